Source: an optimization exercise on an open RTL-to-GDS flow (aim: small area and a short achievable clock period). Production flows keep margins and buffers that such runs may drop.
In this exercise RTL edits were held to simulation tests only and were not proved equivalent to the original.
Runs are listed by start time; runs that overlapped did not see each other's results, and the first one shown may already differ from the original design.
Not every run is shown, and edits may drop behaviour that the tests do not exercise. The clock port is modelled as an ideal driver; clocking choices that lean on that would not hold on a real chip.

**run.sh**
```bash
#!/bin/bash
# synth_recipe.tcl (not shown) runs the flow's synth.tcl, then flattens the netlist and writes it again
# the make line also repeats each setting of config.mk as NAME=value (left out here)
make -C /OpenROAD-flow-scripts/flow DESIGN_CONFIG=/design/flow/config.mk WORK_HOME=/design/flow/orfs CLKGATE_MAP_FILE= SYNTH_SCRIPT=/design/flow/synth_recipe.tcl finish
```
**config.mk**
```make
export PLATFORM = sky130hd
export DESIGN_NAME = dcache_top
export DESIGN_NICKNAME = dcache_top
export VERILOG_FILES = /design/flow/design.v
export SDC_FILE = /design/flow/constraint.sdc
export NUM_CORES = 4
export LEC_CHECK = 0
export CAP_MARGIN = 20
export CORE_MARGIN = 2
export CORE_UTILIZATION = 40
export PLACE_DENSITY = 0.6
export SLEW_MARGIN = 20
```
**constraint.sdc**
```tcl
create_clock -name core_clock -period 6.5 [get_ports {clk}]
set_input_delay 1.3000 -clock core_clock [delete_from_list [all_inputs] [get_ports {clk}]]
set_output_delay 1.3000 -clock core_clock [all_outputs]
set_load 0.01 [all_outputs]
```
**design.v**
```verilog
`timescale 1ns/1ps
package cache_pkg;
	localparam int ADDR_WIDTH = 32;                  
	localparam int DATA_WIDTH = 32;
	localparam int BYTE_SEL_WIDTH = $clog2(DATA_WIDTH / 8);
	localparam int TAG_MAX = 28;
	localparam int META_WIDTH = TAG_MAX + 2;
	typedef logic [DATA_WIDTH-1:0] word_t;
	typedef logic [DATA_WIDTH/8-1:0] byte_en_t;
	typedef struct packed {
		logic               valid;
		logic               dirty;
		logic [TAG_MAX-1:0] tag;
	} line_meta_t;
endpackage
`timescale 1ns/1ps
package mem_bus_pkg;
	localparam logic BUS_READ  = 1'b0;    
	localparam logic BUS_WRITE = 1'b1;    
	typedef enum logic [2:0] {
		IDLE      = 3'd0,    
		WB_BURST  = 3'd1,    
		WB_DONE   = 3'd2,    
		RF_BURST  = 3'd3,    
		RF_FINISH = 3'd4     
	} miss_state_t;
endpackage
`timescale 1ns/1ps
`timescale 1ns/1ps
`timescale 1ns/1ps
`timescale 1ns/1ps
module dcache_top (
	input  logic        clk,
	input  logic        rst,
	input  logic [31:0] cpu_addr,
	input  logic [3:0]  cpu_byte_en,
	input  logic        cpu_read,
	input  logic        cpu_write,
	input  logic [31:0] cpu_wr_data,
	output logic [31:0] cpu_rd_data,
	output logic        cpu_stall,
	output logic [31:0] mem_addr,
	output logic        mem_addr_valid,
	output logic        mem_we,
	output logic [31:0] mem_wr_data,
	output logic        mem_wr_valid,
	output logic        mem_wr_last,
	input  logic        mem_addr_ready,
	input  logic        mem_rd_valid,
	input  logic [31:0] mem_rd_data,
	input  logic        mem_wr_ready,
	input  logic        mem_wr_done
);
	localparam int NW = 2;     
	localparam int NS = 4;     
	localparam int NO = 4;     
	localparam int TW = 26;    
	logic [NW-1:0][NS-1:0][TW-1:0]   tag_q;
	logic [NW-1:0][NS-1:0]           valid_q;
	logic [NW-1:0][NS-1:0]           dirty_q;
	logic [NW-1:0][NS*NO-1:0][31:0]  data_q;     
	logic       busy;       
	logic       s_wb;       
	logic       s_wbd;      
	logic       s_rf;       
	logic       s_rff;      
	logic [1:0] beat;       
	logic       rr;         
	logic       vway;       
	logic       mav;        
	logic [TW-1:0] cpu_tag;
	logic [1:0]    idx;
	logic [1:0]    cpu_off;
	logic          cpu_req;
	assign cpu_tag = cpu_addr[31:6];
	assign idx     = cpu_addr[5:4];
	assign cpu_off = cpu_addr[3:2];
	assign cpu_req = cpu_read | cpu_write;
	logic [NS-1:0] set_dec;
	for (genvar s = 0; s < NS; s++) begin : g_set_dec
		assign set_dec[s] = (idx == 2'(s));
	end
	logic [NW-1:0][NS-1:0] eq;      
	logic [NW-1:0]         hit_w;
	logic                  hit;
	for (genvar w = 0; w < NW; w++) begin : g_hit
		for (genvar s = 0; s < NS; s++) begin : g_set
			assign eq[w][s] = (tag_q[w][s] == cpu_tag);
		end
		assign hit_w[w] = |(set_dec & valid_q[w] & eq[w]);
	end
	assign hit = |hit_w;
	logic v0, v1, victim_way, wb_needed;
	assign v0 = |(set_dec & valid_q[0]);
	assign v1 = |(set_dec & valid_q[1]);
	assign victim_way = v0 ? (v1 ? rr : 1'b1) : 1'b0;
	assign wb_needed  = v0 & v1 & |(set_dec & (rr ? dirty_q[1] : dirty_q[0]));
	logic miss;
	assign miss = cpu_req & ~hit;
	assign cpu_stall = cpu_req & (busy | ~hit);
	logic [1:0]          rd_off;
	logic [NS*NO-1:0]    rsel;         
	logic [NW-1:0][31:0] rword;
	assign rd_off = busy ? beat : cpu_off;
	for (genvar k = 0; k < NS * NO; k++) begin : g_rsel
		assign rsel[k] = set_dec[k / NO] & (rd_off == 2'(k % NO));
	end
	logic [NW-1:0][NS*NO-1:0][31:0] term;
	logic [NW-1:0][NS-1:0][31:0]    grp;
	for (genvar w = 0; w < NW; w++) begin : g_rword
		for (genvar k = 0; k < NS * NO; k++) begin : g_term
			assign term[w][k] = {32{rsel[k]}} & data_q[w][k];
		end
		for (genvar s = 0; s < NS; s++) begin : g_grp
			assign grp[w][s] = (term[w][s*NO] | term[w][s*NO+1]) | (term[w][s*NO+2] | term[w][s*NO+3]);
		end
		assign rword[w] = (grp[w][0] | grp[w][1]) | (grp[w][2] | grp[w][3]);
	end
	assign cpu_rd_data = hit_w[1] ? rword[1] : rword[0];
	assign mem_wr_data = vway ? rword[1] : rword[0];
	logic [TW-1:0] vtag;
	assign vtag = vway ? tag_q[1][idx] : tag_q[0][idx];
	assign mem_addr_valid = mav;
	assign mem_we         = s_wb;
	assign mem_wr_valid   = s_wb;
	assign mem_wr_last    = s_wb & (beat == 2'd3);
	assign mem_addr       = s_wb ? {vtag, idx, 4'b0000} : {cpu_addr[31:4], 4'b0000};
	logic          wen;
	logic [NW-1:0] wway;
	logic [3:0]    wbe;
	logic [31:0]   wdata;
	assign wen   = busy ? (s_rf & mem_rd_valid) : cpu_write;
	assign wway  = busy ? {vway, ~vway} : hit_w;
	assign wbe   = busy ? 4'hf : cpu_byte_en;
	assign wdata = busy ? mem_rd_data : cpu_wr_data;
	for (genvar w = 0; w < NW; w++) begin : g_dway
		for (genvar k = 0; k < NS * NO; k++) begin : g_word
			for (genvar b = 0; b < 4; b++) begin : g_byte
				always_ff @(posedge clk) begin
					if (wen & wway[w] & rsel[k] & wbe[b])
						data_q[w][k][8*b +: 8] <= wdata[8*b +: 8];
				end
			end
		end
	end
	logic [NW-1:0][NS-1:0] fill;
	for (genvar w = 0; w < NW; w++) begin : g_mway
		for (genvar s = 0; s < NS; s++) begin : g_mset
			assign fill[w][s] = s_rff & (vway == 1'(w)) & set_dec[s];
			always_ff @(posedge clk) begin
				if (fill[w][s]) begin
					tag_q[w][s]   <= cpu_tag;
					dirty_q[w][s] <= 1'b0;
				end else if (~busy & cpu_write & hit_w[w] & set_dec[s]) begin
					dirty_q[w][s] <= 1'b1;
				end
			end
			always_ff @(posedge clk or negedge rst) begin
				if (!rst)
					valid_q[w][s] <= 1'b0;
				else if (fill[w][s])
					valid_q[w][s] <= 1'b1;
			end
		end
	end
	always_ff @(posedge clk or negedge rst) begin
		if (!rst) begin
			busy  <= 1'b0;
			s_wb  <= 1'b0;
			s_wbd <= 1'b0;
			s_rf  <= 1'b0;
			s_rff <= 1'b0;
			beat  <= 2'd0;
			rr    <= 1'b0;
			mav   <= 1'b0;
		end else begin
			if (mav & mem_addr_ready)
				mav <= 1'b0;
			if (~busy & miss) begin
				busy <= 1'b1;
				mav  <= 1'b1;
				s_wb <= wb_needed;
				s_rf <= ~wb_needed;
			end
			if (s_wb & mem_wr_ready) begin
				beat <= beat + 2'd1;
				if (beat == 2'd3) begin
					s_wb  <= 1'b0;
					s_wbd <= 1'b1;
				end
			end
			if (s_wbd & mem_wr_done) begin
				s_wbd <= 1'b0;
				s_rf  <= 1'b1;
				mav   <= 1'b1;
			end
			if (s_rf & mem_rd_valid) begin
				beat <= beat + 2'd1;
				if (beat == 2'd3) begin
					s_rf  <= 1'b0;
					s_rff <= 1'b1;
				end
			end
			if (s_rff) begin
				s_rff <= 1'b0;
				busy  <= 1'b0;
				rr    <= ~rr;
			end
		end
	end
	always_ff @(posedge clk) begin
		if (~busy)
			vway <= victim_way;
	end
endmodule
```
==> metrics.csv, run 1 <==
metric,value,unit
status,finished clean,
cts_sinks,1258,
slew_viol_final,0,
start_kind,primary input,
synthMuxAreaShare,9.51,%
initial_core_util,40.1,%
post-cts-setup-buffer-count,0,
ant_nets,0,
setup_tns,0,ps
hold_buffers,0,
row_count,136,
reg2reg_depth,9,
cts_root_buf,clkbuf_16,
fillers,11700,
dieWidth,375,um
clk_path_buf_depth,3,
numPortBuffers,202,
synth-edff-count,1233,
fp.dieH,375,um
crit_type,in -> out,
antenna_found_initial,0,
cp.required,5200,ps
async_reset_ff_share,1.35,%
netlist_area,55000,sq um
finClkSkew,44.3,ps
drive_above_1_share,17.6,%
rsz0062_at_grt,no,
worstReg2RegStart,tag_q[160],
grt_usage,24.8,%
hp-class,reg -> reg,
antenna_cells,0,
synth_cell_types,63,
hpwl,115000,um
drt_first_pass_iters,6,
grt_pass1_wl,251000,um
h-tree-depth,4,
grt_start_max_net_pins,78,
synth-xor-area-share,3.35,%
timing.final.crit_share,97.3,%
crit_arrival,5030,ps
finalHoldViolations,0,
numCtsBuffers,132,
synthAdderAreaFrac,0.137,%
vias,35200,
worstMarginPinSlew,1030,ps
fin_nets,3943,
route.detailed.drc,0,
synth_warnings,1,
layout_commonest_cell,edfxtp_1,
die-area,140000,sq um
rrSetupSlack,2420,ps
dr.first_iter.drc_count,5153,
synthCells,3489,
synth_comb_area_leader,compound AO/OA/AOI/OAI gates,
post_drt_wl_per_cell,31.0,um
synth_simple_gate_area_share,5.76,%
whs_endpoint,valid_q[6],
routed_wl,177000,um
clk-insertion-delay-late,790,ps
hold_start,valid_q[6],
synth-compound-area-share,9.94,%
setup_viol,0,
area_growth,17.3,%
worst-path-max-fanout,7,
gp_congestion,0.928,
ioPinCount,209,
slew_headroom,30.9,%
fp.coreArea,137000,sq um
maxCapViolCount,0,
path_clk_slew,60,ps
synth_top_flop_cell,edfxtp_1,
synth_seq_cells,1258,
r2r_end,data_q[538],
max_clock_freq,158,MHz
end_kind,output pin,
syn_area_per_cell,15.8,sq um
hold_depth,1,
grt_remaining_overflow,0,
period_needed,6330,ps
post_cts_resized,0,
via_per_inst,6.15,
first_global_vias,34100,
cts_tree,built,
layout_common_cells,"edfxtp_1, a22oi_1, nor2_1",
synth_seq_area_share,68.4,%
## flip-flops by register name (all words and copies together), names as in the netlist, 2 cells and up
name / count
data_q: 1024
tag_q: 208
dirty_q: 8
valid_q: 8
beat: 2
## cell families (layout without fill, tap and decap cells)
kind of cell | Yosys count | in the layout
compound gates | 734 | 734
xor+xnor | 210 | 210
fa+ha+maj | 6 | 6
buf+inv | 281 | 717
flops | 1258 | 1258
mux | 340 | 340
other cells | 1 | 4
simple gates | 659 | 659
## area by class of cell
type	instances	area, sq um	share of cell area, %
Multi-Input combinational cell	1953	15800	24.6
Clock inverter	80	1080	1.67
Clock buffer	153	3380	5.25
Timing Repair Buffer	456	4210	6.53
Inverter	28	105	0.163
Tap cell	1794	2240	3.48
Sequential cell	1258	37600	58.3
## through the flow
stage / hold slack [ps] / cell area [sq um] / cells / setup slack, ps / utilization (%)
floorplan: 431 / 55000 / 3492 / 943 / -
CTS: 467 / 64500 / 5722 / 301 / 47.1
finish: 466 / 64500 / 5722 / 174 / 47.1
global route: 479 / 64500 / 5722 / 94.7 / 47.1
global placement: 449 / 60000 / 5489 / 352 / 43.8
detailed placement: 453 / 60000 / 5489 / 313 / 43.8
## cells in the mapped netlist, drive strengths merged, types with 3 or more instances
| master | instances | area share, % |
|---|---|---|
| nand4b | 3 | 0.048 |
| or2 | 12 | 0.14 |
| clkbuf | 69 | 0.54 |
| a31oi | 5 | 0.057 |
| nand3 | 102 | 0.93 |
| o21ai | 54 | 0.49 |
| o221ai | 8 | 0.13 |
| mux4 | 140 | 5.7 |
| o2bb2ai | 3 | 0.048 |
| a22o | 81 | 1.3 |
| nand4 | 71 | 0.81 |
| mux2 | 57 | 1.2 |
| o211ai | 19 | 0.26 |
| buf | 184 | 2.1 |
| mux2i | 143 | 2.6 |
| inv | 28 | 0.19 |
| xnor2 | 46 | 0.73 |
| a22oi | 358 | 4.9 |
| a221oi | 83 | 1.3 |
| dfxtp | 8 | 0.29 |
| and3 | 5 | 0.057 |
| a211oi | 12 | 0.16 |
| nor2b | 4 | 0.046 |
| edfxtp | 1233 | 67 |
| o22ai | 14 | 0.16 |
| nor4 | 68 | 0.80 |
| nand2 | 84 | 0.57 |
| ha | 6 | 0.14 |
| and2 | 27 | 0.31 |
| a21o | 3 | 0.041 |
| a21oi | 74 | 0.76 |
| nand2b | 3 | 0.034 |
| a21boi | 4 | 0.055 |
| nor3 | 27 | 0.25 |
| xor2 | 164 | 2.6 |
| a311oi | 3 | 0.048 |
| dfrtp | 17 | 0.77 |
| nor2 | 250 | 1.7 |
## metal layers
metal  up-vias  GRT usage, %  routed length, um
met3       312          4.99              17000
met2      2054          38.5              81500
met4         0          8.26               5930
met1     18100          35.0              72700
met5         -             0                  0
li1      14800             -                  -
## critical path, cell delays in order
cell             delay (ps)
clkdlybuf4s50_1         940
xor2_1                  300
nor4_1                  100
nand4_1                 100
o22ai_1                 200
nor2_1                  810
nor3_1                   90
a21oi_1                 500
clkdlybuf4s50_1         650
## worst max-delay path by stage
stage / slack, ps / startpoint / cells past startpoint / end
floorplan: 940 / cpu_addr[4] / 15 / mem_addr[30]
global placement: 350 / cpu_addr[10] / 9 / cpu_rd_data[29]
detailed placement: 310 / cpu_addr[10] / 9 / cpu_rd_data[29]
CTS: 300 / cpu_addr[10] / 9 / cpu_rd_data[29]
global route: 90 / cpu_addr[10] / 9 / cpu_rd_data[29]
finish: 170 / cpu_addr[12] / 9 / cpu_rd_data[29]
Power of run 1 is not shown: the default activity estimate is doubtful for this run.
==> run 2: changes to the inputs <==
--- a/config.mk
+++ b/config.mk
@@ -11,2 +11,3 @@
 export PLACE_DENSITY = 0.6
+export SETUP_SLACK_MARGIN = 2.5
 export SLEW_MARGIN = 20
==> run 2 against run 1 <==
- still clean
- clock skew shrank 8.4 ps
- area after synthesis is the same
- first-iteration DRC count grew 6.0%
- die area is the same
==> metrics.csv, run 2 <==
metric,value,unit,change
synth_comb_area_leader,compound AO/OA/AOI/OAI gates,,unchanged
cp.required,5200,ps,about the same
yosysTopAreaCellShare,67.4,%,unchanged
setup_viol,0,,unchanged
vias,39200,,was 35.2k
synth_cell_types,63,,unchanged
largest_reg_flops,1024,,unchanged
grt_pass1_wl,287000,um,was 251000 um
synthAdderAreaFrac,0.137,%,unchanged
via_per_inst,6.36,,was 6.15
start_kind,primary input,,unchanged
maxCapViolCount,0,,unchanged
dr.first_iter.drc_count,5464,,was 5153
rrSetupSlack,2790,ps,was 2420 ps
worstReg2RegStart,tag_q[112],,was tag_q[160]
route.detailed.drc,0,,unchanged
drt_first_pass_iters,6,,unchanged
synthMuxAreaShare,9.51,%,unchanged
synth_seq_cells,1258,,unchanged
fp.coreArea,137000,sq um,unchanged
worstMarginPinSlew,1310,ps,was 1030 ps
first_global_vias,37700,,was 34.1k
grt_start_max_net_pins,65,,was 78
hpwl,118000,um,was 115000 um
cts_sinks,1258,,unchanged
slew_viol_final,0,,unchanged
setup.worst_path.start,cpu_addr[4],,was cpu_addr[12]
r2r_end,data_q[633],,was data_q[538]
layout_common_cells,"edfxtp_1, buf_4, a22oi_1",,"was edfxtp_1, a22oi_1, nor2_1"
synth_commonest_cells,"edfxtp_1, a22oi_1, nor2_1",,unchanged
dieWidth,375,um,unchanged
crit_slowest_cell,a221oi_2,,was clkdlybuf4s50_1
synth_seq_area_share,68.4,%,unchanged
timing.final.crit_share,77.4,%,was 97.3%
fin_nets,4371,,was 3943
setup_tns,0,ps,unchanged
path_clk_slew,60,ps,about the same
rsz0062_at_grt,yes,,was no
post_drt_wl_per_cell,33.8,um,was 31.0 um
gp_congestion,0.921,,was 0.928
finalHoldViolations,0,,unchanged
clk-insertion-delay-late,790,ps,about the same
finClkSkew,35.8,ps,was 44.3 ps
slew_headroom,12.2,%,was 30.9%
crit_type,in -> out,,unchanged
numCtsBuffers,133,,was 132
cts_root_buf,clkbuf_16,,unchanged
initial_core_util,40.1,%,unchanged
syn_area_per_cell,15.8,sq um,unchanged
antenna_found_initial,7,,was 0
synthCells,3489,,unchanged
cpPeakStageDelay,270,ps,was 940 ps
row_count,136,,unchanged
top_register,data_q,,unchanged
h-tree-depth,4,,unchanged
synth-compound-area-share,9.94,%,unchanged
netlist_area,55000,sq um,unchanged
hp-class,reg -> reg,,unchanged
drive_above_1_share,42.0,%,was 17.6%
layout_commonest_cell,edfxtp_1,,unchanged
whs_endpoint,dirty_q[3],,was valid_q[6]
ant_nets,0,,unchanged
synth-edff-count,1233,,unchanged
async_reset_ff_share,1.35,%,unchanged
crit_chain,buf_16 > buf_6 > buf_6 > buf_6 > ha_4 > buf_12 > and2_4 > buf_12 > buf_6 > a22o_1 > a221oi_2 > nand3_2 > nor2_4 > buf_6 > mux2i_1 > buf_2,,was clkdlybuf4s50_1 > xor2_1 > nor4_1 > nand4_1 > o22ai_1 > nor2_1 > nor3_1 > a21oi_1 > clkdlybuf4s50_1
status,finished clean,,unchanged
area_growth,35.8,%,was 17.3%
yosysTopAreaCell,edfxtp_1,,unchanged
synth-xor-area-share,3.35,%,unchanged
end_kind,output pin,,unchanged
die-area,140000,sq um,unchanged
fp.dieH,375,um,unchanged
worst-path-max-fanout,8,,was 7
crit_path_frequent_cell,buf_6,,was clkdlybuf4s50_1
reg2reg_depth,12,,was 9
reg.largest.list,"data_q x1024, tag_q x208",,unchanged
clk_path_buf_depth,3,,unchanged
period_needed,5030,ps,was 6330 ps
synthTopCellsByArea,"edfxtp_1, mux4_2, a22oi_1",,unchanged
synth_top_flop_cell,edfxtp_1,,unchanged
ioPinCount,209,,unchanged
hold_start,dirty_q[3],,was valid_q[6]
synth_warnings,1,,unchanged
synth.most_common_cell,edfxtp_1,,unchanged
synth_simple_gate_area_share,5.76,%,unchanged
grt_usage,28.8,%,was 24.8%
cts_tree,built,,unchanged
crit_arrival,3730,ps,was 5030 ps
hold_depth,2,,was 1
numPortBuffers,202,,unchanged
routed_wl,208000,um,was 177000 um
max_clock_freq,199,MHz,was 158 MHz
grt_remaining_overflow,0,,unchanged
[run 2: cell types whose count changed in the layout (fill, tap and decap cells not counted), moves of 109 or more]
cell             delta
buf_4             +117
buf_6             +117
clkdlybuf4s50_1   -119
nor2_4            +168
buf_12            +109
nor2_1            -198
[run 2: worst max-delay path: cells and delay by family]
family          cells  cell delay (ps)
simple gates        3              570
mux                 1               50
fa+ha+maj           1              160
compound gates      2              490
buf+inv             9             1140
[run 2: cells by family after synthesis]
| group | after synthesis |
|---|---|
| buffers and inverters | 281 |
| other | 1 |
| and+or+nand+nor | 659 |
| xor gates and xnor gates | 210 |
| DFF | 1258 |
| AOI/OAI and AO/OA | 734 |
| adders and majority gates | 6 |
| muxes | 340 |
[run 2: worst max-delay path by stage]
stage                                  to  slack [ps]  cells past startpoint
after floorplan              mem_addr[14]        1560                     15
after global placement    cpu_rd_data[14]           8                     10
after detailed placement   mem_wr_data[4]         260                      9
after CTS                    mem_addr[14]        1520                     13
after global routing      mem_wr_data[22]        1440                     14
final                      cpu_rd_data[8]        1470                     16
[run 2: through the flow]
step | cell area [sq um] | hold WS [ps] | setup slack, ps | utilization (%) | instances
after detailed placement | 60500 | 454 | 261 | 44.2 | 5402
after global placement | 60500 | 442 | 8.03 | 44.1 | 5400
after floorplan | 56200 | 431 | 1560 | - | 3492
after CTS | 72600 | 472 | 1520 | 53.0 | 6060
after global routing | 74600 | 494 | 1440 | 54.5 | 6156
final | 74700 | 467 | 1470 | 54.5 | 6158
[run 2: cell type report]
cell class / instances / area [sq um]
multi-input combinational: 1967 / 20500
sequential: 1258 / 37600
antenna: 2 / 5.00
timing repair buffer: 869 / 9970
tap: 1794 / 2240
clock inverter: 66 / 607
clock buffer: 174 / 3590
inverter: 28 / 133
fill: 10600 / 62300
[run 2: layer usage]
metal  GRT usage (%)  up-vias  wire length [um]
li1                -    15700                 -
met1            38.0    20000             77600
met2            44.8     2829             95400
met3            6.84      664             23100
met4            13.7       10             12100
met5               0        -                63
[run 2: repair_timing]
action / in CTS / in global routing
gates resized for setup: 1184 / 264
endpoints found under the setup margin: 1115 / 553
pin swaps: 300 / 252
hold buffers: 0 / 0
setup buffers: 369 / 91
gates cloned: 49 / 5
Power of run 2 is not shown: the default activity estimate is doubtful for this run.
==> run 3: changes to the inputs <==
--- a/config.mk
+++ b/config.mk
@@ -7,6 +7,7 @@
 export LEC_CHECK = 0
+export ABC_CLOCK_PERIOD_IN_PS = 3500
 export CAP_MARGIN = 20
 export CORE_MARGIN = 2
-export CORE_UTILIZATION = 40
-export PLACE_DENSITY = 0.6
+export CORE_UTILIZATION = 60
+export PLACE_DENSITY = 0.75
 export SETUP_SLACK_MARGIN = 2.5
==> run 3 against run 2 <==
- now fails the layout checks on capacitance limit, slew limit
- wire length is 14% higher
- synthesized cell count is the same
- sequential share of layout area increased by 1.5 points
- count of clock-buffer cells in the layout down 35
- setup slack lost 68 ps
- clock skew is 39 ps higher
- largest cell class unchanged
==> metrics.csv, run 3 <==
metric,value,unit,change
worstReg2RegStart,tag_q[128],,was tag_q[112]
worstMarginPinSlew,1540,ps,was 1310 ps
fp.dieH,307,um,was 375 um
cp.required,5200,ps,about the same
hp-class,reg -> reg,,unchanged
top_register,data_q,,unchanged
ioPinCount,209,,unchanged
crit_arrival,3800,ps,was 3730 ps
timing.final.crit_share,78.4,%,was 77.4%
row_count,111,,was 136
synth_seq_area_share,68.4,%,unchanged
finClkSkew,75.0,ps,was 35.8 ps
syn_area_per_cell,15.8,sq um,unchanged
first_global_vias,40500,,was 37.7k
slew_headroom,-3.11,%,was 12.2%
period_needed,5100,ps,was 5030 ps
grt_start_max_net_pins,65,,unchanged
slew_viol_final,27,,was 0
synth-edff-count,1233,,unchanged
antenna_found_initial,10,,was 7
synth_top_flop_cell,edfxtp_1,,unchanged
worst-path-max-fanout,11,,was 8
numPortBuffers,202,,unchanged
setup_viol,0,,unchanged
max_clock_freq,196,MHz,was 199 MHz
setup.worst_path.start,cpu_addr[5],,was cpu_addr[4]
fp.coreArea,91200,sq um,was 137000 sq um
path_clk_slew,60,ps,about the same
finalHoldViolations,0,,unchanged
end_kind,output pin,,unchanged
start_kind,primary input,,unchanged
place_area,59400,sq um,was 60500 sq um
yosysTopAreaCell,edfxtp_1,,unchanged
cts_sinks,1258,,unchanged
cts_root_buf,clkbuf_16,,unchanged
synth_seq_cells,1258,,unchanged
synth_warnings,1,,unchanged
setup_tns,0,ps,unchanged
dieWidth,307,um,was 375 um
ff_latch_area,37600,sq um,about the same
grt_remaining_overflow,0,,unchanged
status,finished with violations,,was finished clean
r2r_end,data_q[899],,was data_q[633]
async_reset_ff_share,1.35,%,unchanged
ant_nets,0,,unchanged
netlist_area,55000,sq um,unchanged
synth_commonest_cells,"edfxtp_1, a22oi_1, nor2_1",,unchanged
h-tree-depth,3,,was 4
fillers,4434,,was 10.6k
drive_above_1_share,40.2,%,was 42.0%
rsz0062_at_grt,yes,,unchanged
gp_congestion,0.994,,was 0.921
crit_type,in -> out,,unchanged
routed_wl,237000,um,was 208000 um
largest_reg_flops,1024,,unchanged
numCtsBuffers,121,,was 133
multi_input_area,19800,sq um,was 20500 sq um
clk_path_buf_depth,3,,unchanged
grt_pass1_wl,299000,um,was 287000 um
clk-insertion-delay-late,780,ps,was 790 ps
die-area,94000,sq um,was 140000 sq um
synth_cell_types,63,,unchanged
via_per_inst,7.84,,was 6.36
drt_first_pass_iters,16,,was 6
fin_ws,1400,ps,was 1470 ps
place_ws,412,ps,was 261 ps
crit_end,mem_wr_data[6],,was cpu_rd_data[8]
dr.first_iter.drc_count,8874,,was 5464
final_area,72400,sq um,was 74700 sq um
synthCells,3489,,unchanged
post_drt_wl_per_cell,43.2,um,was 33.8 um
layout_commonest_cell,edfxtp_1,,unchanged
rrSetupSlack,2630,ps,was 2790 ps
area_growth,31.8,%,was 35.8%
layout_common_cells,"edfxtp_1, buf_4, a22oi_1",,unchanged
route.detailed.drc,0,,unchanged
fin_nets,4308,,was 4371
hpwl,113000,um,was 118000 um
so.violations,"capacitance limit, slew limit",,
reg2reg_depth,9,,was 12
synthTopCellsByArea,"edfxtp_1, mux4_2, a22oi_1",,unchanged
synth.most_common_cell,edfxtp_1,,unchanged
whs,475,ps,was 467 ps
vias,43000,,was 39.2k
cts_tree,built,,unchanged
yosysTopAreaCellShare,67.4,%,unchanged
maxCapViolCount,3,,was 0
grt_usage,45.4,%,was 28.8%
reg.largest.list,"data_q x1024, tag_q x208",,unchanged
initial_core_util,60.2,%,was 40.1%
run 3: cell type report:
type | count | share of cell area (%)
antenna | 5 | 0.0173
clock buffer | 139 | 4.30
clock inverter | 85 | 1.18
inverter | 28 | 0.181
multi-input combinational | 1969 | 27.3
sequential | 1258 | 51.9
tap | 1186 | 2.05
timing repair buffer | 816 | 13.1
run 3: stage by stage:
step           instances  utilization [%]
3_5_place_dp        4767             65.1
4_1_cts             5356             76.7
5_1_grt             5482             79.4
3_3_place_gp        4767             65.1
2_1_floorplan       3492                -
6_report            5486             79.4
run 3: worst max-delay path, stage by stage:
cell	delay, ps
buf_16	130
buf_12	140
buf_6	110
ha_4	180
and2_4	250
buf_6	150
buf_8	140
a22o_1	210
a221oi_2	510
nand3_1	180
nor2_2	190
mux2i_1	90
buf_2	180
run 3: logic make-up after synthesis:
family / Yosys count / share of synthesized area [%]
XOR/XNOR: 210 / 3.35
flip-flops: 1258 / 68.4
other: 1 / 0.00682
adder cells (fa/ha/maj): 6 / 0.137
multiplexers: 340 / 9.51
buffers and inverters: 281 / 2.88
AND/OR/NAND/NOR: 659 / 5.76
AO/OA/AOI/OAI: 734 / 9.94
run 3: worst min path at each step:
stage	start	end	slack (ps)	cells after the start
floorplan	dirty_q[4]	dirty_q[4]	430	2
global placement	dirty_q[6]	dirty_q[6]	440	2
detailed placement	dirty_q[0]	dirty_q[0]	450	2
CTS	valid_q[0]	valid_q[0]	470	1
global route	s_wbd	s_wbd	490	1
finish	s_wbd	s_wbd	470	1
run 3: what timing repair did:
item                       in CTS  in global routing
gates cloned                   51                 10
gates resized for setup      1055                266
setup endpoints to repair    1121                609
hold buffers                    0                  0
pin swaps                     296                228
setup buffers                 314                112
run 3: routing by layer:
| metal | GRT usage (%) | routed length, um | up-vias |
|---|---|---|---|
| met4 | 37.0 | 28400 | 4 |
| li1 | - | - | 15600 |
| met1 | 52.8 | 68300 | 20500 |
| met3 | 12.7 | 35900 | 1791 |
| met2 | 71.0 | 104000 | 5169 |
| met5 | 0 | 31 | - |
Power of run 3 is not shown: the default activity estimate is doubtful for this run.
==> run 4: changes to the inputs <==
--- a/design.v
+++ b/design.v
@@ -120,4 +120,3 @@
 	assign mem_wr_data = vway ? rword[1] : rword[0];
-	logic [TW-1:0] vtag;
-	assign vtag = vway ? tag_q[1][idx] : tag_q[0][idx];
+	logic [TW-1:0] wb_tag;     
 	assign mem_addr_valid = mav;
@@ -126,3 +125,3 @@
 	assign mem_wr_last    = s_wb & (beat == 2'd3);
-	assign mem_addr       = s_wb ? {vtag, idx, 4'b0000} : {cpu_addr[31:4], 4'b0000};
+	assign mem_addr       = s_wb ? {wb_tag, idx, 4'b0000} : {cpu_tag, idx, 4'b0000};
 	logic          wen;
@@ -211,4 +210,6 @@
 	always_ff @(posedge clk) begin
-		if (~busy)
-			vway <= victim_way;
+		if (~busy) begin
+			vway   <= victim_way;
+			wb_tag <= victim_way ? tag_q[1][idx] : tag_q[0][idx];
+		end
 	end
--- a/config.mk
+++ b/config.mk
@@ -7,3 +7,2 @@
 export LEC_CHECK = 0
-export ABC_CLOCK_PERIOD_IN_PS = 3500
 export CAP_MARGIN = 20
@@ -14 +13,2 @@
 export SLEW_MARGIN = 20
+export TNS_END_PERCENT = 5
==> run 4 against run 3 <==
- now clean on timing, DRC and antenna
- flip-flop and latch count increased by 26
- global-route usage decreased by 1.5 points
- sequential share of layout area increased by 2.1 points
- first-iteration DRC count decreased by 12%
- hold slack improved by 4.2 ps
- utilization decreased by 0.65 points
- critical path depth unchanged
- final cell count decreased by 1.0%
- non-clock buffer count decreased by 4
- critical path type unchanged
==> metrics.csv, run 4 <==
metric,value,unit,change
status,finished clean,,was finished with violations
period_needed,4990,ps,was 5100 ps
fin_ws,1510,ps,was 1400 ps
antenna_found_initial,11,,was 10
clk_path_buf_depth,3,,unchanged
synthCells,3438,,was 3489
cts_sinks,1284,,was 1258
synth_warnings,1,,unchanged
end_kind,output pin,,unchanged
synth_seq_cells,1284,,was 1258
finalHoldViolations,0,,unchanged
clk-insertion-delay-late,780,ps,about the same
yosysTopAreaCell,edfxtp_1,,unchanged
grt_usage,43.9,%,was 45.4%
dieWidth,306,um,was 307 um
row_count,110,,was 111
setup_viol,0,,unchanged
post_drt_wl_per_cell,40.9,um,was 43.2 um
top_register,data_q,,unchanged
final_area,71100,sq um,was 72400 sq um
fp.coreArea,90300,sq um,was 91200 sq um
drive_above_1_share,36.1,%,was 40.2%
path_clk_slew,60,ps,about the same
initial_core_util,60.7,%,was 60.2%
layout_commonest_cell,edfxtp_1,,unchanged
final_cells,5429,,was 5486
via_per_inst,7.55,,was 7.84
place_area,60500,sq um,was 59400 sq um
crit_path_frequent_cell,buf_16,,was buf_6
vias,41000,,was 43.0k
crit_type,in -> out,,unchanged
cts_tree,built,,unchanged
synth-edff-count,1259,,was 1233
hp-class,reg -> reg,,unchanged
crit_arrival,3690,ps,was 3800 ps
dr.first_iter.drc_count,7776,,was 8874
worstMarginPinSlew,1200,ps,was 1540 ps
fp.dieH,306,um,was 307 um
slew_viol_final,0,,was 27
rsz0062_at_grt,yes,,unchanged
worst-path-max-fanout,7,,was 11
gp_congestion,0.955,,was 0.994
cts_root_buf,clkbuf_16,,unchanged
grt_pass1_wl,288000,um,was 299000 um
grt_remaining_overflow,0,,unchanged
synth_commonest_cells,"edfxtp_1, a22oi_1, nor2_1",,unchanged
max_clock_freq,201,MHz,was 196 MHz
numCtsBuffers,130,,was 121
drt_first_pass_iters,7,,was 16
layout_common_cells,"edfxtp_1, buf_4, a22oi_1",,unchanged
cp.required,5200,ps,about the same
ioPinCount,209,,unchanged
maxCapViolCount,0,,was 3
h-tree-depth,4,,was 3
synth_top_flop_cell,edfxtp_1,,unchanged
hpwl,112000,um,was 113000 um
place_ws,516,ps,was 412 ps
reg.largest.list,"data_q x1024, tag_q x208, wb_tag x26",,"was data_q x1024, tag_q x208"
crit_slowest_cell,nor2_2,,was a221oi_2
routed_wl,222000,um,was 237000 um
synth.most_common_cell,edfxtp_1,,unchanged
start_kind,primary input,,unchanged
die-area,93800,sq um,was 94000 sq um
numPortBuffers,202,,unchanged
syn_area_per_cell,16.0,sq um,was 15.8 sq um
setup_tns,0,ps,unchanged
hold_buffers,0,,unchanged
area_growth,29.6,%,was 31.8%
netlist_area,54800,sq um,was 55000 sq um
fin_nets,4259,,was 4308
first_global_vias,39500,,was 40.5k
largest_reg_flops,1024,,unchanged
dp.cells,4836,,was 4767
cpPeakStageDelay,360,ps,was 510 ps
finClkSkew,54.7,ps,was 75.0 ps
timing.final.crit_share,76.7,%,was 78.4%
synthTopCellsByArea,"edfxtp_1, mux4_2, a22oi_1",,unchanged
async_reset_ff_share,1.32,%,was 1.35%
crit_buf_inv,7,,was 6
slew_headroom,19.9,%,was -3.11%
synth_seq_area_share,70.0,%,was 68.4%
crit_family,buffers and inverters,,unchanged
route.detailed.drc,0,,unchanged
yosysTopAreaCellShare,68.9,%,was 67.4%
grt_start_max_net_pins,121,,was 65
crit_chain,buf_16 > ha_4 > buf_8 > and2_4 > buf_6 > buf_12 > buf_16 > a22oi_2 > nand4_1 > buf_4 > nor2_2 > mux2i_2 > buf_2,,was buf_16 > buf_12 > buf_6 > ha_4 > and2_4 > buf_6 > buf_8 > a22o_1 > a221oi_2 > nand3_1 > nor2_2 > mux2i_1 > buf_2
synth_cell_types,53,,was 63
ant_nets,0,,unchanged
run 4: cell types whose count changed in the layout (fill, tap and decap cells not counted), moves of 29 or more:
cell / before / now
a21oi_1: 34 / 91
nor2_2: 50 / 18
nor2_1: 55 / 201
buf_4: 321 / 386
buf_2: 94 / 65
nor2_4: 145 / 39
run 4: cells by family after synthesis:
family / share of synthesized area [%]
flip-flops: 70.0
AO/OA/AOI/OAI: 9.80
AND/OR/NAND/NOR: 5.31
multiplexers: 9.09
buffers and inverters: 2.30
XOR/XNOR: 3.35
adder cells (fa/ha/maj): 0.137
other: 0.00684
run 4: per-stage QoR:
stage,hold WS (ps),utilization [%]
floorplan,431,-
global placement,443,67.0
detailed placement,454,67.0
CTS,472,76.9
global route,496,78.7
finish,479,78.7
run 4: area by class of cell:
cell class | instances | area [sq um]
inverter | 13 | 97.6
multi-input combinational | 1904 | 17900
antenna | 4 | 10.0
clock buffer | 152 | 3360
timing repair buffer | 812 | 9070
tap | 1176 | 1470
fill | 4579 | 19200
sequential | 1284 | 38400
clock inverter | 84 | 817
run 4: worst min-delay path: cells and delay by family, from the launching register on:
kind	cells	cell delay [ps]
AO/OA/AOI/OAI	1	50
flip-flops	1	330
AND/OR/NAND/NOR	1	70
run 4: worst paths after layout:
check                       startpoint              end  slack (ps)  depth (start not counted)
setup / recovery           cpu_addr[5]  cpu_rd_data[25]        1510                         13
hold reg to reg             dirty_q[5]       dirty_q[5]         480                          2
setup reg to reg            tag_q[125]      data_q[619]        2400                         16
hold / removal              dirty_q[5]       dirty_q[5]         480                          2
max in group asynchronous          rst             busy        4740                          1
min in group asynchronous          rst          beat[1]        1060                          1
run 4: layer usage:
metal	part of all wire, %	vias to the layer above	track usage [%]
li1	-	15300	-
met1	30	19800	51.3
met2	45	4430	69.4
met3	15	1376	12.1
met4	10	18	33.4
met5	0.15	-	0
run 4: timing repair:
item                        CTS  global route
gates cloned                 47             7
pin swaps                   192           120
resized for setup           761           173
setup buffers               211            88
setup endpoints to repair  1126           896
Power of run 4 is not shown: the default activity estimate is doubtful for this run.
==> run 5: changes to the inputs <==
==> flow/run.sh (new file) <==
#!/bin/bash
# The standard layout with three changes to how it is made:
#  - ports get plain buffers (buf_4) instead of the resizer's default pick, a delay cell;
#  - the clock tree uses clkbuf_4/clkbuf_8 and no dummy loads;
# Everything else (synthesis, floorplan, power grid, placement, routing) is the standard flow's.
set -euo pipefail
cat >> config.mk <<'EOC'
export BUFFER_PORTS_ARGS = -buffer_cell sky130_fd_sc_hd__buf_4
export CTS_ARGS = -sink_clustering_enable -repair_clock_nets -dont_use_dummy_load -buf_list {sky130_fd_sc_hd__clkbuf_4 sky130_fd_sc_hd__clkbuf_8}
EOC
bash standard.sh > flow_make.log 2>&1
==> standard.sh (new file) <==
#!/bin/bash
# synth_recipe.tcl (not shown) runs the flow's synth.tcl, then flattens the netlist and writes it again
# the make line also repeats each setting of config.mk as NAME=value (left out here)
make -C /OpenROAD-flow-scripts/flow DESIGN_CONFIG=/design/flow/config.mk WORK_HOME=/design/flow/orfs CLKGATE_MAP_FILE= SYNTH_SCRIPT=/design/flow/synth_recipe.tcl "${@:-finish}"
--- a/config.mk
+++ b/config.mk
@@ -14 +14,3 @@
 export TNS_END_PERCENT = 5
+export BUFFER_PORTS_ARGS = -buffer_cell sky130_fd_sc_hd__buf_4
+export CTS_ARGS = -sink_clustering_enable -repair_clock_nets -dont_use_dummy_load -buf_list {sky130_fd_sc_hd__clkbuf_4 sky130_fd_sc_hd__clkbuf_8}
removed: run.sh
==> run 5 against run 4 <==
- via count is 7.4% lower
- highest routed layer unchanged
- largest cell class unchanged
- critical path type unchanged
- critical path depth is 1 lower
- first-iteration DRC count is 8.9% lower
- setup slack better by 150 ps
- sequential share of layout area is 5.0 points higher
- global-route usage is 3.5 points lower
- area after synthesis stayed put
- design area is 8.5% lower
- non-clock buffer count is 268 lower
- hold slack worse by 160 ps
- register-to-register slack worse by 140 ps
- clock skew is 68 ps higher
==> metrics.csv, run 5 <==
metric,value,unit,change
status,finished clean,,unchanged
slew_headroom,27.1,%,was 19.9%
start_kind,primary input,,unchanged
cp.required,5200,ps,about the same
synth_top_flop_cell,edfxtp_1,,unchanged
final_cells,5149,,was 5429
grt_usage,40.4,%,was 43.9%
hold_buffers,0,,unchanged
cts_root_buf,clkbuf_8,,was clkbuf_16
netlist_area,54800,sq um,unchanged
setup_viol,0,,unchanged
top_register,data_q,,unchanged
synth_warnings,1,,unchanged
timing.final.crit_share,74.4,%,was 76.7%
finalHoldViolations,0,,unchanged
crit_chain,buf_16 > inv_8 > ha_4 > buf_4 > nand2_4 > nor4_4 > nand4_1 > nor4_1 > or4_4 > o41a_1 > nor2_4 > buf_4,,was buf_16 > ha_4 > buf_8 > and2_4 > buf_6 > buf_12 > buf_16 > a22oi_2 > nand4_1 > buf_4 > nor2_2 > mux2i_2 > buf_2
wl_met2,88200,um,was 100000 um
yosysTopAreaCell,edfxtp_1,,unchanged
vias,38000,,was 41.0k
yosysTopAreaCellShare,68.9,%,unchanged
synthCells,3438,,unchanged
drt_first_pass_iters,6,,was 7
cts_tree,built,,unchanged
layout_commonest_cell,edfxtp_1,,unchanged
drive_above_1_share,33.2,%,was 36.1%
first_global_vias,37100,,was 39.5k
synth_commonest_cells,"edfxtp_1, a22oi_1, nor2_1",,unchanged
rsz0062_at_grt,yes,,unchanged
grt_remaining_overflow,0,,unchanged
reg.largest.list,"data_q x1024, tag_q x208, wb_tag x26",,unchanged
clk_path_buf_depth,3,,unchanged
slew_viol_final,0,,unchanged
crit_buf_inv,4,,was 7
worst-path-max-fanout,7,,unchanged
whs,314,ps,was 479 ps
synth_seq_area_share,70.0,%,unchanged
crit_type,in -> out,,unchanged
fin_nets,4084,,was 4259
synth_cell_types,53,,unchanged
layout_common_cells,"edfxtp_1, buf_4, a22oi_1",,unchanged
synth-edff-count,1259,,unchanged
largest_reg_flops,1024,,unchanged
dieWidth,306,um,unchanged
route.detailed.drc,0,,unchanged
initial_core_util,60.7,%,unchanged
ant_nets,0,,unchanged
fp.coreArea,90300,sq um,unchanged
dr.first_iter.drc_count,7084,,was 7776
numPortBuffers,202,,unchanged
cpPeakStageDelay,370,ps,was 360 ps
maxCapViolCount,0,,unchanged
setup_tns,0,ps,unchanged
gp_congestion,1.01,,was 0.955
dr_wl_met3,27400,um,was 32500 um
period_needed,4840,ps,was 4990 ps
dp.cells,4785,,was 4836
topRoutingLayerUsed,met5,,unchanged
grt_start_max_net_pins,156,,was 121
crit_path_frequent_cell,buf_4,,was buf_16
finClkSkew,122,ps,was 54.7 ps
fin_ws,1660,ps,was 1510 ps
async_reset_ff_share,1.32,%,unchanged
area_growth,18.7,%,was 29.6%
cts_sinks,1284,,unchanged
ioPinCount,209,,unchanged
row_count,110,,unchanged
crit_slowest_cell,nor4_1,,was nor2_2
clk-insertion-delay-late,900,ps,was 780 ps
routed_wl,193000,um,was 222000 um
post_drt_wl_per_cell,37.5,um,was 40.9 um
hpwl,105000,um,was 112000 um
syn_area_per_cell,16.0,sq um,unchanged
place_ws,998,ps,was 516 ps
h-tree-depth,4,,unchanged
synthTopCellsByArea,"edfxtp_1, mux4_2, a22oi_1",,unchanged
worstMarginPinSlew,1090,ps,was 1200 ps
fp.dieH,306,um,unchanged
crit_family,simple AND/OR/NAND/NOR gates,,was buffers and inverters
hp-class,in -> async,,was reg -> reg
crit_arrival,3540,ps,was 3690 ps
antenna_found_initial,7,,was 11
die-area,93800,sq um,unchanged
max_clock_freq,207,MHz,was 201 MHz
met1_length,60400,um,was 66000 um
via_per_inst,7.37,,was 7.55
numCtsBuffers,194,,was 130
synth_seq_cells,1284,,unchanged
path_clk_slew,60,ps,about the same
grt_pass1_wl,266000,um,was 288000 um
end_kind,output pin,,unchanged
synth.most_common_cell,edfxtp_1,,unchanged
-- run 5: worst paths after layout --
check	startpoint	endpoint	slack [ps]	cells past startpoint
setup reg to reg	tag_q[30]	data_q[390]	2260	10
max in group asynchronous	rst	busy	5910	1
hold / removal	rst	valid_q[7]	310	1
setup / recovery	cpu_addr[5]	cpu_stall	1660	12
hold reg to reg	dirty_q[4]	dirty_q[4]	470	2
min in group core_clock	dirty_q[4]	dirty_q[4]	470	2
-- run 5: final cells by class --
class / count / area (sq um)
fillers: 5431 / 25200
repair buffers: 544 / 5040
diodes: 5 / 12.5
multi-input cells: 1933 / 17400
well taps: 1176 / 1470
clock buffers: 194 / 2670
flip-flops and latches: 1284 / 38400
inverters: 13 / 63.8
-- run 5: stage by stage --
step | utilization (%) | area (sq um)
floorplan | - | 56300
global placement | 65.7 | 59300
detailed placement | 65.7 | 59300
CTS | 71.3 | 64300
global route | 72.1 | 65100
finish | 72.1 | 65100
-- run 5: what timing repair did --
item | CTS | global route
resized for setup | 185 | 83
pin swaps | 67 | 46
setup endpoints to repair | 579 | 602
gates cloned | 41 | 7
setup buffers | 95 | 22
-- run 5: logic make-up after synthesis --
| kind of cell | Yosys count | share of synthesized area, % |
|---|---|---|
| AO/OA/AOI/OAI | 727 | 9.80 |
| flip-flops | 1284 | 70.0 |
| AND/OR/NAND/NOR | 615 | 5.31 |
| buffers and inverters | 258 | 2.30 |
| multiplexers | 337 | 9.09 |
| other | 1 | 0.00684 |
| XOR/XNOR | 210 | 3.35 |
| adder cells (fa/ha/maj) | 6 | 0.137 |
-- run 5: per-layer routing --
layer | up-vias | global-route usage, %
met1 | 18600 | 49.5
met4 | 10 | 28.2
met5 | - | 0
met2 | 3647 | 63.1
li1 | 14800 | -
met3 | 901 | 10.6
Power of run 5 is not shown: the default activity estimate is doubtful for this run.
==> run 6: changes to the inputs <==
--- a/design.v
+++ b/design.v
@@ -28,3 +28,198 @@
 `timescale 1ns/1ps
+module cache_read_mux #(
+	parameter int N = 16,     
+	parameter int W = 32      
+) (
+	input  logic [N-1:0]   sel,     
+	input  logic [N*W-1:0] d,       
+	output logic [W-1:0]   q
+);
+	always_comb begin
+		q = '0;
+		for (int k = 0; k < N; k++)
+			q = q | ({W{sel[k]}} & d[k*W +: W]);
+	end
+endmodule
+module cache_dec4 (
+	input  logic [1:0] a,
+	output logic [3:0] y
+);
+	assign y[0] = ~a[1] & ~a[0];
+	assign y[1] = ~a[1] &  a[0];
+	assign y[2] =  a[1] & ~a[0];
+	assign y[3] =  a[1] &  a[0];
+endmodule
+module cache_sel16 (
+	input  logic [3:0]  s,
+	input  logic [3:0]  o,
+	output logic [15:0] k
+);
+	for (genvar i = 0; i < 16; i++) begin : g_k
+		assign k[i] = s[i / 4] & o[i % 4];
+	end
+endmodule
+module cache_word_read #(
+	parameter int W = 32
+) (
+	input  logic [15:0]     sel,    
+	input  logic [16*W-1:0] d,      
+	output logic [W-1:0]    qn      
+);
+	logic [7:0][W-1:0] p;    
+	logic [1:0][W-1:0] h;    
+	for (genvar i = 0; i < 8; i++) begin : g_pair
+		cache_aoi22 #(.W(W)) u_p (
+			.s0 (sel[2*i]),     .d0 (d[(2*i)*W +: W]),
+			.s1 (sel[2*i+1]),   .d1 (d[(2*i+1)*W +: W]),
+			.y  (p[i])
+		);
+	end
+	for (genvar j = 0; j < 2; j++) begin : g_half
+		cache_nand4 #(.W(W)) u_h (
+			.a (p[4*j]), .b (p[4*j+1]), .c (p[4*j+2]), .d (p[4*j+3]),
+			.y (h[j])
+		);
+	end
+	cache_nor2 #(.W(W)) u_q (.a(h[0]), .b(h[1]), .y(qn));
+endmodule
+module cache_aoi22 #(
+	parameter int W = 32
+) (
+	input  logic         s0,
+	input  logic         s1,
+	input  logic [W-1:0] d0,
+	input  logic [W-1:0] d1,
+	output logic [W-1:0] y
+);
+	assign y = ~(({W{s0}} & d0) | ({W{s1}} & d1));
+endmodule
+module cache_nand4 #(
+	parameter int W = 32
+) (
+	input  logic [W-1:0] a,
+	input  logic [W-1:0] b,
+	input  logic [W-1:0] c,
+	input  logic [W-1:0] d,
+	output logic [W-1:0] y
+);
+	assign y = ~(a & b & c & d);
+endmodule
+module cache_nor2 #(
+	parameter int W = 32
+) (
+	input  logic [W-1:0] a,
+	input  logic [W-1:0] b,
+	output logic [W-1:0] y
+);
+	assign y = ~(a | b);
+endmodule
+module cache_dec4n (
+	input  logic [1:0] a,
+	output logic [3:0] yn
+);
+	for (genvar i = 0; i < 4; i++) begin : g_y
+		assign yn[i] = ~(a == 2'(i));
+	end
+endmodule
+module cache_offsel_n (
+	input  logic [1:0] off,
+	input  logic [3:0] boh,     
+	input  logic       idle,
+	output logic [3:0] yn
+);
+	for (genvar i = 0; i < 4; i++) begin : g_y
+		assign yn[i] = ~(boh[i] | (idle & (off == 2'(i))));
+	end
+endmodule
+module cache_sel16n (
+	input  logic [3:0]  sn,
+	input  logic [3:0]  on,
+	output logic [15:0] k
+);
+	for (genvar i = 0; i < 16; i++) begin : g_k
+		assign k[i] = ~(sn[i / 4] | on[i % 4]);
+	end
+endmodule
 `timescale 1ns/1ps
+module cache_tag_match #(
+	parameter int TW = 26
+) (
+	input  logic [TW-1:0] stored,
+	input  logic [TW-1:0] addr_tag,
+	output logic [2:0]    eqp        
+);
+	localparam int NG = (TW + 2) / 3;    
+	logic [8:0] ne;       
+	for (genvar g = 0; g < 9; g++) begin : g_grp
+		localparam int LO = 3 * g;
+		localparam int GW = (LO >= TW) ? 1 : ((TW - LO < 3) ? TW - LO : 3);
+		if (LO < TW) begin : g_cmp
+			cache_ne #(.W(GW)) u_ne (
+				.a  (stored[LO +: GW]),
+				.b  (addr_tag[LO +: GW]),
+				.ne (ne[g])
+			);
+		end else begin : g_none
+			assign ne[g] = 1'b0;
+		end
+	end
+	for (genvar j = 0; j < 3; j++) begin : g_part
+		assign eqp[j] = ~|ne[3*j +: 3];
+	end
+endmodule
+module cache_ne #(
+	parameter int W = 4
+) (
+	input  logic [W-1:0] a,
+	input  logic [W-1:0] b,
+	output logic         ne
+);
+	assign ne = ~&(a ~^ b);
+endmodule
+module cache_hit_mux #(
+	parameter int NS = 4,
+	parameter int W  = 8
+) (
+	input  logic [NS-1:0]      sv1,    
+	input  logic [NS-1:0][2:0] eq1,    
+	input  logic [W-1:0]       d0n,    
+	input  logic [W-1:0]       d1n,    
+	output logic [W-1:0]       q
+);
+	logic [NS-1:0] h;
+	logic          sel1;
+	for (genvar s = 0; s < NS; s++) begin : g_s
+		assign h[s] = sv1[s] & (&eq1[s]);
+	end
+	assign sel1 = |h;
+	assign q = ~(sel1 ? d1n : d0n);
+endmodule
+module cache_stall #(
+	parameter int NS = 4
+) (
+	input  logic               req,
+	input  logic               busy,
+	input  logic [NS-1:0]      sv0,
+	input  logic [NS-1:0]      sv1,
+	input  logic [NS-1:0][2:0] eq0,
+	input  logic [NS-1:0][2:0] eq1,
+	output logic               stall
+);
+	logic [NS-1:0] h;
+	for (genvar s = 0; s < NS; s++) begin : g_s
+		assign h[s] = (sv0[s] & (&eq0[s])) | (sv1[s] & (&eq1[s]));
+	end
+	assign stall = req & (busy | ~|h);
+endmodule
+module cache_setv #(
+	parameter int NS = 4
+) (
+	input  logic [1:0]    idx,
+	input  logic [NS-1:0] valid,
+	output logic [NS-1:0] sv
+);
+	for (genvar s = 0; s < NS; s++) begin : g_s
+		assign sv[s] = (idx == 2'(s)) & valid[s];
+	end
+endmodule
 `timescale 1ns/1ps
@@ -70,2 +265,4 @@
 	logic       mav;        
+	logic [3:0] burst_oh;   
+	logic       idle_q;     
 	logic [TW-1:0] cpu_tag;
@@ -79,13 +276,19 @@
 	logic [NS-1:0] set_dec;
-	for (genvar s = 0; s < NS; s++) begin : g_set_dec
-		assign set_dec[s] = (idx == 2'(s));
-	end
-	logic [NW-1:0][NS-1:0] eq;      
-	logic [NW-1:0]         hit_w;
-	logic                  hit;
+	cache_dec4 u_set_dec   (.a(idx), .y(set_dec));
+	logic [NW-1:0][NS-1:0][2:0] eqp;     
+	logic [NW-1:0][NS-1:0]      match;   
+	logic [NW-1:0]              hit_w;
+	logic                       hit;
+	logic [NW-1:0][NS-1:0]      sv_h;    
 	for (genvar w = 0; w < NW; w++) begin : g_hit
 		for (genvar s = 0; s < NS; s++) begin : g_set
-			assign eq[w][s] = (tag_q[w][s] == cpu_tag);
+			cache_tag_match #(.TW(TW)) u_match (
+				.stored   (tag_q[w][s]),
+				.addr_tag (cpu_tag),
+				.eqp      (eqp[w][s])
+			);
+			assign match[w][s] = valid_q[w][s] & (&eqp[w][s]);
 		end
-		assign hit_w[w] = |(set_dec & valid_q[w] & eq[w]);
+		assign hit_w[w] = |(set_dec & match[w]);
+		cache_setv #(.NS(NS)) u_sv (.idx(idx), .valid(valid_q[w]), .sv(sv_h[w]));
 	end
@@ -99,24 +302,45 @@
 	assign miss = cpu_req & ~hit;
-	assign cpu_stall = cpu_req & (busy | ~hit);
-	logic [1:0]          rd_off;
+	cache_stall #(.NS(NS)) u_stall (
+		.req     (cpu_req),
+		.busy    (busy),
+		.sv0     (sv_h[0]),
+		.sv1     (sv_h[1]),
+		.eq0     (eqp[0]),
+		.eq1     (eqp[1]),
+		.stall   (cpu_stall)
+	);
 	logic [NS*NO-1:0]    rsel;         
-	logic [NW-1:0][31:0] rword;
-	assign rd_off = busy ? beat : cpu_off;
-	for (genvar k = 0; k < NS * NO; k++) begin : g_rsel
-		assign rsel[k] = set_dec[k / NO] & (rd_off == 2'(k % NO));
-	end
-	logic [NW-1:0][NS*NO-1:0][31:0] term;
-	logic [NW-1:0][NS-1:0][31:0]    grp;
+	logic [NW-1:0][31:0] rword_n;      
+	logic [NS-1:0]       set_n, set_n_r;
+	logic [NO-1:0]       off_n;
+	cache_dec4n    u_set_n   (.a(idx), .yn(set_n));
+	cache_dec4n    u_set_n_r (.a(idx), .yn(set_n_r));
+	cache_offsel_n u_off_n   (.off(cpu_off), .boh(burst_oh), .idle(idle_q), .yn(off_n));
+	cache_sel16n   u_rsel    (.sn(set_n), .on(off_n), .k(rsel));    
+	logic [NW-1:0][NS*NO-1:0] rsel_r;    
 	for (genvar w = 0; w < NW; w++) begin : g_rword
-		for (genvar k = 0; k < NS * NO; k++) begin : g_term
-			assign term[w][k] = {32{rsel[k]}} & data_q[w][k];
-		end
-		for (genvar s = 0; s < NS; s++) begin : g_grp
-			assign grp[w][s] = (term[w][s*NO] | term[w][s*NO+1]) | (term[w][s*NO+2] | term[w][s*NO+3]);
-		end
-		assign rword[w] = (grp[w][0] | grp[w][1]) | (grp[w][2] | grp[w][3]);
+		cache_sel16n u_rsel (.sn(set_n_r), .on(off_n), .k(rsel_r[w]));
+		cache_word_read #(.W(32)) u_rd (
+			.sel (rsel_r[w]),
+			.d   (data_q[w]),
+			.qn  (rword_n[w])
+		);
+	end
+	for (genvar b = 0; b < 4; b++) begin : g_rbyte
+		cache_hit_mux #(.NS(NS), .W(8)) u_hmux (
+			.sv1     (sv_h[1]),
+			.eq1     (eqp[1]),
+			.d0n     (rword_n[0][8*b +: 8]),
+			.d1n     (rword_n[1][8*b +: 8]),
+			.q       (cpu_rd_data[8*b +: 8])
+		);
 	end
-	assign cpu_rd_data = hit_w[1] ? rword[1] : rword[0];
-	assign mem_wr_data = vway ? rword[1] : rword[0];
+	assign mem_wr_data = ~(vway ? rword_n[1] : rword_n[0]);
 	logic [TW-1:0] wb_tag;     
+	logic [TW-1:0] vtag;       
+	cache_read_mux #(.N(NW * NS), .W(TW)) u_vtag (
+		.sel ({set_dec & {NS{victim_way}}, set_dec & {NS{~victim_way}}}),
+		.d   (tag_q),
+		.q   (vtag)
+	);
 	assign mem_addr_valid = mav;
@@ -174,2 +398,4 @@
 			mav   <= 1'b0;
+			burst_oh <= 4'b0000;
+			idle_q   <= 1'b1;
 		end else begin
@@ -182,2 +408,4 @@
 				s_rf <= ~wb_needed;
+				burst_oh <= 4'b0001;
+				idle_q   <= 1'b0;
 			end
@@ -185,2 +413,3 @@
 				beat <= beat + 2'd1;
+				burst_oh <= {burst_oh[2:0], burst_oh[3]};
 				if (beat == 2'd3) begin
@@ -197,2 +426,3 @@
 				beat <= beat + 2'd1;
+				burst_oh <= {burst_oh[2:0], burst_oh[3]};
 				if (beat == 2'd3) begin
@@ -205,2 +435,4 @@
 				busy  <= 1'b0;
+				burst_oh <= 4'b0000;
+				idle_q   <= 1'b1;
 				rr    <= ~rr;
@@ -212,3 +444,3 @@
 			vway   <= victim_way;
-			wb_tag <= victim_way ? tag_q[1][idx] : tag_q[0][idx];
+			wb_tag <= vtag;
 		end
==> flow/run.sh (replaced) <==
#!/bin/bash
# The standard layout with two changes to how it is made:
#  - ports get plain buffers (buf_4) instead of the resizer's default pick, a delay cell;
#  - the clock tree uses clkbuf_4/clkbuf_8 and no dummy loads.
# Synthesis, floorplan, power grid, placement, repair and routing are the standard flow's.
# make's full output goes to flow_make.log here; ORFS keeps each step's log under orfs/logs.
set -euo pipefail
cat >> config.mk <<'EOC'
export BUFFER_PORTS_ARGS = -buffer_cell sky130_fd_sc_hd__buf_4
export CTS_ARGS = -sink_clustering_enable -repair_clock_nets -dont_use_dummy_load -buf_list {sky130_fd_sc_hd__clkbuf_4 sky130_fd_sc_hd__clkbuf_8}
EOC
bash standard.sh > flow_make.log 2>&1
--- a/config.mk
+++ b/config.mk
@@ -11,5 +11,7 @@
 export PLACE_DENSITY = 0.75
-export SETUP_SLACK_MARGIN = 2.5
+export SETUP_SLACK_MARGIN = 2.2
 export SLEW_MARGIN = 20
-export TNS_END_PERCENT = 5
+export SYNTH_HIERARCHICAL = 1
+export SYNTH_MINIMUM_KEEP_SIZE = 0
+export TNS_END_PERCENT = 100
 export BUFFER_PORTS_ARGS = -buffer_cell sky130_fd_sc_hd__buf_4
==> run 6 against run 5 <==
- critical path type unchanged
- maximum frequency grew 6.0%
- first-iteration DRC count down 35%
- critical path depth grew 1
==> metrics.csv, run 6 <==
metric,value,unit,change
hold_buffers,0,,unchanged
numPortBuffers,202,,unchanged
area_growth,15.4,%,was 18.7%
synth.most_common_cell,edfxtp_1,,unchanged
post_drt_wl_per_cell,30.6,um,was 37.5 um
fin_util,70.0,%,was 72.1%
start_kind,primary input,,unchanged
numCtsBuffers,193,,was 194
fp.dieH,298,um,was 306 um
grt_remaining_overflow,0,,unchanged
worst-path-max-fanout,12,,was 7
async_reset_ff_share,1.71,%,was 1.32%
top_register,data_q,,unchanged
setup_viol,0,,unchanged
initial_core_util,60.6,%,was 60.7%
synth_seq_area_share,74.5,%,was 70.0%
max_clock_freq,219,MHz,was 207 MHz
vias,31400,,was 38.0k
ioPinCount,209,,unchanged
worstMarginPinSlew,1250,ps,was 1090 ps
fp.coreArea,85300,sq um,was 90300 sq um
hpwl,85600,um,was 105000 um
dp.cells,4333,,was 4785
grt_usage,30.9,%,was 40.4%
gp_congestion,0.854,,was 1.01
row_count,107,,was 110
synth_cell_types,52,,was 53
antenna_found_initial,7,,unchanged
dieWidth,298,um,was 306 um
hp-class,in -> async,,unchanged
slew_headroom,16.4,%,was 27.1%
synth_seq_cells,1289,,was 1284
timing.final.crit_share,70.2,%,was 74.4%
setup_tns,0,ps,unchanged
synth_warnings,8,,was 1
routed_wl,141000,um,was 193000 um
finClkSkew,87.0,ps,was 122 ps
rrSetupSlack,3140,ps,was 2260 ps
largest_reg_flops,1024,,unchanged
cts_root_buf,clkbuf_8,,unchanged
path_clk_slew,60,ps,about the same
die-area,88600,sq um,was 93800 sq um
clk-insertion-delay-late,880,ps,was 900 ps
via_per_inst,6.80,,was 7.37
status,finished clean,,unchanged
crit_type,in -> out,,unchanged
synthTopCellsByArea,"edfxtp_1, a22oi_1, xnor2_1",,"was edfxtp_1, mux4_2, a22oi_1"
period_needed,4560,ps,was 4840 ps
grt_start_max_net_pins,37,,was 156
synth_top_flop_cell,edfxtp_1,,unchanged
netlist_area,51700,sq um,was 54800 sq um
ant_nets,0,,unchanged
grt_pass1_wl,200000,um,was 266000 um
yosysTopAreaCell,edfxtp_1,,unchanged
whs,324,ps,was 314 ps
route.detailed.drc,0,,unchanged
first_global_vias,31100,,was 37.1k
finalHoldViolations,0,,unchanged
layout_commonest_cell,edfxtp_1,,unchanged
h-tree-depth,4,,unchanged
cts_tree,built,,unchanged
layout_common_cells,"edfxtp_1, a22oi_1, buf_4",,"was edfxtp_1, buf_4, a22oi_1"
cp.required,5200,ps,about the same
r2r_end,data_q[155],,was data_q[390]
maxCapViolCount,0,,unchanged
worstReg2RegStart,tag_q[56],,was tag_q[30]
slew_viol_final,0,,unchanged
syn_area_per_cell,16.8,sq um,was 16.0 sq um
synthCells,3072,,was 3438
rsz0062_at_grt,yes,,unchanged
cts_sinks,1289,,was 1284
reg.largest.list,"data_q x1024, tag_q x208, wb_tag x26",,unchanged
synth_commonest_cells,"edfxtp_1, a22oi_1, xnor2_1",,"was edfxtp_1, a22oi_1, nor2_1"
crit_arrival,3260,ps,was 3540 ps
final_cells,4627,,was 5149
drt_first_pass_iters,6,,unchanged
reg2reg_depth,8,,was 10
end_kind,output pin,,unchanged
fin_nets,3587,,was 4084
dr.first_iter.drc_count,4580,,was 7084
yosysTopAreaCellShare,73.1,%,was 68.9%
synth-edff-count,1259,,unchanged
clk_path_buf_depth,3,,unchanged
drive_above_1_share,27.1,%,was 33.2%
## run 6: cell type report
| cell class | instances | area, sq um |
|---|---|---|
| clock buffer | 193 | 2660 |
| multi-input combinational | 1630 | 13400 |
| sequential | 1289 | 38500 |
| inverter | 3 | 21.3 |
| tap | 1144 | 1430 |
| antenna | 7 | 17.5 |
| timing repair buffer | 361 | 3610 |
| fill | 5117 | 25600 |
## run 6: Yosys stat by module, one instance, submodules excluded, excerpt
module,cell area [sq um],flops+latches,times used,cells inside
dcache_top,41400,1289,1,1676
cache_sel16n,60.1,0,3,16
cache_offsel_n,32.5,0,1,6
cache_dec4,26.3,0,1,4
cache_dec4n,22.5,0,2,4
## run 6: logic make-up (layout without fill, tap and decap cells)
kind of cell | count (synthesis) | after routing | share of synthesized area, %
compound gates | 659 | 659 | 9.57
xor+xnor | 210 | 210 | 3.56
fa+ha+maj | 1 | 1 | 0.0242
buf+inv | 156 | 557 | 2.45
flops | 1289 | 1289 | 74.5
mux | 127 | 127 | 2.62
other cells | 1 | 11 | 0.00725
simple gates | 629 | 629 | 7.29
## run 6: worst max path at each step
stage	slack, ps	start	endpoint
floorplan	2350	cpu_addr[3]	cpu_rd_data[0]
global placement	1340	cpu_addr[5]	cpu_rd_data[3]
detailed placement	1280	cpu_addr[5]	mem_wr_data[6]
CTS	2090	cpu_addr[3]	mem_wr_data[9]
global route	1920	cpu_addr[3]	cpu_rd_data[22]
finish	1940	cpu_addr[3]	cpu_rd_data[22]
## run 6: stage by stage
step	setup WS [ps]	cell area [sq um]
floorplan	2350	51700
global placement	1340	54000
detailed placement	1280	54000
CTS	2090	58900
global route	1920	59700
finish	1940	59700
## run 6: what timing repair did
action,4_1_cts,5_1_grt
gates cloned,10,3
gates resized for setup,327,85
setup endpoints to repair,65,65
pin swaps,137,57
setup buffers,62,19
## run 6: critical path, stage by stage
cell	delay, ps
buf_12	90
inv_8	40
a31oi_4	190
buf_6	140
buf_8	120
nor2_4	50
buf_12	150
clkbuf_16	190
a22oi_2	170
nand4_1	290
nor2_4	250
mux2i_1	110
buf_4	160
## run 6: metal layers
metal | up-vias | wire [um] | track usage (%)
li1 | 13100 | - | -
met4 | 6 | 6730 | 13.6
met1 | 15800 | 49500 | 39.0
met3 | 397 | 15300 | 7.52
met5 | - | 39 | 0
met2 | 2096 | 69900 | 51.2
Power of run 6 is not shown: the default activity estimate is doubtful for this run.
==> run 7: changes to the inputs <==
==> flow/run.sh (replaced) <==
#!/bin/bash
# The standard layout with two changes to how it is made:
#  - ports get plain buffers (buf_2) instead of the resizer's default pick, a delay cell;
#  - the clock tree uses clkbuf_4/clkbuf_8, clusters of up to 15 sinks within 60 um,
#    and no dummy loads.
# Synthesis, floorplan, power grid, placement, repair and routing are the standard flow's.
# make's full output goes to flow_make.log here; ORFS keeps each step's log under orfs/logs.
set -euo pipefail
cat >> config.mk <<'EOC'
export BUFFER_PORTS_ARGS = -buffer_cell sky130_fd_sc_hd__buf_2
export CTS_ARGS = -sink_clustering_enable -repair_clock_nets -dont_use_dummy_load -sink_clustering_size 15 -sink_clustering_max_diameter 60 -buf_list {sky130_fd_sc_hd__clkbuf_4 sky130_fd_sc_hd__clkbuf_8}
EOC
bash standard.sh > flow_make.log 2>&1
==> config.mk (replaced) <==
export PLATFORM = sky130hd
export DESIGN_NAME = dcache_top
export DESIGN_NICKNAME = dcache_top
export VERILOG_FILES = /design/flow/design.v
export SDC_FILE = /design/flow/constraint.sdc
export NUM_CORES = 4
export LEC_CHECK = 0
export CAP_MARGIN = 20
export CORE_MARGIN = 2
export CORE_UTILIZATION = 70
export PLACE_DENSITY = 0.8
export SETUP_SLACK_MARGIN = 2.2
export SLEW_MARGIN = 20
export SYNTH_HIERARCHICAL = 1
export SYNTH_MINIMUM_KEEP_SIZE = 0
export TNS_END_PERCENT = 100
export BUFFER_PORTS_ARGS = -buffer_cell sky130_fd_sc_hd__buf_2
export CTS_ARGS = -sink_clustering_enable -repair_clock_nets -dont_use_dummy_load -sink_clustering_size 15 -sink_clustering_max_diameter 60 -buf_list {sky130_fd_sc_hd__clkbuf_4 sky130_fd_sc_hd__clkbuf_8}
==> run 7 against run 6 <==
- still clean
- final cell count shrank 5.6%
- non-clock buffer count grew 2
- hold slack gained 160 ps
- synthesized cell count is the same
- design area shrank 1.2%
- global-route usage grew 5.0 points
- maximum frequency grew 1.3%
- wire length grew 1.7%
- register-to-register slack lost 260 ps
- count of clock-buffer cells in the layout shrank 96
- sequential share of layout area grew 0.81 points
- die area shrank 14%
==> metrics.csv, run 7 <==
metric,value,unit,change
dr.first_iter.drc_count,4905,,was 4580
cts_tree,built,,unchanged
cts_root_buf,clkbuf_8,,unchanged
cp.required,5200,ps,about the same
cts_sinks,1289,,unchanged
clk_path_buf_depth,3,,unchanged
dieWidth,276,um,was 298 um
maxCapViolCount,0,,unchanged
period_needed,4500,ps,was 4560 ps
clk-insertion-delay-late,760,ps,was 880 ps
numCtsBuffers,97,,was 193
synth-edff-count,1259,,unchanged
path_clk_slew,90,ps,was 60 ps
slew_viol_final,0,,unchanged
drt_first_pass_iters,19,,was 6
synth.most_common_cell,edfxtp_1,,unchanged
grt_start_max_net_pins,37,,unchanged
routed_wl,144000,um,was 141000 um
via_per_inst,7.30,,was 6.80
synthTopCellsByArea,"edfxtp_1, a22oi_1, xnor2_1",,unchanged
status,finished clean,,unchanged
rrSetupSlack,2880,ps,was 3140 ps
ant_nets,0,,unchanged
synth_commonest_cells,"edfxtp_1, a22oi_1, xnor2_1",,unchanged
synth_top_flop_cell,edfxtp_1,,unchanged
layout_common_cells,"edfxtp_1, a22oi_1, buf_2",,"was edfxtp_1, a22oi_1, buf_4"
syn_area_per_cell,16.8,sq um,unchanged
synth_cell_types,52,,unchanged
drive_above_1_share,28.9,%,was 27.1%
setup_viol,0,,unchanged
gp_congestion,0.896,,was 0.854
reg2reg_depth,8,,unchanged
netlist_area,51700,sq um,unchanged
initial_core_util,70.8,%,was 60.6%
ioPinCount,209,,unchanged
fp.coreArea,73100,sq um,was 85300 sq um
worst-path-max-fanout,16,,was 12
die-area,76100,sq um,was 88600 sq um
synth_warnings,8,,unchanged
synth_seq_area_share,74.5,%,unchanged
finalHoldViolations,0,,unchanged
post_drt_wl_per_cell,33.0,um,was 30.6 um
grt_pass1_wl,196000,um,was 200000 um
hp-class,reg -> reg,,was in -> async
reg.largest.list,"data_q x1024, tag_q x208, wb_tag x26",,unchanged
synth_seq_cells,1289,,unchanged
timing.final.crit_share,69.3,%,was 70.2%
route.detailed.drc,0,,unchanged
worstMarginPinSlew,1280,ps,was 1250 ps
layout_commonest_cell,edfxtp_1,,unchanged
synthCells,3072,,unchanged
setup_tns,0,ps,unchanged
hpwl,83400,um,was 85600 um
grt_remaining_overflow,0,,unchanged
hold_depth,2,,
first_global_vias,30800,,was 31.1k
multi_input_area,14400,sq um,was 13400 sq um
h-tree-depth,3,,was 4
largest_reg_flops,1024,,unchanged
slew_headroom,14.8,%,was 16.4%
area_growth,13.9,%,was 15.4%
crit_arrival,3200,ps,was 3260 ps
rsz0062_at_grt,yes,,unchanged
finClkSkew,75.4,ps,was 87.0 ps
top_register,data_q,,unchanged
start_kind,primary input,,unchanged
crit_type,in -> out,,unchanged
fillers,3444,,was 5117
numPortBuffers,202,,unchanged
vias,31900,,was 31.4k
ff_latch_area,38500,sq um,unchanged
fin_nets,3494,,was 3587
max_clock_freq,222,MHz,was 219 MHz
grt_usage,35.9,%,was 30.9%
yosysTopAreaCellShare,73.1,%,unchanged
end_kind,output pin,,unchanged
async_reset_ff_share,1.71,%,unchanged
yosysTopAreaCell,edfxtp_1,,unchanged
fp.dieH,276,um,was 298 um
row_count,99,,was 107
antenna_found_initial,18,,was 7
[run 7: worst paths after layout]
path	startpoint	endpoint
worst max register to register	tag_q[56]	data_q[135]
min in group asynchronous	rst	s_rf
worst max-delay path	cpu_addr[3]	mem_wr_data[17]
max in group asynchronous	rst	idle_q
worst min-delay path	dirty_q[5]	dirty_q[5]
worst min register to register	dirty_q[5]	dirty_q[5]
[run 7: layer usage]
metal | up-vias | GRT usage (%) | part of all wire, %
met1 | 15900 | 47.6 | 33
met2 | 2489 | 57.3 | 48
met5 | - | 0 | 0.033
met3 | 532 | 7.49 | 13
met4 | 6 | 18.0 | 6.4
li1 | 13000 | - | -
[run 7: area by class of cell]
cell class / instances / area share, %
clock buffer: 97 / 2.27
multi-input combinational: 1631 / 24.5
sequential: 1289 / 65.4
antenna: 24 / 0.102
timing repair buffer: 363 / 5.70
inverter: 3 / 0.0361
tap: 959 / 2.04
[run 7: repair_timing]
action	in CTS	in global routing
setup buffers	59	23
hold buffers	0	0
setup endpoints to repair	65	65
endpoints found under the hold margin	0	0
cloned	8	9
pin swaps	117	113
resized for setup	407	215
[run 7: cell families (layout without fill, tap and decap cells)]
family          after synthesis  count (layout)  share of synthesized area (%)
flops                      1289            1289                           74.5
simple gates                629             630                           7.29
fa+ha+maj                     1               1                         0.0242
other cells                   1              28                        0.00725
buf+inv                     156             463                           2.45
compound gates              659             659                           9.57
mux                         127             127                           2.62
xor+xnor                    210             210                           3.56
[run 7: per-stage QoR]
step / worst slack [ps] / area [sq um] / hold WS [ps] / std cells / utilization (%)
detailed placement: 1270 / 53300 / 464 / 4146 / 72.9
floorplan: 2350 / 51700 / 431 / 3075 / -
global route: 1970 / 58900 / 519 / 4350 / 80.6
global placement: 1320 / 53300 / 442 / 4146 / 72.9
finish: 2000 / 58900 / 488 / 4366 / 80.6
CTS: 2130 / 57300 / 489 / 4310 / 78.4
[run 7: per-module statistics from Yosys, one instance, submodules excluded, excerpt]
module          copies in the design  flip-flops and latches  cell area, sq um
dcache_top                         1                    1289             41400
cache_sel16n                       3                       0              60.1
cache_offsel_n                     1                       0              32.5
cache_dec4                         1                       0              26.3
cache_dec4n                        2                       0              22.5
[run 7: worst max-delay path: stages]
cell and delay (ps):
buf_12 100, inv_6 40, a31oi_4 230, buf_6 200, nor2_4 90, buf_8 180
a22oi_2 180, nand4_1 310, nor2_2 290, mux2i_1 100, buf_2 180
Power of run 7 is not shown: the default activity estimate is doubtful for this run.
==> run 8: changes to the inputs <==
--- a/design.v
+++ b/design.v
@@ -28,16 +28,2 @@
 `timescale 1ns/1ps
-module cache_read_mux #(
-	parameter int N = 16,     
-	parameter int W = 32      
-) (
-	input  logic [N-1:0]   sel,     
-	input  logic [N*W-1:0] d,       
-	output logic [W-1:0]   q
-);
-	always_comb begin
-		q = '0;
-		for (int k = 0; k < N; k++)
-			q = q | ({W{sel[k]}} & d[k*W +: W]);
-	end
-endmodule
 module cache_dec4 (
@@ -51,11 +37,2 @@
 endmodule
-module cache_sel16 (
-	input  logic [3:0]  s,
-	input  logic [3:0]  o,
-	output logic [15:0] k
-);
-	for (genvar i = 0; i < 16; i++) begin : g_k
-		assign k[i] = s[i / 4] & o[i % 4];
-	end
-endmodule
 module cache_word_read #(
@@ -142,2 +119,19 @@
 endmodule
+module cache_tag_read #(
+	parameter int W = 26
+) (
+	input  logic [7:0]     sel,    
+	input  logic [8*W-1:0] d,      
+	output logic [W-1:0]   q
+);
+	logic [3:0][W-1:0] p;    
+	for (genvar i = 0; i < 4; i++) begin : g_pair
+		cache_aoi22 #(.W(W)) u_p (
+			.s0 (sel[2*i]),     .d0 (d[(2*i)*W +: W]),
+			.s1 (sel[2*i+1]),   .d1 (d[(2*i+1)*W +: W]),
+			.y  (p[i])
+		);
+	end
+	cache_nand4 #(.W(W)) u_q (.a(p[0]), .b(p[1]), .c(p[2]), .d(p[3]), .y(q));
+endmodule
 `timescale 1ns/1ps
@@ -338,6 +332,7 @@
 	assign mem_wr_data = ~(vway ? rword_n[1] : rword_n[0]);
-	logic [TW-1:0] wb_tag;     
-	logic [TW-1:0] vtag;       
-	cache_read_mux #(.N(NW * NS), .W(TW)) u_vtag (
-		.sel ({set_dec & {NS{victim_way}}, set_dec & {NS{~victim_way}}}),
+	logic [NS-1:0] set_v;
+	logic [TW-1:0] vtag;
+	cache_dec4 u_set_dec_v (.a(idx), .y(set_v));
+	cache_tag_read #(.W(TW)) u_vtag (
+		.sel ({set_v & {NS{vway}}, set_v & {NS{~vway}}}),
 		.d   (tag_q),
@@ -349,3 +344,3 @@
 	assign mem_wr_last    = s_wb & (beat == 2'd3);
-	assign mem_addr       = s_wb ? {wb_tag, idx, 4'b0000} : {cpu_tag, idx, 4'b0000};
+	assign mem_addr       = s_wb ? {vtag, idx, 4'b0000} : {cpu_tag, idx, 4'b0000};
 	logic          wen;
@@ -442,6 +437,4 @@
 	always_ff @(posedge clk) begin
-		if (~busy) begin
-			vway   <= victim_way;
-			wb_tag <= vtag;
-		end
+		if (~busy)
+			vway <= victim_way;
 	end
==> run 8 against run 7 <==
- still clean
- hold slack better by 2.8 ps
- final cell count down 0.21%
- flip-flop and latch count down 26
- largest cell class unchanged
- sequential share of layout area down 0.74 points
- global-route usage down 0.48 points
- clock skew up 19 ps
- synthesized cell count down 0.75%
- first-iteration DRC count up 4.1%
- non-clock buffer count up 28
- setup slack worse by 190 ps
- area after synthesis down 0.49%
==> metrics.csv, run 8 <==
metric,value,unit,change
synthTopCellsByArea,"edfxtp_1, a22oi_1, xnor2_1",,unchanged
crit_slowest_cell,nand4_1,,unchanged
crit_arrival,3400,ps,was 3200 ps
initial_core_util,70.7,%,was 70.8%
fin_nets,3502,,was 3494
post_drt_wl_per_cell,32.2,um,was 33.0 um
row_count,99,,unchanged
synth_warnings,7,,was 8
synthCells,3049,,was 3072
area_growth,13.5,%,was 13.9%
grt_start_max_net_pins,41,,was 37
yosysTopAreaCellShare,72.0,%,was 73.1%
gp_congestion,0.880,,was 0.896
yosysTopAreaCell,edfxtp_1,,unchanged
setup_tns,0,ps,unchanged
drt_first_pass_iters,6,,was 19
synth_commonest_cells,"edfxtp_1, a22oi_1, xnor2_1",,unchanged
hold_buffers,0,,unchanged
numCtsBuffers,96,,was 97
hpwl,82400,um,was 83400 um
finalHoldViolations,0,,unchanged
status,finished clean,,unchanged
cp.required,5200,ps,about the same
async_reset_ff_share,1.74,%,was 1.71%
layout_commonest_cell,edfxtp_1,,unchanged
finClkSkew,94.8,ps,was 75.4 ps
synth-edff-count,1233,,was 1259
synth_top_flop_cell,edfxtp_1,,unchanged
ant_nets,0,,unchanged
grt_usage,35.4,%,was 35.9%
synth_cell_types,53,,was 52
place_area,53000,sq um,was 53300 sq um
hp-class,reg -> reg,,unchanged
h-tree-depth,3,,unchanged
slew_viol_final,0,,unchanged
grt_remaining_overflow,0,,unchanged
dp.cells,4129,,was 4146
worstMarginPinSlew,1170,ps,was 1280 ps
synth.most_common_cell,edfxtp_1,,unchanged
numPortBuffers,202,,unchanged
fp.coreArea,72800,sq um,was 73100 sq um
setup.worst_path.start,cpu_addr[4],,was cpu_addr[3]
path_depth,9,,was 11
worstReg2RegStart,tag_q[124],,was tag_q[56]
synth_seq_area_share,73.3,%,was 74.5%
clk-insertion-delay-late,770,ps,was 760 ps
vias,31500,,was 31.9k
start_kind,primary input,,unchanged
r2r_end,data_q[874],,was data_q[135]
antenna_found_initial,5,,was 18
rrSetupSlack,3060,ps,was 2880 ps
clk_path_buf_depth,3,,unchanged
path_clk_slew,90,ps,about the same
largest_reg_flops,1024,,unchanged
cpPeakStageDelay,380,ps,was 310 ps
drive_above_1_share,30.3,%,was 28.9%
reg.largest.list,"data_q x1024, tag_q x208",,"was data_q x1024, tag_q x208, wb_tag x26"
via_per_inst,7.23,,was 7.30
timing.final.crit_share,72.3,%,was 69.3%
worst-path-max-fanout,32,,was 16
maxCapViolCount,0,,unchanged
grt_pass1_wl,193000,um,was 196000 um
fp.dieH,275,um,was 276 um
crit_end,cpu_rd_data[29],,was mem_wr_data[17]
cts_tree,built,,unchanged
setup_viol,0,,unchanged
final_cells,4357,,was 4366
ioPinCount,209,,unchanged
whs,491,ps,was 488 ps
crit_buf_inv,3,,was 5
crit_family,simple AND/OR/NAND/NOR gates,,was buffers and inverters
route.detailed.drc,0,,unchanged
period_needed,4700,ps,was 4500 ps
synth_seq_cells,1263,,was 1289
crit_type,in -> out,,unchanged
layout_common_cells,"edfxtp_1, a22oi_1, a22oi_2",,"was edfxtp_1, a22oi_1, buf_2"
slew_headroom,21.8,%,was 14.8%
end_kind,output pin,,unchanged
crit_chain,buf_8 > nand2b_4 > nor2_2 > buf_12 > a22oi_2 > nand4_1 > nor2_4 > mux2i_1 > buf_2,,was buf_12 > inv_6 > a31oi_4 > buf_6 > nor2_4 > buf_8 > a22oi_2 > nand4_1 > nor2_2 > mux2i_1 > buf_2
final_area,58400,sq um,was 58900 sq um
dieWidth,275,um,was 276 um
first_global_vias,30300,,was 30.8k
reg2reg_depth,9,,was 8
syn_area_per_cell,16.9,sq um,was 16.8 sq um
dr.first_iter.drc_count,5107,,was 4905
top_register,data_q,,unchanged
netlist_area,51500,sq um,was 51700 sq um
max_clock_freq,213,MHz,was 222 MHz
hold_start,dirty_q[0],,was dirty_q[5]
routed_wl,140000,um,was 144000 um
die-area,75700,sq um,was 76100 sq um
cts_sinks,1263,,was 1289
cts_root_buf,clkbuf_8,,unchanged
rsz0062_at_grt,yes,,unchanged
fillers,3516,,was 3444
[run 8: cell types whose count changed after synthesis, moves of 4 or more]
cell,delta
buf_1,+4
a22oi_1,-84
o21ai_4,+8
buf_8,+8
buf_2,-7
edfxtp_1,-26
o21ai_2,-8
a22oi_2,+84
buf_6,-6
[run 8: repair_timing]
action	CTS	global route
setup buffers	68	39
pin swaps	142	129
cloned	15	3
resized for setup	420	148
endpoints found under the setup margin	91	82
[run 8: per-stage QoR]
stage / setup WS, ps / util, %
after floorplan: 2350 / -
after global routing: 1810 / 80.2
after CTS: 2140 / 78.5
after global placement: 1220 / 72.8
final: 1800 / 80.2
after detailed placement: 1180 / 72.8
[run 8: final cells by class]
type                            instances  area, sq um  area share (%)
Tap cell                              959         1200            2.05
Inverter                                3         28.8          0.0493
Sequential cell                      1263        37700            64.6
Clock buffer                           96         1320            2.26
Multi-Input combinational cell       1638        14300            24.6
Timing Repair Buffer                  391         3740            6.40
Antenna cell                            7         17.5          0.0300
[run 8: worst min path at each step]
stage                  to  slack, ps  depth (start not counted)
2_1_floorplan  dirty_q[5]        430                          2
3_3_place_gp   dirty_q[7]        450                          2
3_5_place_dp   dirty_q[2]        460                          2
4_1_cts        dirty_q[2]        480                          2
5_1_grt        dirty_q[6]        520                          2
6_report       dirty_q[0]        490                          2
[run 8: per-layer routing]
layer  global-route usage (%)  vias to the layer above  wire (um)
met5                        0                        -          0
met4                     15.8                        0       7040
met3                     7.72                      433      17900
met2                     55.3                     2477      65900
met1                     48.8                    15700      49400
li1                         -                    12900          -
[run 8: cell families after synthesis]
family / Yosys count / synth area share, %
multiplexers: 127 / 2.63
other: 1 / 0.00729
AND/OR/NAND/NOR: 633 / 7.36
AO/OA/AOI/OAI: 659 / 10.5
XOR/XNOR: 210 / 3.57
flip-flops: 1263 / 73.3
buffers and inverters: 155 / 2.52
adder cells (fa/ha/maj): 1 / 0.0243
[run 8: Yosys stat by module (local to each module, per instance), excerpt]
module / times used / cell area [sq um] / cells inside
cache_dec4: 2 / 26.3 / 4
cache_sel16n: 3 / 60.1 / 16
cache_offsel_n: 1 / 32.5 / 6
dcache_top: 1 / 40700 / 1649
cache_dec4n: 2 / 22.5 / 4
[run 8: worst min-delay path: stages (launching register included)]
cell     delay, ps
dfxtp_1        350
a31oi_1         40
nor2_1          70
Power of run 8 is not shown: the default activity estimate is doubtful for this run.
==> run 9: changes to the inputs <==
--- a/design.v
+++ b/design.v
@@ -136,2 +136,12 @@
 endmodule
+module cache_wen16 (
+	input  logic [3:0]  sn,
+	input  logic [3:0]  on,
+	input  logic        cn,
+	output logic [15:0] en
+);
+	for (genvar i = 0; i < 16; i++) begin : g_k
+		assign en[i] = ~(sn[i / 4] | on[i % 4] | cn);
+	end
+endmodule
 `timescale 1ns/1ps
@@ -305,3 +315,2 @@
 	);
-	logic [NS*NO-1:0]    rsel;         
 	logic [NW-1:0][31:0] rword_n;      
@@ -311,4 +320,5 @@
 	cache_dec4n    u_set_n_r (.a(idx), .yn(set_n_r));
+	logic [NO-1:0]       off_n_w;      
 	cache_offsel_n u_off_n   (.off(cpu_off), .boh(burst_oh), .idle(idle_q), .yn(off_n));
-	cache_sel16n   u_rsel    (.sn(set_n), .on(off_n), .k(rsel));    
+	cache_offsel_n u_off_n_w (.off(cpu_off), .boh(burst_oh), .idle(idle_q), .yn(off_n_w));
 	logic [NW-1:0][NS*NO-1:0] rsel_r;    
@@ -353,7 +363,11 @@
 	assign wdata = busy ? mem_rd_data : cpu_wr_data;
+	logic [NW-1:0][3:0]             col_n;
+	logic [NW-1:0][3:0][NS*NO-1:0]  den;
 	for (genvar w = 0; w < NW; w++) begin : g_dway
-		for (genvar k = 0; k < NS * NO; k++) begin : g_word
-			for (genvar b = 0; b < 4; b++) begin : g_byte
+		for (genvar b = 0; b < 4; b++) begin : g_byte
+			assign col_n[w][b] = ~(wen & wway[w] & wbe[b]);
+			cache_wen16 u_wen (.sn(set_n), .on(off_n_w), .cn(col_n[w][b]), .en(den[w][b]));
+			for (genvar k = 0; k < NS * NO; k++) begin : g_word
 				always_ff @(posedge clk) begin
-					if (wen & wway[w] & rsel[k] & wbe[b])
+					if (den[w][b][k])
 						data_q[w][k][8*b +: 8] <= wdata[8*b +: 8];
==> flow/run.sh (replaced) <==
#!/bin/bash
# The standard layout with two changes to how it is made:
#  - ports get plain buffers (buf_2) instead of the resizer's default pick, a delay cell;
#  - the clock tree uses clkbuf_4/clkbuf_8, clusters of up to 12 sinks within 50 um,
#    and no dummy loads.
# Synthesis, floorplan, power grid, placement, repair and routing are the standard flow's.
# make's full output goes to flow_make.log here; ORFS keeps each step's log under orfs/logs.
set -euo pipefail
cat >> config.mk <<'EOC'
export BUFFER_PORTS_ARGS = -buffer_cell sky130_fd_sc_hd__buf_2
export CTS_ARGS = -sink_clustering_enable -repair_clock_nets -dont_use_dummy_load -sink_clustering_size 12 -sink_clustering_max_diameter 50 -buf_list {sky130_fd_sc_hd__clkbuf_4 sky130_fd_sc_hd__clkbuf_8}
EOC
bash standard.sh > flow_make.log 2>&1
--- a/config.mk
+++ b/config.mk
@@ -11,3 +11,3 @@
 export PLACE_DENSITY = 0.8
-export SETUP_SLACK_MARGIN = 2.2
+export SETUP_SLACK_MARGIN = 2.0
 export SLEW_MARGIN = 20
@@ -17,2 +17,2 @@
 export BUFFER_PORTS_ARGS = -buffer_cell sky130_fd_sc_hd__buf_2
-export CTS_ARGS = -sink_clustering_enable -repair_clock_nets -dont_use_dummy_load -sink_clustering_size 15 -sink_clustering_max_diameter 60 -buf_list {sky130_fd_sc_hd__clkbuf_4 sky130_fd_sc_hd__clkbuf_8}
+export CTS_ARGS = -sink_clustering_enable -repair_clock_nets -dont_use_dummy_load -sink_clustering_size 12 -sink_clustering_max_diameter 50 -buf_list {sky130_fd_sc_hd__clkbuf_4 sky130_fd_sc_hd__clkbuf_8}
==> run 9 against run 8 <==
- critical path depth increased by 3
- maximum frequency increased by 1.3%
- hold slack got worse by 40 ps
- non-clock buffer count increased by 35
- first-iteration DRC count decreased by 4.9%
- setup slack improved by 62 ps
- sequential share of layout area increased by 0.28 points
- design area decreased by 0.42%
- utilization decreased by 0.068 points
==> metrics.csv, run 9 <==
metric,value,unit,change
setup_viol,0,,unchanged
hp-class,reg -> reg,,unchanged
synth.most_common_cell,edfxtp_1,,unchanged
via_per_inst,7.33,,was 7.23
first_global_vias,31100,,was 30.3k
worstReg2RegStart,tag_q[163],,was tag_q[124]
final_cells,4400,,was 4357
worst-path-max-fanout,8,,was 32
h-tree-depth,3,,unchanged
hold_start,dirty_q[6],,was dirty_q[0]
finalHoldViolations,0,,unchanged
initial_core_util,70.5,%,was 70.7%
end_kind,output pin,,unchanged
dieWidth,274,um,was 275 um
final_area,58100,sq um,was 58400 sq um
path_clk_slew,80,ps,was 90 ps
cp.required,5200,ps,about the same
hold_depth,2,,unchanged
async_reset_ff_share,1.74,%,unchanged
synth_seq_area_share,73.8,%,was 73.3%
antenna_found_initial,8,,was 5
status,finished clean,,unchanged
synthTopCellsByArea,"edfxtp_1, a22oi_1, xnor2_1",,unchanged
synth-edff-count,1233,,unchanged
synth_cell_types,55,,was 53
maxCapViolCount,0,,unchanged
crit_arrival,3340,ps,was 3400 ps
netlist_area,51100,sq um,was 51500 sq um
rsz0062_at_grt,yes,,unchanged
syn_area_per_cell,16.8,sq um,was 16.9 sq um
layout_commonest_cell,edfxtp_1,,unchanged
synth_seq_cells,1263,,unchanged
start_kind,primary input,,unchanged
setup_tns,0,ps,unchanged
area_growth,13.7,%,was 13.5%
reg.largest.list,"data_q x1024, tag_q x208",,unchanged
largest_reg_flops,1024,,unchanged
synth_warnings,7,,unchanged
cts_sinks,1263,,unchanged
route.detailed.drc,0,,unchanged
crit_slowest_cell,nand4_1,,unchanged
synthCells,3044,,was 3049
die-area,75200,sq um,was 75700 sq um
numPortBuffers,202,,unchanged
fin_nets,3549,,was 3502
fp.coreArea,72600,sq um,was 72800 sq um
place_area,53000,sq um,about the same
whs_endpoint,dirty_q[6],,was dirty_q[0]
finClkSkew,79.8,ps,was 94.8 ps
yosysTopAreaCell,edfxtp_1,,unchanged
drt_first_pass_iters,6,,unchanged
drive_above_1_share,30.4,%,was 30.3%
yosysTopAreaCellShare,72.4,%,was 72.0%
timing.final.crit_share,71.3,%,was 72.3%
synth_commonest_cells,"edfxtp_1, a22oi_1, xnor2_1",,unchanged
top_register,data_q,,unchanged
reg2reg_depth,12,,was 9
layout_common_cells,"edfxtp_1, a22oi_1, xnor2_1",,"was edfxtp_1, a22oi_1, a22oi_2"
ant_nets,0,,unchanged
fp.dieH,274,um,was 275 um
crit_chain,buf_12 > inv_4 > a31oi_4 > buf_6 > buf_12 > nor2_4 > buf_4 > a22oi_1 > nand4_1 > nor2_4 > mux2i_1 > buf_2,,was buf_8 > nand2b_4 > nor2_2 > buf_12 > a22oi_2 > nand4_1 > nor2_4 > mux2i_1 > buf_2
clk_path_buf_depth,3,,unchanged
period_needed,4640,ps,was 4700 ps
r2r_end,data_q[625],,was data_q[874]
slew_viol_final,0,,unchanged
rrSetupSlack,2510,ps,was 3060 ps
cts_tree,built,,unchanged
synth_top_flop_cell,edfxtp_1,,unchanged
gp_congestion,0.918,,was 0.880
grt_usage,35.1,%,was 35.4%
grt_remaining_overflow,0,,unchanged
dr.first_iter.drc_count,4858,,was 5107
cpPeakStageDelay,340,ps,was 380 ps
worstMarginPinSlew,1170,ps,about the same
crit_type,in -> out,,unchanged
grt_start_max_net_pins,34,,was 41
cts_root_buf,clkbuf_8,,unchanged
fillers,3588,,was 3516
routed_wl,140000,um,about the same
dp.cells,4140,,was 4129
grt_pass1_wl,193000,um,about the same
ioPinCount,209,,unchanged
slew_headroom,21.4,%,was 21.8%
vias,32200,,was 31.5k
row_count,99,,unchanged
max_clock_freq,216,MHz,was 213 MHz
post_drt_wl_per_cell,31.8,um,was 32.2 um
hpwl,82700,um,was 82400 um
numCtsBuffers,118,,was 96
clk-insertion-delay-late,790,ps,was 770 ps
## run 9: final cells by class
class	count	area, sq um	share of cell area [%]
Antenna cell	3	7.51	0.0129
Inverter	14	55.1	0.0947
Tap cell	959	1200	2.06
Clock buffer	118	1620	2.79
Sequential cell	1263	37700	64.9
Multi-Input combinational cell	1617	13900	23.9
Timing Repair Buffer	426	3640	6.26
## run 9: layer usage
metal	vias up	GRT usage, %	wire [um]
met2	2562	56.1	67300
li1	13100	-	-
met4	6	17.3	7750
met3	474	6.66	17000
met5	-	0	32
met1	16100	47.2	47800
## run 9: logic make-up after synthesis
group / share of synthesized area (%)
buffers and inverters: 2.61
other: 0.00733
AOI/OAI and AO/OA: 10.6
DFF: 73.8
xor gates and xnor gates: 3.60
muxes: 2.66
adders and majority gates: 0.0245
and+or+nand+nor: 6.76
## run 9: stage by stage
step	utilization [%]	hold WS (ps)	setup slack, ps
final	80.1	452	1860
after global placement	72.9	431	1200
after CTS	77.4	450	1990
after global routing	80.1	476	1850
after detailed placement	73.0	439	1210
after floorplan	-	422	2440
## run 9: how the worst max path moves through the flow
stage	slack, ps	cells past startpoint	startpoint	to
2_1_floorplan	2440	11	cpu_addr[11]	data_q[544]
3_3_place_gp	1200	9	cpu_addr[5]	cpu_rd_data[14]
6_report	1860	12	cpu_addr[2]	mem_wr_data[24]
4_1_cts	1990	11	cpu_addr[3]	mem_wr_data[10]
3_5_place_dp	1210	9	cpu_addr[5]	mem_wr_data[3]
5_1_grt	1850	12	cpu_addr[3]	cpu_rd_data[30]
## run 9: critical path, delay by kind of cell
kind,cells,cell delay [ps]
AOI/OAI and AO/OA,2,450
muxes,1,110
buffers and inverters,6,820
and+or+nand+nor,3,640
## run 9: repair_timing
action                     4_1_cts  5_1_grt
hold buffers                     0        0
setup endpoints to repair       91       78
hold endpoints to repair         0        0
pin swaps                       57       93
cloned                           6        6
resized for setup              196      169
setup buffers                   71       55
## run 9: per-module statistics from Yosys, one instance, submodules excluded, excerpt
module | cell area [sq um] | times used | cells
cache_dec4 | 26.3 | 2 | 4
cache_dec4n | 22.5 | 2 | 4
cache_sel16n | 60.1 | 2 | 16
cache_offsel_n | 32.5 | 2 | 6
dcache_top | 39700 | 1 | 1510
cache_wen16 | 90.1 | 8 | 18
Power of run 9 is not shown: the default activity estimate is doubtful for this run.
==> run 10: changes to the inputs <==
--- a/design.v
+++ b/design.v
@@ -70,2 +70,18 @@
 );
+	for (genvar i = 0; i < W; i = i + 2) begin : g_b
+		localparam int PW = (W - i < 2) ? W - i : 2;
+		cache_aoi22_n #(.W(PW)) u_g (
+			.s0(s0), .s1(s1), .d0(d0[i +: PW]), .d1(d1[i +: PW]), .y(y[i +: PW])
+		);
+	end
+endmodule
+module cache_aoi22_n #(
+	parameter int W = 2
+) (
+	input  logic         s0,
+	input  logic         s1,
+	input  logic [W-1:0] d0,
+	input  logic [W-1:0] d1,
+	output logic [W-1:0] y
+);
 	assign y = ~(({W{s0}} & d0) | ({W{s1}} & d1));
==> run 10 against run 9 <==
- still clean on timing, DRC and antenna
- final cell count decreased by 1.1%
- flip-flop and latch count unchanged
- critical path depth unchanged
- wire length decreased by 3.8%
- utilization increased by 1.2 points
- global-route usage decreased by 0.080 points
- register-to-register slack improved by 110 ps
- count of clock-buffer cells in the layout increased by 12
- clock skew increased by 34 ps
==> metrics.csv, run 10 <==
metric,value,unit,change
synthCells,2924,,was 3044
grt_remaining_overflow,0,,unchanged
fp.dieH,270,um,was 274 um
start_kind,primary input,,unchanged
crit_buf_inv,6,,unchanged
drive_above_1_share,26.6,%,was 30.4%
crit_type,in -> out,,unchanged
largest_reg_flops,1024,,unchanged
hp-class,reg -> reg,,unchanged
reg.largest.list,"data_q x1024, tag_q x208",,unchanged
area_growth,14.9,%,was 13.7%
timing.final.crit_share,71.6,%,was 71.3%
ant_nets,0,,unchanged
synth_seq_area_share,76.0,%,was 73.8%
grt_start_max_net_pins,48,,was 34
crit_path_frequent_cell,buf_4,,
ff_latch_area,37700,sq um,unchanged
synth_seq_cells,1263,,unchanged
fillers,3490,,was 3588
routed_wl,135000,um,was 140000 um
numPortBuffers,202,,unchanged
post_drt_wl_per_cell,30.9,um,was 31.8 um
ioPinCount,209,,unchanged
route.detailed.drc,0,,unchanged
period_needed,4650,ps,was 4640 ps
first_global_vias,30900,,was 31.1k
die-area,73100,sq um,was 75200 sq um
dr_wl_met3,16000,um,was 17000 um
cts_tree,built,,unchanged
synth-edff-count,1233,,unchanged
setup_tns,0,ps,unchanged
worstMarginPinSlew,1200,ps,was 1170 ps
wl_met2,66200,um,was 67300 um
place_ws,917,ps,was 1210 ps
end_kind,output pin,,unchanged
yosysTopAreaCell,edfxtp_1,,unchanged
via_per_inst,7.22,,was 7.33
slew_viol_final,0,,unchanged
layout_commonest_cell,edfxtp_1,,unchanged
top_register,data_q,,unchanged
rsz0062_at_grt,yes,,unchanged
clk_path_buf_depth,3,,unchanged
yosysTopAreaCellShare,74.6,%,was 72.4%
fp.coreArea,70100,sq um,was 72600 sq um
hold_buffers,0,,unchanged
worst-path-max-fanout,9,,was 8
synthTopCellsByArea,"edfxtp_1, a22oi_1, xnor2_1",,unchanged
dieWidth,270,um,was 274 um
status,finished clean,,unchanged
drt_first_pass_iters,8,,was 6
path_clk_slew,80,ps,about the same
synth_commonest_cells,"edfxtp_1, a22oi_1, xnor2_1",,unchanged
row_count,97,,was 99
grt_pass1_wl,188000,um,was 193000 um
fin_nets,3521,,was 3549
synth_cell_types,53,,was 55
cts_root_buf,clkbuf_8,,unchanged
numCtsBuffers,130,,was 118
max_clock_freq,215,MHz,was 216 MHz
initial_core_util,70.8,%,was 70.5%
vias,31400,,was 32.2k
synth_top_flop_cell,edfxtp_1,,unchanged
clk-insertion-delay-late,810,ps,was 790 ps
finClkSkew,114,ps,was 79.8 ps
layout_common_cells,"edfxtp_1, a22oi_1, xnor2_1",,unchanged
gp_congestion,0.915,,was 0.918
async_reset_ff_share,1.74,%,unchanged
crit_chain,buf_6 > inv_2 > a31oi_4 > buf_12 > nor2_4 > buf_4 > buf_4 > a22oi_1 > nand4_1 > nor2_2 > mux2i_1 > buf_2,,was buf_12 > inv_4 > a31oi_4 > buf_6 > buf_12 > nor2_4 > buf_4 > a22oi_1 > nand4_1 > nor2_4 > mux2i_1 > buf_2
syn_area_per_cell,17.0,sq um,was 16.8 sq um
h-tree-depth,4,,was 3
cp.required,5200,ps,about the same
hpwl,82100,um,was 82700 um
topRoutingLayerUsed,met5,,unchanged
cpPeakStageDelay,280,ps,was 340 ps
antenna_found_initial,3,,was 8
crit_arrival,3350,ps,was 3340 ps
finalHoldViolations,0,,unchanged
crit_slowest_cell,nand4_1,,unchanged
crit_family,buffers and inverters,,unchanged
netlist_area,49600,sq um,was 51100 sq um
cts_sinks,1263,,unchanged
setup_viol,0,,unchanged
fin_ws,1850,ps,was 1860 ps
slew_headroom,19.7,%,was 21.4%
maxCapViolCount,0,,unchanged
dr.first_iter.drc_count,4077,,was 4858
met1_length,45100,um,was 47800 um
synth_warnings,7,,unchanged
multi_input_area,13200,sq um,was 13900 sq um
synth.most_common_cell,edfxtp_1,,unchanged
grt_usage,35.0,%,was 35.1%
-- run 10: timing repair --
item | CTS | global route
cloned | 1 | 5
pin swaps | 80 | 60
setup endpoints to repair | 91 | 64
setup buffers | 58 | 19
resized for setup | 184 | 126
-- run 10: per-module statistics from Yosys (local to each module, per instance), excerpt --
module | copies in the design | area (sq um) | flip-flops and latches
cache_offsel_n | 2 | 32.5 | 0
cache_wen16 | 8 | 90.1 | 0
dcache_top | 1 | 39700 | 1263
cache_sel16n | 2 | 60.1 | 0
cache_dec4n | 2 | 22.5 | 0
cache_dec4 | 2 | 26.3 | 0
-- run 10: per-stage QoR --
| stage | area, sq um | hold WS, ps | std cells | utilization (%) |
|---|---|---|---|---|
| floorplan | 49700 | 422 | 2927 | - |
| global placement | 52500 | 434 | 4131 | 74.9 |
| detailed placement | 52600 | 435 | 4133 | 75.0 |
| CTS | 55800 | 447 | 4322 | 79.5 |
| global route | 57000 | 473 | 4351 | 81.3 |
| finish | 57000 | 449 | 4352 | 81.3 |
-- run 10: layer usage --
layer,GRT usage [%],up-vias
met5,0,-
met4,18.3,4
met3,8.23,463
met2,57.4,2403
met1,44.2,15500
li1,-,13100
-- run 10: cell families after synthesis --
family / share of synthesized area (%)
flip-flops: 76.0
AO/OA/AOI/OAI: 10.0
AND/OR/NAND/NOR: 6.96
XOR/XNOR: 3.71
multiplexers: 2.74
buffers and inverters: 0.509
adder cells (fa/ha/maj): 0.0252
other: 0.00755
-- run 10: final timing paths --
path                             start               to  slack (ps)  cells past startpoint
max                        cpu_addr[3]  mem_wr_data[10]        1850                     12
min                         dirty_q[7]       dirty_q[7]         450                      2
max reg2reg                  tag_q[56]      data_q[466]        2620                      9
min reg2reg                 dirty_q[7]       dirty_q[7]         450                      2
max in group asynchronous          rst             busy        5560                      1
min in group asynchronous          rst       valid_q[5]         520                      1
-- run 10: layout make-up --
type / instances / area share, %
Sequential cell: 1263 / 66.2
Multi-Input combinational cell: 1613 / 23.2
Timing Repair Buffer: 390 / 5.38
Clock buffer: 130 / 3.14
Tap cell: 940 / 2.06
Inverter: 14 / 0.0965
Antenna cell: 2 / 0.00877
-- run 10: worst register-to-register path, delay by kind of cell (launching register included) --
family	cells	cell delay (ps)
compound gates	2	820
flops	1	410
buf+inv	1	300
simple gates	5	1800
xor+xnor	1	180
Power of run 10 is not shown: the default activity estimate is doubtful for this run.
==> run 11: changes to the inputs <==
==> flow/run.sh (replaced) <==
#!/bin/bash
# The standard layout with two changes to how it is made:
#  - ports get plain buffers (buf_2) instead of the resizer's default pick, a delay cell;
#  - the clock tree uses clkbuf_8/clkbuf_16, clusters of up to 30 sinks within 80 um,
#    and no dummy loads.
# Synthesis, floorplan, power grid, placement, repair and routing are the standard flow's.
# make's full output goes to flow_make.log here; ORFS keeps each step's log under orfs/logs.
set -euo pipefail
cat >> config.mk <<'EOC'
export BUFFER_PORTS_ARGS = -buffer_cell sky130_fd_sc_hd__buf_2
export CTS_ARGS = -sink_clustering_enable -repair_clock_nets -dont_use_dummy_load -sink_clustering_size 30 -sink_clustering_max_diameter 80 -buf_list {sky130_fd_sc_hd__clkbuf_8 sky130_fd_sc_hd__clkbuf_16}
EOC
bash standard.sh > flow_make.log 2>&1
--- a/config.mk
+++ b/config.mk
@@ -17,2 +17,2 @@
 export BUFFER_PORTS_ARGS = -buffer_cell sky130_fd_sc_hd__buf_2
-export CTS_ARGS = -sink_clustering_enable -repair_clock_nets -dont_use_dummy_load -sink_clustering_size 12 -sink_clustering_max_diameter 50 -buf_list {sky130_fd_sc_hd__clkbuf_4 sky130_fd_sc_hd__clkbuf_8}
+export CTS_ARGS = -sink_clustering_enable -repair_clock_nets -dont_use_dummy_load -sink_clustering_size 30 -sink_clustering_max_diameter 80 -buf_list {sky130_fd_sc_hd__clkbuf_8 sky130_fd_sc_hd__clkbuf_16}
==> run 11 against run 10 <==
- global-route usage shrank 0.46 points
- design area shrank 0.78%
- maximum frequency grew 0.39%
- critical path depth is the same
- utilization shrank 0.63 points
- via count shrank 2.2%
- final cell count shrank 1.8%
- synthesized cell count is the same
- critical path type unchanged
- critical endpoint unchanged
- highest routed layer unchanged
==> metrics.csv, run 11 <==
metric,value,unit,change
status,finished clean,,unchanged
slew_headroom,19.7,%,about the same
async_reset_ff_share,1.74,%,unchanged
fin_nets,3443,,was 3521
worstReg2RegStart,tag_q[166],,was tag_q[56]
finalHoldViolations,0,,unchanged
synth_seq_cells,1263,,unchanged
grt_pass1_wl,187000,um,was 188000 um
worst-path-max-fanout,8,,was 9
synth_seq_area_share,76.0,%,unchanged
area_growth,14.0,%,was 14.9%
crit_type,in -> out,,unchanged
die-area,73100,sq um,unchanged
timing.final.crit_share,71.3,%,was 71.6%
start_kind,primary input,,unchanged
ioPinCount,209,,unchanged
antenna_found_initial,5,,was 3
setup_tns,0,ps,unchanged
period_needed,4630,ps,was 4650 ps
multi_input_area,13300,sq um,was 13200 sq um
fillers,3551,,was 3490
grtUsageMet2,57.4,%,about the same
setup_viol,0,,unchanged
end_kind,output pin,,unchanged
syn_area_per_cell,17.0,sq um,unchanged
r2r_end,data_q[1010],,was data_q[466]
rsz0062_at_grt,yes,,unchanged
busiest_layer,met2,,unchanged
row_count,97,,unchanged
initial_core_util,70.8,%,unchanged
ant_nets,0,,unchanged
drive_above_1_share,25.5,%,was 26.6%
hold_start,dirty_q[7],,unchanged
synth.most_common_cell,edfxtp_1,,unchanged
grt_start_max_net_pins,48,,unchanged
finClkSkew,58.4,ps,was 114 ps
numPortBuffers,202,,unchanged
reg2reg_depth,11,,was 9
dieWidth,270,um,unchanged
crit_path_frequent_cell,buf_8,,was buf_4
fp.coreArea,70100,sq um,unchanged
cts_tree,built,,unchanged
synth_top_flop_cell,edfxtp_1,,unchanged
yosysTopAreaCellShare,74.6,%,unchanged
synthCells,2924,,unchanged
top_register,data_q,,unchanged
route.detailed.drc,0,,unchanged
netlist_area,49600,sq um,unchanged
path_clk_slew,100,ps,was 80 ps
gp_congestion,0.915,,unchanged
hp-class,reg -> reg,,unchanged
numCtsBuffers,50,,was 130
clk_path_buf_depth,3,,unchanged
whs_endpoint,dirty_q[7],,unchanged
grt_usage,34.6,%,was 35.0%
hold_depth,2,,unchanged
cpPeakStageDelay,350,ps,was 280 ps
crit_slowest_cell,nor2_2,,was nand4_1
synth-edff-count,1233,,unchanged
cp.required,5200,ps,about the same
synthTopCellsByArea,"edfxtp_1, a22oi_1, xnor2_1",,unchanged
rrSetupSlack,2590,ps,was 2620 ps
fp.dieH,270,um,unchanged
reg.largest.list,"data_q x1024, tag_q x208",,unchanged
ff_latch_area,37700,sq um,unchanged
h-tree-depth,2,,was 4
routed_wl,131000,um,was 135000 um
drt_first_pass_iters,9,,was 8
largest_reg_flops,1024,,unchanged
grt_remaining_overflow,0,,unchanged
cts_sinks,1263,,unchanged
met1_usage,44.8,%,was 44.2%
maxCapViolCount,0,,unchanged
layout_commonest_cell,edfxtp_1,,unchanged
hold_buffers,0,,unchanged
synth_cell_types,53,,unchanged
hpwl,82100,um,unchanged
cts_root_buf,clkbuf_16,,was clkbuf_8
clk-insertion-delay-late,660,ps,was 810 ps
synth_commonest_cells,"edfxtp_1, a22oi_1, xnor2_1",,unchanged
use_met3,6.84,%,was 8.23%
max_clock_freq,216,MHz,was 215 MHz
crit_arrival,3330,ps,was 3350 ps
first_global_vias,30400,,was 30.9k
layout_common_cells,"edfxtp_1, a22oi_1, xnor2_1",,unchanged
crit_chain,buf_8 > inv_2 > a31oi_4 > buf_6 > nor2_4 > buf_8 > buf_8 > a22oi_2 > nand4_1 > nor2_2 > mux2i_1 > buf_2,,was buf_6 > inv_2 > a31oi_4 > buf_12 > nor2_4 > buf_4 > buf_4 > a22oi_1 > nand4_1 > nor2_2 > mux2i_1 > buf_2
slew_viol_final,0,,unchanged
dr.first_iter.drc_count,3828,,was 4077
yosysTopAreaCell,edfxtp_1,,unchanged
post_drt_wl_per_cell,30.8,um,was 30.9 um
worstMarginPinSlew,1200,ps,about the same
synth_warnings,7,,unchanged
vias,30700,,was 31.4k
via_per_inst,7.19,,was 7.22
## run 11: cell counts after synthesis
Identical to the previous run, type by type.
## run 11: worst max-delay path: cells and delay by family
kind                   cells  cell delay (ps)
multiplexers               1              140
buffers and inverters      6              830
AND/OR/NAND/NOR            3              650
AO/OA/AOI/OAI              2              390
## run 11: stage by stage
| step | hold WS [ps] | instance area, sq um | utilization [%] | instances | setup slack, ps |
|---|---|---|---|---|---|
| floorplan | 422 | 49700 | - | 2927 | 2200 |
| global placement | 434 | 52500 | 74.9 | 4131 | 1170 |
| detailed placement | 435 | 52600 | 75.0 | 4133 | 917 |
| CTS | 450 | 55300 | 78.8 | 4243 | 1990 |
| global route | 477 | 56600 | 80.7 | 4272 | 1880 |
| finish | 452 | 56600 | 80.7 | 4273 | 1870 |
## run 11: how the worst max path moves through the flow
stage | from | to | slack [ps] | cells after the start
floorplan | cpu_addr[3] | cpu_rd_data[0] | 2200 | 7
global placement | cpu_addr[3] | mem_wr_data[14] | 1170 | 9
detailed placement | cpu_addr[3] | mem_wr_data[11] | 920 | 9
CTS | cpu_addr[2] | mem_wr_data[11] | 1990 | 11
global route | cpu_addr[2] | mem_wr_data[26] | 1880 | 12
finish | cpu_addr[2] | mem_wr_data[10] | 1870 | 12
## run 11: kinds of logic after synthesis
| family | synth area share (%) |
|---|---|
| flip-flops | 76.0 |
| AO/OA/AOI/OAI | 10.0 |
| AND/OR/NAND/NOR | 6.96 |
| XOR/XNOR | 3.71 |
| multiplexers | 2.74 |
| buffers and inverters | 0.509 |
| adder cells (fa/ha/maj) | 0.0252 |
| other | 0.00755 |
## run 11: per-module statistics from Yosys, one instance, submodules excluded, a selection
module,flip-flops and latches,copies in the design,cells
cache_dec4,0,2,4
cache_sel16n,0,2,16
cache_wen16,0,8,18
dcache_top,1263,1,1510
cache_dec4n,0,2,4
cache_offsel_n,0,2,6
## run 11: area by class of cell
class / instances / share of cell area [%]
Antenna cell: 1 / 0.00442
Clock buffer: 50 / 2.21
Inverter: 14 / 0.0973
Multi-Input combinational cell: 1612 / 23.5
Sequential cell: 1263 / 66.7
Tap cell: 940 / 2.08
Timing Repair Buffer: 393 / 5.41
## run 11: routing by layer
layer	wire length [um]	vias to the layer above
met2	65000	2212
li1	-	12900
met5	32	-
met3	14800	395
met1	44800	15200
met4	6680	6
## run 11: timing repair
action	CTS	global route
pin swaps	87	64
cloned	1	0
endpoints found under the setup margin	114	66
gates resized for setup	198	149
setup buffers	59	24
Power of run 11 is not shown: the default activity estimate is doubtful for this run.
==> run 12: changes to the inputs <==
--- a/design.v
+++ b/design.v
@@ -42,3 +42,4 @@
 	input  logic [16*W-1:0] d,      
-	output logic [W-1:0]    qn      
+	output logic [W-1:0]    qn_c,   
+	output logic [W-1:0]    qn_m    
 );
@@ -59,3 +60,4 @@
 	end
-	cache_nor2 #(.W(W)) u_q (.a(h[0]), .b(h[1]), .y(qn));
+	cache_nor2 #(.W(W)) u_qc (.a(h[0]), .b(h[1]), .y(qn_c));
+	cache_nor2 #(.W(W)) u_qm (.a(h[0]), .b(h[1]), .y(qn_m));
 endmodule
@@ -332,12 +334,14 @@
 	logic [NW-1:0][31:0] rword_n;      
-	logic [NS-1:0]       set_n, set_n_r;
-	logic [NO-1:0]       off_n;
-	cache_dec4n    u_set_n   (.a(idx), .yn(set_n));
-	cache_dec4n    u_set_n_r (.a(idx), .yn(set_n_r));
+	logic [NW-1:0][31:0] rword_mn;     
+	logic [NS-1:0]       set_n;
 	logic [NO-1:0]       off_n_w;      
-	cache_offsel_n u_off_n   (.off(cpu_off), .boh(burst_oh), .idle(idle_q), .yn(off_n));
+	cache_dec4n    u_set_n   (.a(idx), .yn(set_n));
 	cache_offsel_n u_off_n_w (.off(cpu_off), .boh(burst_oh), .idle(idle_q), .yn(off_n_w));
-	logic [NW-1:0][NS*NO-1:0] rsel_r;    
+	logic [NW-1:0][NS-1:0]    set_n_r;
+	logic [NW-1:0][NO-1:0]    off_n;
+	logic [NW-1:0][NS*NO-1:0] rsel_r;
 	for (genvar w = 0; w < NW; w++) begin : g_rword
-		cache_sel16n u_rsel (.sn(set_n_r), .on(off_n), .k(rsel_r[w]));
+		cache_dec4n    u_set_n_r (.a(idx), .yn(set_n_r[w]));
+		cache_offsel_n u_off_n   (.off(cpu_off), .boh(burst_oh), .idle(idle_q), .yn(off_n[w]));
+		cache_sel16n   u_rsel    (.sn(set_n_r[w]), .on(off_n[w]), .k(rsel_r[w]));
 		cache_word_read #(.W(32)) u_rd (
@@ -345,3 +349,4 @@
 			.d   (data_q[w]),
-			.qn  (rword_n[w])
+			.qn_c (rword_n[w]),
+			.qn_m (rword_mn[w])
 		);
@@ -357,3 +362,3 @@
 	end
-	assign mem_wr_data = ~(vway ? rword_n[1] : rword_n[0]);
+	assign mem_wr_data = ~(vway ? rword_mn[1] : rword_mn[0]);
 	logic [NS-1:0] set_v;
==> run 12 against run 11 <==
- still clean
- first-iteration DRC count up 1.5%
- register-to-register slack worse by 110 ps
- clock skew down 4.5 ps
- setup slack improved by 31 ps
- via count up 1.9%
- maximum frequency up 0.68%
- hold slack improved by 9.2 ps
- count of clock-buffer cells in the layout fell by 1
- utilization grew 0.23 points
- sequential share of layout area down 0.30 points
- die area up 0.59%
- flip-flop and latch count is the same
- critical endpoint is now mem_wr_data[9]
==> metrics.csv, run 12 <==
metric,value,unit,change
layout_commonest_cell,edfxtp_1,,unchanged
crit_family,buffers and inverters,,unchanged
post_drt_wl_per_cell,30.2,um,was 30.8 um
slew_headroom,18.3,%,was 19.7%
routed_wl,132000,um,was 131000 um
synth_warnings,7,,unchanged
hold_buffers,0,,unchanged
crit_path_frequent_cell,buf_6,,was buf_8
top_register,data_q,,unchanged
worstMarginPinSlew,1220,ps,was 1200 ps
first_global_vias,30900,,was 30.4k
fin_nets,3534,,was 3443
reg2reg_depth,11,,unchanged
worst-path-max-fanout,32,,was 8
r2r_end,data_q[578],,was data_q[1010]
async_reset_ff_share,1.74,%,unchanged
crit_slowest_cell,buf_6,,was nor2_2
yosysTopAreaCellShare,74.2,%,was 74.6%
vias,31300,,was 30.7k
gp_congestion,0.905,,was 0.915
crit_buf_inv,3,,was 6
syn_area_per_cell,16.7,sq um,was 17.0 sq um
cts_tree,built,,unchanged
synth_top_flop_cell,edfxtp_1,,unchanged
wl_met2,66000,um,was 65000 um
period_needed,4600,ps,was 4630 ps
die-area,73500,sq um,was 73100 sq um
grt_usage,34.7,%,was 34.6%
whs_endpoint,dirty_q[4],,was dirty_q[7]
synthTopCellsByArea,"edfxtp_1, a22oi_1, xnor2_1",,unchanged
synth_commonest_cells,"edfxtp_1, a22oi_1, xnor2_1",,unchanged
hp-class,reg -> reg,,unchanged
timing.final.crit_share,70.8,%,was 71.3%
end_kind,output pin,,unchanged
row_count,97,,unchanged
crit_type,in -> out,,unchanged
clk_path_buf_depth,3,,unchanged
status,finished clean,,unchanged
crit_chain,buf_6 > nand2_1 > nor2_2 > buf_6 > a22oi_1 > nand4_1 > nor2_1 > mux2i_1 > buf_2,,was buf_8 > inv_2 > a31oi_4 > buf_6 > nor2_4 > buf_8 > buf_8 > a22oi_2 > nand4_1 > nor2_2 > mux2i_1 > buf_2
rsz0062_at_grt,yes,,unchanged
dr.first_iter.drc_count,3884,,was 3828
yosysTopAreaCell,edfxtp_1,,unchanged
start_kind,primary input,,unchanged
hpwl,82200,um,was 82100 um
synth_seq_area_share,75.6,%,was 76.0%
topRoutingLayerUsed,met5,,unchanged
dieWidth,271,um,was 270 um
maxCapViolCount,0,,unchanged
initial_core_util,71.1,%,was 70.8%
area_growth,13.9,%,was 14.0%
synth_seq_cells,1263,,unchanged
finClkSkew,53.8,ps,was 58.4 ps
fp.dieH,271,um,was 270 um
hold_depth,2,,unchanged
h-tree-depth,2,,unchanged
path_clk_slew,120,ps,was 100 ps
slew_viol_final,0,,unchanged
via_per_inst,7.18,,was 7.19
synthCells,2998,,was 2924
reg.largest.list,"data_q x1024, tag_q x208",,unchanged
synth-edff-count,1233,,unchanged
setup_viol,0,,unchanged
cpPeakStageDelay,340,ps,was 350 ps
grt_remaining_overflow,0,,unchanged
netlist_area,49900,sq um,was 49600 sq um
ioPinCount,209,,unchanged
finalHoldViolations,0,,unchanged
drive_above_1_share,24.4,%,was 25.5%
clk-insertion-delay-late,660,ps,about the same
hold_start,dirty_q[4],,was dirty_q[7]
cts_sinks,1263,,unchanged
largest_reg_flops,1024,,unchanged
layout_common_cells,"edfxtp_1, a22oi_1, xnor2_1",,unchanged
setup_tns,0,ps,unchanged
synth_cell_types,53,,unchanged
grt_start_max_net_pins,48,,unchanged
max_clock_freq,217,MHz,was 216 MHz
route.detailed.drc,0,,unchanged
grt_pass1_wl,189000,um,was 187000 um
cp.required,5200,ps,about the same
antenna_found_initial,5,,unchanged
setup.worst_path.start,cpu_addr[5],,was cpu_addr[2]
numCtsBuffers,49,,was 50
dr_wl_met3,14800,um,about the same
rrSetupSlack,2480,ps,was 2590 ps
ant_nets,0,,unchanged
met1_length,44700,um,was 44800 um
numPortBuffers,202,,unchanged
fp.coreArea,70300,sq um,was 70100 sq um
worstReg2RegStart,tag_q[114],,was tag_q[166]
cts_root_buf,clkbuf_16,,unchanged
crit_arrival,3300,ps,was 3330 ps
drt_first_pass_iters,8,,was 9
synth.most_common_cell,edfxtp_1,,unchanged
[run 12: cell types whose count changed in the layout (fill, tap and decap cells not counted), moves of 17 or more]
| cell | change |
|---|---|
| nor2_1 | +92 |
| buf_4 | +23 |
| xnor2_2 | +17 |
| xnor2_1 | -17 |
| nor2_4 | -28 |
| nor3_2 | -27 |
| nor3_1 | +27 |
[run 12: repair_timing]
action / in CTS / in global routing
gates cloned: 1 / 1
setup buffers: 53 / 19
setup endpoints to repair: 314 / 110
pin swaps: 57 / 103
gates resized for setup: 144 / 187
[run 12: area by class of cell]
type	instances	area [sq um]
sequential	1263	37700
multi-input combinational	1684	13400
fill	3526	13400
timing repair buffer	411	3210
clock buffer	49	1230
tap	940	1180
inverter	16	71.3
antenna	1	2.50
[run 12: cell families after synthesis]
| group | Yosys count | synth area share (%) |
|---|---|---|
| DFF | 1263 | 75.6 |
| AOI/OAI and AO/OA | 671 | 10.0 |
| and+or+nand+nor | 669 | 7.44 |
| xor gates and xnor gates | 210 | 3.68 |
| muxes | 128 | 2.72 |
| buffers and inverters | 55 | 0.521 |
| adders and majority gates | 1 | 0.0251 |
| other | 1 | 0.00751 |
[run 12: worst min-delay path, cell delays in order (launching register included)]
cell and delay, ps:
dfxtp_1 330, inv_1 50, a21oi_1 50
[run 12: how the worst max path moves through the flow]
stage	endpoint	slack [ps]	cells after the start
after CTS	data_q[14]	1980	9
after floorplan	cpu_rd_data[0]	2000	6
final	mem_wr_data[9]	1900	9
after global placement	mem_wr_data[26]	1210	9
after detailed placement	mem_wr_data[26]	1010	9
after global routing	mem_wr_data[16]	1870	10
[run 12: per-stage QoR]
| stage | cell area, sq um | hold slack [ps] | worst slack, ps | cells | utilization (%) |
|---|---|---|---|---|---|
| finish | 56900 | 461 | 1900 | 4364 | 80.9 |
| global route | 56900 | 480 | 1870 | 4363 | 80.9 |
| CTS | 55400 | 460 | 1980 | 4335 | 78.9 |
| detailed placement | 53000 | 444 | 1010 | 4232 | 75.5 |
| global placement | 53000 | 432 | 1210 | 4232 | 75.5 |
| floorplan | 50000 | 422 | 2000 | 3001 | - |
[run 12: modules after synthesis (local to each module, per instance), a selection]
module,flops+latches,cells
cache_dec4,0,4
cache_offsel_n,0,6
dcache_top,1263,1510
cache_sel16n,0,16
cache_dec4n,0,4
cache_wen16,0,18
[run 12: routing by layer]
metal  vias up  track usage (%)
met2      2114             58.1
met3       393             6.51
met4         6             14.8
li1      13200                -
met5         -                0
met1     15600             44.9
Power of run 12 is not shown: the default activity estimate is doubtful for this run.
==> run 13: changes to the inputs <==
--- a/design.v
+++ b/design.v
@@ -337,3 +337,3 @@
 	logic [NO-1:0]       off_n_w;      
-	cache_dec4n    u_set_n   (.a(idx), .yn(set_n));
+	assign set_n = ~set_dec;
 	cache_offsel_n u_off_n_w (.off(cpu_off), .boh(burst_oh), .idle(idle_q), .yn(off_n_w));
@@ -363,7 +363,5 @@
 	assign mem_wr_data = ~(vway ? rword_mn[1] : rword_mn[0]);
-	logic [NS-1:0] set_v;
 	logic [TW-1:0] vtag;
-	cache_dec4 u_set_dec_v (.a(idx), .y(set_v));
 	cache_tag_read #(.W(TW)) u_vtag (
-		.sel ({set_v & {NS{vway}}, set_v & {NS{~vway}}}),
+		.sel ({set_dec & {NS{vway}}, set_dec & {NS{~vway}}}),
 		.d   (tag_q),
==> run 13 against run 12 <==
- critical path type unchanged
- hold slack better by 21 ps
- still clean
- clock skew shrank 5.7 ps
- flip-flop and latch count is the same
- register-to-register slack worse by 160 ps
- critical endpoint is now cpu_rd_data[22]
- via count grew 2.7%
- largest cell class unchanged
==> metrics.csv, run 13 <==
metric,value,unit,change
period_needed,4570,ps,was 4600 ps
status,finished clean,,unchanged
end_kind,output pin,,unchanged
synth_commonest_cells,"edfxtp_1, a22oi_1, xnor2_1",,unchanged
drive_above_1_share,25.0,%,was 24.4%
rsz0062_at_grt,yes,,unchanged
whs_endpoint,dirty_q[6],,was dirty_q[4]
row_count,97,,unchanged
routed_wl,137000,um,was 132000 um
synth.most_common_cell,edfxtp_1,,unchanged
worst-path-max-fanout,17,,was 32
async_reset_ff_share,1.74,%,unchanged
hold_start,dirty_q[6],,was dirty_q[4]
reg.largest.list,"data_q x1024, tag_q x208",,unchanged
finClkSkew,48.1,ps,was 53.8 ps
multi_input_area,13400,sq um,about the same
clk-insertion-delay-late,660,ps,about the same
clk_path_buf_depth,3,,unchanged
post_drt_wl_per_cell,31.0,um,was 30.2 um
synth_seq_area_share,75.6,%,about the same
die-area,73400,sq um,was 73500 sq um
path_clk_slew,100,ps,was 120 ps
numPortBuffers,202,,unchanged
synth_seq_cells,1263,,unchanged
setup_viol,0,,unchanged
gp_congestion,0.923,,was 0.905
synth-edff-count,1233,,unchanged
finalHoldViolations,0,,unchanged
vias,32200,,was 31.3k
initial_core_util,71.0,%,was 71.1%
cp.required,5200,ps,about the same
yosysTopAreaCell,edfxtp_1,,unchanged
h-tree-depth,2,,unchanged
area_growth,14.7,%,was 13.9%
hp-class,reg -> reg,,unchanged
drt_first_pass_iters,6,,was 8
dp.cells,4259,,was 4232
synth_top_flop_cell,edfxtp_1,,unchanged
ant_nets,0,,unchanged
fillers,3425,,was 3526
whs,482,ps,was 461 ps
fp.dieH,271,um,about the same
r2r_end,data_q[531],,was data_q[578]
reg2reg_depth,11,,unchanged
synth_cell_types,56,,was 53
slew_headroom,16.7,%,was 18.3%
worstMarginPinSlew,1240,ps,was 1220 ps
antenna_found_initial,4,,was 5
final_cells,4404,,was 4364
worstReg2RegStart,tag_q[195],,was tag_q[114]
layout_commonest_cell,edfxtp_1,,unchanged
setup_tns,0,ps,unchanged
slew_viol_final,0,,unchanged
synthTopCellsByArea,"edfxtp_1, a22oi_1, xnor2_1",,unchanged
fin_nets,3573,,was 3534
rrSetupSlack,2320,ps,was 2480 ps
cts_root_buf,clkbuf_16,,unchanged
layout_common_cells,"edfxtp_1, a22oi_1, buf_4",,"was edfxtp_1, a22oi_1, xnor2_1"
route.detailed.drc,0,,unchanged
syn_area_per_cell,16.7,sq um,about the same
grt_usage,35.9,%,was 34.7%
fin_util,81.4,%,was 80.9%
via_per_inst,7.31,,was 7.18
first_global_vias,31100,,was 30.9k
fp.coreArea,70300,sq um,unchanged
dieWidth,271,um,about the same
grt_start_max_net_pins,43,,was 48
numCtsBuffers,50,,was 49
dr.first_iter.drc_count,5477,,was 3884
largest_reg_flops,1024,,unchanged
yosysTopAreaCellShare,74.2,%,about the same
cts_sinks,1263,,unchanged
synthCells,2994,,was 2998
netlist_area,49900,sq um,about the same
grt_pass1_wl,194000,um,was 189000 um
ff_latch_area,37700,sq um,unchanged
top_register,data_q,,unchanged
timing.final.crit_share,70.4,%,was 70.8%
synth_warnings,7,,unchanged
ioPinCount,209,,unchanged
crit_arrival,3270,ps,was 3300 ps
start_kind,primary input,,unchanged
hpwl,83700,um,was 82200 um
maxCapViolCount,0,,unchanged
max_clock_freq,219,MHz,was 217 MHz
crit_type,in -> out,,unchanged
grt_remaining_overflow,0,,unchanged
cts_tree,built,,unchanged
setup.worst_path.start,cpu_addr[19],,was cpu_addr[5]
hold_depth,2,,unchanged
## run 13: cell count changes after synthesis, moves of 4 or more
cell      change
clkbuf_1     -11
buf_2         +8
nor2b_1       -5
mux2i_1       +4
inv_1         +4
nor2_1        +6
and2_1        -5
## run 13: repair_timing
action / 4_1_cts / 5_1_grt
pin swaps: 65 / 78
endpoints found under the setup margin: 232 / 90
hold buffers: 0 / 0
gates resized for setup: 163 / 199
gates cloned: 1 / 1
setup buffers: 68 / 21
## run 13: layout make-up
type                    instances  area share [%]
flip-flops and latches       1263            65.9
multi-input cells            1675            23.4
repair buffers                453            6.22
clock buffers                  50            2.19
well taps                     940            2.06
inverters                      20           0.168
repair inverters                1         0.00874
diodes                          2         0.00874
## run 13: critical path: stages
cell and delay, ps:
buf_6 140, xnor2_1 290, nand3_2 170, nor3_4 380
nand4_2 220, nand4_4 250, mux2i_1 310, buf_2 180
## run 13: Yosys stat by module, one instance, submodules excluded, excerpt
module	cell area [sq um]	copies in the design
cache_dec4	26.3	1
cache_offsel_n	32.5	3
cache_dec4n	22.5	2
dcache_top	39700	1
cache_wen16	90.1	8
cache_sel16n	60.1	2
## run 13: metrics by stage
step           area [sq um]  worst slack [ps]
2_1_floorplan         49900              2000
3_3_place_gp          53200              1230
3_5_place_dp          53200              1110
4_1_cts               55900              1960
5_1_grt               57200              1880
6_report              57200              1930
## run 13: cells by family (layout without fill, tap and decap cells)
kind of cell / after synthesis / in the layout / share of synthesized area, %
muxes: 128 / 128 / 2.72
adders and majority gates: 1 / 1 / 0.0251
and+or+nand+nor: 660 / 660 / 7.32
xor gates and xnor gates: 210 / 210 / 3.69
other: 1 / 6 / 0.00752
AOI/OAI and AO/OA: 672 / 672 / 10.0
buffers and inverters: 59 / 524 / 0.559
DFF: 1263 / 1263 / 75.6
## run 13: worst max-delay path by stage
stage | slack (ps) | end | cells after the start
after floorplan | 2000 | cpu_rd_data[0] | 6
after global placement | 1230 | data_q[614] | 11
after detailed placement | 1110 | data_q[882] | 11
after CTS | 1960 | mem_wr_data[12] | 10
after global routing | 1880 | cpu_rd_data[4] | 8
final | 1930 | cpu_rd_data[22] | 8
## run 13: routing by layer
layer	track usage, %	wire length (um)
met1	50.0	47200
met2	56.8	65600
met3	7.19	18100
met4	13.8	5590
met5	0	39
Power of run 13 is not shown: the default activity estimate is doubtful for this run.
==> run 14: changes to the inputs <==
==> flow/run.sh (replaced) <==
#!/bin/bash
# The standard layout with two changes to how it is made:
#  - ports get plain buffers (buf_2) instead of the resizer's default pick, a delay cell;
#  - the clock tree uses clkbuf_4/clkbuf_8, clusters of up to 12 sinks within 50 um,
#    and no dummy loads.
# Synthesis, floorplan, power grid, placement, repair and routing are the standard flow's.
# make's full output goes to flow_make.log here; ORFS keeps each step's log under orfs/logs.
set -euo pipefail
cat >> config.mk <<'EOC'
export BUFFER_PORTS_ARGS = -buffer_cell sky130_fd_sc_hd__buf_2
export CTS_ARGS = -sink_clustering_enable -repair_clock_nets -dont_use_dummy_load -sink_clustering_size 12 -sink_clustering_max_diameter 50 -buf_list {sky130_fd_sc_hd__clkbuf_4 sky130_fd_sc_hd__clkbuf_8}
EOC
bash standard.sh > flow_make.log 2>&1
--- a/config.mk
+++ b/config.mk
@@ -17,2 +17,2 @@
 export BUFFER_PORTS_ARGS = -buffer_cell sky130_fd_sc_hd__buf_2
-export CTS_ARGS = -sink_clustering_enable -repair_clock_nets -dont_use_dummy_load -sink_clustering_size 30 -sink_clustering_max_diameter 80 -buf_list {sky130_fd_sc_hd__clkbuf_8 sky130_fd_sc_hd__clkbuf_16}
+export CTS_ARGS = -sink_clustering_enable -repair_clock_nets -dont_use_dummy_load -sink_clustering_size 12 -sink_clustering_max_diameter 50 -buf_list {sky130_fd_sc_hd__clkbuf_4 sky130_fd_sc_hd__clkbuf_8}
==> run 14 against run 13 <==
- still clean
- clock skew up 20 ps
- non-clock buffer count up 26
- global-route usage up 0.83 points
- sequential share of layout area down 1.6 points
- first-iteration DRC count up 14%
- hold slack worse by 0.81 ps
- flip-flop and latch count unchanged
- critical path depth up 4
- maximum frequency down 6.7%
- final cell count up 2.4%
- highest routed layer unchanged
==> metrics.csv, run 14 <==
metric,value,unit,change
status,finished clean,,unchanged
crit_buf_inv,6,,was 2
post_drt_wl_per_cell,32.5,um,was 31.0 um
synth_top_flop_cell,edfxtp_1,,unchanged
final_area,58700,sq um,was 57200 sq um
grt_usage,36.7,%,was 35.9%
cpPeakStageDelay,500,ps,was 380 ps
area_growth,17.6,%,was 14.7%
layout_common_cells,"edfxtp_1, a22oi_1, buf_4",,unchanged
grt_remaining_overflow,0,,unchanged
largest_reg_flops,1024,,unchanged
max_clock_freq,204,MHz,was 219 MHz
setup_tns,0,ps,unchanged
die-area,73400,sq um,unchanged
cp.required,5200,ps,about the same
clk-insertion-delay-late,800,ps,was 660 ps
cts_sinks,1263,,unchanged
cts_root_buf,clkbuf_8,,was clkbuf_16
antenna_found_initial,5,,was 4
setup_viol,0,,unchanged
slew_viol_final,0,,unchanged
worst-path-max-fanout,9,,was 17
first_global_vias,31800,,was 31.1k
clk_path_buf_depth,3,,unchanged
yosysTopAreaCellShare,74.2,%,unchanged
synth_commonest_cells,"edfxtp_1, a22oi_1, xnor2_1",,unchanged
hold_buffers,0,,unchanged
crit_chain,buf_16 > buf_4 > a31oi_4 > buf_12 > nor2_4 > buf_4 > a22oi_1 > nand4_1 > buf_4 > nor2_2 > mux2i_1 > buf_2,,was buf_6 > xnor2_1 > nand3_2 > nor3_4 > nand4_2 > nand4_4 > mux2i_1 > buf_2
initial_core_util,71.0,%,unchanged
rsz0062_at_grt,yes,,unchanged
place_area,53200,sq um,unchanged
cts_tree,built,,unchanged
top_register,data_q,,unchanged
synth_cell_types,56,,unchanged
drive_above_1_share,29.0,%,was 25.0%
fp.dieH,271,um,unchanged
hpwl,83700,um,unchanged
worstMarginPinSlew,1230,ps,was 1240 ps
synthCells,2994,,unchanged
layout_commonest_cell,edfxtp_1,,unchanged
maxCapViolCount,0,,unchanged
crit_family,buffers and inverters,,was simple AND/OR/NAND/NOR gates
synth-edff-count,1233,,unchanged
dr.first_iter.drc_count,6236,,was 5477
synth.most_common_cell,edfxtp_1,,unchanged
netlist_area,49900,sq um,unchanged
crit_path_frequent_cell,buf_4,,
numPortBuffers,202,,unchanged
row_count,97,,unchanged
crit_type,in -> out,,unchanged
synth_warnings,7,,unchanged
finClkSkew,68.1,ps,was 48.1 ps
reg.largest.list,"data_q x1024, tag_q x208",,unchanged
gp_congestion,0.923,,unchanged
grt_pass1_wl,197000,um,was 194000 um
hp-class,in -> async,,was reg -> reg
period_needed,4910,ps,was 4570 ps
fp.coreArea,70300,sq um,unchanged
synth_seq_cells,1263,,unchanged
start_kind,primary input,,unchanged
ant_nets,0,,unchanged
slew_headroom,17.3,%,was 16.7%
dieWidth,271,um,unchanged
path_clk_slew,100,ps,about the same
synthTopCellsByArea,"edfxtp_1, a22oi_1, xnor2_1",,unchanged
h-tree-depth,4,,was 2
timing.final.crit_share,75.5,%,was 70.4%
finalHoldViolations,0,,unchanged
synth_seq_area_share,75.6,%,unchanged
numCtsBuffers,130,,was 50
async_reset_ff_share,1.74,%,unchanged
ioPinCount,209,,unchanged
routed_wl,146000,um,was 137000 um
end_kind,output pin,,unchanged
syn_area_per_cell,16.7,sq um,unchanged
grt_start_max_net_pins,43,,unchanged
yosysTopAreaCell,edfxtp_1,,unchanged
route.detailed.drc,0,,unchanged
crit_slowest_cell,a22oi_1,,was nor3_4
crit_arrival,3610,ps,was 3270 ps
via_per_inst,7.49,,was 7.31
drt_first_pass_iters,8,,was 6
fin_nets,3679,,was 3573
vias,33800,,was 32.2k
run 14: cell counts after synthesis:
Identical to the previous run, type by type.
run 14: kinds of logic after synthesis:
logic type | synth area share, %
buffers and inverters | 0.559
xor gates and xnor gates | 3.69
and+or+nand+nor | 7.32
other | 0.00752
adders and majority gates | 0.0251
DFF | 75.6
muxes | 2.72
AOI/OAI and AO/OA | 10.0
run 14: worst register-to-register path: cells and delay by family, from the launching register on:
family | cells | cell delay (ps)
AO/OA/AOI/OAI | 2 | 540
buffers and inverters | 4 | 630
flip-flops | 1 | 440
XOR/XNOR | 1 | 170
AND/OR/NAND/NOR | 6 | 2180
run 14: modules after synthesis (local to each module, per instance), excerpt:
| module | flops+latches | cells | cell area [sq um] | copies in the design |
|---|---|---|---|---|
| cache_dec4 | 0 | 4 | 26.3 | 1 |
| dcache_top | 1263 | 1514 | 39700 | 1 |
| cache_wen16 | 0 | 18 | 90.1 | 8 |
| cache_sel16n | 0 | 16 | 60.1 | 2 |
| cache_offsel_n | 0 | 6 | 32.5 | 3 |
| cache_dec4n | 0 | 4 | 22.5 | 2 |
run 14: layout make-up:
cell class                      count  area [sq um]
Sequential cell                  1263         37700
Multi-Input combinational cell   1675         13800
Fill cell                        3094         11600
Timing Repair Buffer              479          4060
Clock buffer                      130          1790
Tap cell                          940          1180
Inverter                           20          97.6
Antenna cell                        3          7.51
Timing Repair inverter              1          5.00
run 14: worst paths after layout:
check | start | endpoint | slack, ps | cells after the start
setup / recovery | cpu_addr[3] | mem_wr_data[21] | 1590 | 12
setup reg to reg | tag_q[141] | data_q[719] | 2150 | 13
hold reg to reg | beat[0] | beat[0] | 490 | 1
max in group asynchronous | rst | valid_q[5] | 5590 | 1
hold / removal | rst | valid_q[6] | 480 | 1
min in group core_clock | beat[0] | beat[0] | 490 | 1
run 14: per-layer routing:
metal  vias to the layer above  GRT usage, %  routed length [um]
met2                      3220          57.3               68300
met4                         8          15.1                7520
met1                     16500          50.4               48500
met5                         -        0.0658                  54
li1                      13500             -                   -
met3                       623          8.82               22000
run 14: per-stage QoR:
stage | hold WS (ps) | utilization (%) | cells | worst slack [ps]
after floorplan | 425 | - | 2997 | 2000
after global routing | 487 | 83.5 | 4509 | 1600
after detailed placement | 456 | 75.8 | 4259 | 1110
final | 481 | 83.5 | 4511 | 1590
after global placement | 435 | 75.8 | 4259 | 1230
after CTS | 449 | 80.4 | 4459 | 1990
run 14: timing repair:
item,4_1_cts,5_1_grt
endpoints found under the setup margin,115,90
resized for setup,173,287
pin swaps,81,111
cloned,1,9
setup buffers,69,35
Power of run 14 is not shown: the default activity estimate is doubtful for this run.

-- port drivers added, routing unchanged --
Ports are ideal in the flow. The routed layouts listed here were re-timed in OpenROAD.
Step 1 (the two cells are an assumption about what drives the block):
set clk [get_ports {clk}]
set_driving_cell -lib_cell sky130_fd_sc_hd__clkbuf_16 $clk
set_driving_cell -lib_cell sky130_fd_sc_hd__buf_2 [delete_from_list [all_inputs] $clk]
Step 2 times the ports against the registers' clock, not the clock port: input delays grow and output delays shrink by t, the midpoint of the rising clock arrivals with the driver on.
Slacks: ideal ports / drivers / drivers and shift; pairs: ideal ports / drivers.
run	t, ns	slack for setup (ns)	clock arrival spread, ns
run 1	0.845	0.174 / 0.151 / 0.151	0.045 / 0.045
run 2	0.858	1.471 / 1.230 / 1.230	0.038 / 0.038
run 3	0.804	1.403 / 1.287 / 1.287	0.080 / 0.080
run 4	0.824	1.515 / 1.271 / 1.271	0.055 / 0.055
run 5	0.911	1.663 / 1.602 / 1.203	0.123 / 0.122
run 6	0.907	1.936 / 1.798 / 1.798	0.087 / 0.087
run 7	0.786	1.996 / 1.852 / 1.574	0.086 / 0.086
run 8	0.781	1.802 / 1.644 / 1.644	0.095 / 0.094
run 9	0.810	1.864 / 1.705 / 1.462	0.089 / 0.089
run 10	0.822	1.848 / 1.708 / 1.529	0.114 / 0.114
run 11	0.701	1.866 / 1.727 / 1.526	0.059 / 0.059
run 12	0.703	1.897 / 1.740 / 1.431	0.054 / 0.054
run 13	0.707	1.925 / 1.767 / 1.258	0.048 / 0.048
run 14	0.828	1.595 / 1.421 / 1.064	0.068 / 0.068
For run 13, which loses most, drivers alone change the setup slack by -0.158 ns; drivers and shift together by -0.667 ns.
